What follows belongs to an exercise in optimizing a design on an open flow for a short achievable clock period and few clock cycles; a production flow would make more cautious choices. The RTL was checked by simulation tests, not by an equivalence proof against the original design. Order is by start time. A run may have started before the one above it ended, and the first run may already hold edits. The series may have gaps, and a smaller design here may also do less where the tests do not look. Power and IR drop assume default switching activity.

File: flow/design.v
module assoc_wb_cache #(
    parameter int LINE_SIZE = 16,
    parameter int NUM_SETS  = 16,
    parameter int NUM_WAYS  = 2
) (
    input  logic                          clk,
    input  logic                          reset,
    input  logic                          is_input_valid,
    input  logic [31:0]                   addr,
    input  logic                          mem_rw,
    input  logic [31:0]                   din,
    input  logic [3:0]                    byte_en,
    output logic                          is_ready,
    output logic                          is_output_valid,
    output logic [31:0]                   dout,
    output logic                          is_hit,
    output logic                          mem_req_valid,
    input  logic                          mem_req_ready,
    output logic                          mem_req_write,
    output logic [31-$clog2(LINE_SIZE):0] mem_req_addr,
    output logic [8*LINE_SIZE-1:0]        mem_req_data,
    input  logic                          mem_resp_valid,
    input  logic [8*LINE_SIZE-1:0]        mem_resp_data,
    output logic [31:0]                   hit_count,
    output logic [31:0]                   miss_count
);
    localparam int OFF_W  = $clog2(LINE_SIZE);
    localparam int IDX_W  = $clog2(NUM_SETS);
    localparam int TAG_W  = 32 - IDX_W - OFF_W;
    localparam int LA_W   = 32 - OFF_W;
    localparam int WSEL_W = OFF_W - 2;
    localparam int LINE_W = 8 * LINE_SIZE;
    localparam int WAY_W  = (NUM_WAYS > 1) ? $clog2(NUM_WAYS) : 1;
    localparam int AGE_W  = WAY_W;
    typedef enum logic [1:0] {IDLE, WRITEBACK, FILL_REQ, FILL_WAIT} state_t;
    state_t state_q, state_d;
    logic [LINE_W-1:0] data_q  [NUM_SETS][NUM_WAYS];
    logic [TAG_W-1:0]  tag_q   [NUM_SETS][NUM_WAYS];
    logic              valid_q [NUM_SETS][NUM_WAYS];
    logic              dirty_q [NUM_SETS][NUM_WAYS];
    logic [AGE_W-1:0]  age_q   [NUM_SETS][NUM_WAYS];
    logic              miss_q;
    logic [LA_W-1:0]   miss_line_q;
    logic [WAY_W-1:0]  victim_q;
    logic [TAG_W-1:0]  req_tag;
    logic [IDX_W-1:0]  req_idx;
    logic [WSEL_W-1:0] req_wsel;
    logic [IDX_W-1:0]  fill_idx;
    logic [TAG_W-1:0]  fill_tag;
    logic              hit;
    logic [WAY_W-1:0]  hit_way;
    logic [WAY_W-1:0]  victim_way;
    logic              victim_dirty;
    logic [LINE_W-1:0] hit_line;
    logic [LINE_W-1:0] merged_line;
    logic              miss_detect;
    logic              write_hit;
    logic              wb_done;
    logic              fill_done;
    logic              lru_en;
    logic [IDX_W-1:0]  lru_idx;
    logic [WAY_W-1:0]  lru_way;
    logic              unused_addr_bits;
    function automatic logic [31:0] sat_inc(input logic [31:0] v);
        sat_inc = (v == 32'hFFFF_FFFF) ? v : v + 32'd1;
    endfunction
    assign req_tag          = addr[31 -: TAG_W];
    assign req_idx          = addr[OFF_W +: IDX_W];
    assign req_wsel         = addr[2 +: WSEL_W];
    assign fill_idx         = miss_line_q[IDX_W-1:0];
    assign fill_tag         = miss_line_q[LA_W-1:IDX_W];
    assign unused_addr_bits = ^addr[1:0];
    always_comb begin
        hit     = 1'b0;
        hit_way = '0;
        for (int w = 0; w < NUM_WAYS; w++) begin
            if (valid_q[req_idx][w] && (tag_q[req_idx][w] == req_tag)) begin
                hit     = 1'b1;
                hit_way = WAY_W'(w);
            end
        end
    end
    always_comb begin
        logic [AGE_W-1:0] oldest;
        logic             found;
        oldest     = '0;
        found      = 1'b0;
        victim_way = '0;
        for (int w = 0; w < NUM_WAYS; w++) begin
            if (age_q[req_idx][w] > oldest) begin
                oldest     = age_q[req_idx][w];
                victim_way = WAY_W'(w);
            end
        end
        for (int w = 0; w < NUM_WAYS; w++) begin
            if (!found && !valid_q[req_idx][w]) begin
                found      = 1'b1;
                victim_way = WAY_W'(w);
            end
        end
    end
    assign victim_dirty = valid_q[req_idx][victim_way] && dirty_q[req_idx][victim_way];
    assign hit_line     = data_q[req_idx][hit_way];
    always_comb begin
        merged_line = hit_line;
        for (int b = 0; b < 4; b++) begin
            if (byte_en[b]) merged_line[int'(req_wsel) * 32 + b * 8 +: 8] = din[b * 8 +: 8];
        end
    end
    assign is_ready        = (state_q == IDLE);
    assign is_output_valid = is_ready && is_input_valid && hit;
    assign is_hit          = is_output_valid && !miss_q;
    assign dout            = (is_output_valid && !mem_rw) ? hit_line[int'(req_wsel) * 32 +: 32] : 32'd0;
    assign miss_detect     = is_ready && is_input_valid && !hit;
    assign write_hit       = is_output_valid && mem_rw && (byte_en != 4'b0000);
    assign wb_done         = (state_q == WRITEBACK) && mem_req_ready;
    assign fill_done       = (state_q == FILL_WAIT) && mem_resp_valid;
    always_comb begin
        lru_en  = 1'b0;
        lru_idx = req_idx;
        lru_way = hit_way;
        if (is_output_valid) begin
            lru_en = 1'b1;
        end else if (fill_done) begin
            lru_en  = 1'b1;
            lru_idx = fill_idx;
            lru_way = victim_q;
        end
    end
    always_comb begin
        state_d       = state_q;
        mem_req_valid = 1'b0;
        mem_req_write = 1'b0;
        mem_req_addr  = '0;
        mem_req_data  = '0;
        case (state_q)
            IDLE: begin
                if (miss_detect) state_d = victim_dirty ? WRITEBACK : FILL_REQ;
            end
            WRITEBACK: begin
                mem_req_valid = 1'b1;
                mem_req_write = 1'b1;
                mem_req_addr  = {tag_q[fill_idx][victim_q], fill_idx};
                mem_req_data  = data_q[fill_idx][victim_q];
                if (mem_req_ready) state_d = FILL_REQ;
            end
            FILL_REQ: begin
                mem_req_valid = 1'b1;
                mem_req_addr  = miss_line_q;
                if (mem_req_ready) state_d = FILL_WAIT;
            end
            FILL_WAIT: begin
                if (mem_resp_valid) state_d = IDLE;
            end
            default: state_d = IDLE;
        endcase
    end
    always_ff @(posedge clk or negedge reset) begin
        if (!reset) begin
            state_q     <= IDLE;
            miss_q      <= 1'b0;
            miss_line_q <= '0;
            victim_q    <= '0;
            hit_count   <= 32'd0;
            miss_count  <= 32'd0;
            for (int s = 0; s < NUM_SETS; s++) begin
                for (int w = 0; w < NUM_WAYS; w++) begin
                    valid_q[s][w] <= 1'b0;
                    dirty_q[s][w] <= 1'b0;
                    age_q[s][w]   <= AGE_W'(w);
                end
            end
        end else begin
            state_q <= state_d;
            if (miss_detect) begin
                miss_q      <= 1'b1;
                miss_line_q <= addr[31:OFF_W];
                victim_q    <= victim_way;
                miss_count  <= sat_inc(miss_count);
            end else if (is_ready && (is_output_valid || !is_input_valid)) begin
                miss_q <= 1'b0;
            end
            if (is_hit) hit_count <= sat_inc(hit_count);
            if (write_hit) dirty_q[req_idx][hit_way] <= 1'b1;
            if (wb_done) begin
                valid_q[fill_idx][victim_q] <= 1'b0;
                dirty_q[fill_idx][victim_q] <= 1'b0;
            end
            if (fill_done) begin
                valid_q[fill_idx][victim_q] <= 1'b1;
                dirty_q[fill_idx][victim_q] <= 1'b0;
            end
            if (lru_en) begin
                for (int w = 0; w < NUM_WAYS; w++) begin
                    if (WAY_W'(w) == lru_way)
                        age_q[lru_idx][w] <= '0;
                    else if (age_q[lru_idx][w] < age_q[lru_idx][lru_way])
                        age_q[lru_idx][w] <= age_q[lru_idx][w] + 1'b1;
                end
            end
        end
    end
    always_ff @(posedge clk) begin
        if (fill_done) begin
            data_q[fill_idx][victim_q] <= mem_resp_data;
            tag_q[fill_idx][victim_q]  <= fill_tag;
        end
        if (write_hit) data_q[req_idx][hit_way] <= merged_line;
    end
endmodule
File: flow/run.sh
#!/bin/bash
# synth_recipe.tcl (not shown) runs the flow's synth.tcl, then flattens the netlist and writes it again
# the make line also repeats each setting of config.mk as NAME=value (left out here)
make -C /OpenROAD-flow-scripts/flow DESIGN_CONFIG=/design/flow/config.mk WORK_HOME=/design/flow/orfs CLKGATE_MAP_FILE= SYNTH_SCRIPT=/design/flow/synth_recipe.tcl finish
File: flow/config.mk
export PLATFORM = sky130hd
export DESIGN_NAME = assoc_wb_cache
export DESIGN_NICKNAME = assoc_wb_cache
export VERILOG_FILES = /design/flow/design.v
export SDC_FILE = /design/flow/constraint.sdc
export NUM_CORES = 4
export LEC_CHECK = 0
export CAP_MARGIN = 20
export CORE_MARGIN = 2
export CORE_UTILIZATION = 40
export SETUP_SLACK_MARGIN = 0.2
export SLEW_MARGIN = 20
File: flow/constraint.sdc
create_clock -name core_clock -period 11.0 [get_ports {clk}]
set_input_delay 2.2000 -clock core_clock [delete_from_list [all_inputs] [get_ports {clk}]]
set_output_delay 2.2000 -clock core_clock [all_outputs]
set_load 0.01 [all_outputs]
==> results of run 1 <==
## through the flow
| stage | cell area (sq um) | utilization [%] |
|---|---|---|
| 6_report | 275400 | 46.38 |
| 5_1_grt | 275400 | 46.38 |
| 4_1_cts | 274800 | 46.27 |
| 3_5_place_dp | 256700 | 43.22 |
| 3_3_place_gp | 256600 | 43.21 |
| 2_1_floorplan | 238200 | - |
## cell usage in the layout, fill, tap and decap left out, drive strengths merged, types with 24 or more instances in the layout
cell           Yosys  final
clkdlybuf4s50      0    445
nand2            149    149
clkbuf           503    694
a22o              31     31
o22ai             25     25
and2              32     32
nand3             63     63
xor2              31     31
nand4             27     27
and3              27     27
inv               56     78
mux2i            518    518
nor3              42     42
xnor2             86     86
nor2b            141    141
diode              0     29
edfxtp          4864   4864
nor2             466    466
a22oi             71     71
mux4            2926   2926
dfrtp            176    176
mux2              94     94
o22a              36     36
o21ai            116    116
bufinv             0     44
buf              396    676
o221ai            37     37
a221oi            24     24
a21oi            384    384
clkinv             1    233
## timing repair
item / 4_1_cts / 5_1_grt
endpoints found under the hold margin: 0 / 0
gates resized for setup: 0 / 5
setup endpoints to repair: 0 / 10
## power by group through the flow
stage | Combinational (mW) | Clock, mW | Sequential (mW)
2_1_floorplan | 10.5 | 0 | 22.7
3_3_place_gp | 16.5 | 0 | 22.9
6_report | 16.6 | 18.7 | 22.6
4_1_cts | 16.6 | 18.9 | 22.6
5_1_grt | 17.2 | 19.6 | 22.7
3_5_place_dp | 16.5 | 0 | 23.0
## area by class of cell
| cell class | count | area share (%) |
|---|---|---|
| antenna | 29 | 0.02635 |
| clock buffer | 692 | 5.355 |
| clock inverter | 318 | 1.218 |
| inverter | 57 | 0.08131 |
| multi-input combinational | 5524 | 30.81 |
| sequential | 5056 | 54.79 |
| tap | 7837 | 3.560 |
| timing repair buffer | 1124 | 4.164 |
## sequential cells by signal, indices dropped and copies added (netlist names)
name         cells
hit_count       32
valid_q         32
tag_q          768
dirty_q         32
age_q           32
miss_q           1
data_q        4096
miss_count      32
state_q          2
victim_q         1
miss_line_q     28
## worst max-delay path: stages
cell and delay [ns]:
buf_8 0.34, buf_4 0.43, mux2i_1 0.44, a22oi_1 0.22
a21oi_1 0.29, o221ai_1 0.18, o41ai_1 0.34, buf_4 0.22
nor2b_1 0.28, nand3_4 0.14, buf_12 0.23, buf_12 0.22
buf_12 0.19, buf_12 0.18, mux4_2 0.45, mux4_2 0.51
mux2i_2 0.32, buf_4 0.25, o221ai_1 0.17, buf_4 0.23
clkdlybuf4s50_1 0.51
## metal layers
metal / global-route usage [%] / share of wire, % / vias up
li1: - / - / 51910
met1: 36.18 / 37 / 75210
met2: 42.21 / 46 / 9545
met3: 7.396 / 12 / 1690
met4: 12.29 / 5.4 / 32
met5: 0 / 0.025 / -
## cells by family after synthesis
logic type / Yosys count / synth area share (%)
AOI/OAI and AO/OA: 838 / 2.207
and+or+nand+nor: 1019 / 2.020
buffers and inverters: 956 / 1.663
DFF: 5056 / 63.33
adders and majority gates: 12 / 0.06302
xor gates and xnor gates: 117 / 0.4301
muxes: 3538 / 30.28
## cell usage after synthesis, types with 16 or more instances
cell type and n:
nor3_1 42, nor4_1 16, nand4_1 26, dfstp_2 16, nor2_1 464, nand2_1 149, nand3_1 62, a22o_1 31
inv_1 53, xor2_1 31, xnor2_1 86, o22a_1 36, buf_2 130, mux2i_1 518, and2_1 31, a22oi_1 70
dfrtp_1 176, edfxtp_1 4864, and3_1 27, mux4_2 2926, o22ai_1 25, nor2b_1 141, a21oi_1 384, mux2_2 94
buf_1 222, a221oi_1 23, buf_4 32, clkbuf_1 503, o21ai_0 112, a31oi_1 23, o221ai_1 37
## worst max-delay path by stage
stage,startpoint,slack (ns),end
finish,addr[5],0.28,dout[7]
global route,addr[5],0.21,dout[15]
CTS,addr[4],0.22,dout[7]
detailed placement,addr[4],0.28,dout[7]
global placement,addr[4],0.29,dout[7]
floorplan,addr[4],-0.71,data_q[4][0]
==> results.txt, run 1 <==
routed vias 138400; Startpoint Class primary input; Routed WL per cell 40.40 um; global-route wire length before repair 1147 mm; Fin Clk Skew 0.1190 ns; min-delay src valid_q[16]; top post-synthesis cells by area edfxtp_1, mux4_2, mux2i_1; fill count 48680; Initial DRC Count 18560; die span in y 775.7 um; Switching Fraction a little under a third; number of port buffers 456; maxcap violations 0; Nets around 13000; Initial Utilization ~40%; Num CTS Buffers 556; Setup Viol. Count Final 0; Clock Path Buffers 4; Arr. time, crit path 8.52 ns; I/O pins between 400 and 500; final cycle utilization of the critical path 97.46%; Slew HR 16.42%; worst reg2reg path depth 16; Sw Pwr roughly 18 mW; initial antenna violation count 57; cts hold-fix bufs 0; row count 283; largest net degree at the start of global routing 128; Setup WS post-layout ~0.28 ns; Post-CTS Setup Bufs 0; critical path peak fanout 38; Post-synth EDFFs 4864; count of cell types in the netlist 87; Antenna Nets Post-Route 0; hold crit path type register to register; grt ovf 0; IR Drop Worst-Case VDD 0.0001930 V; H-tree levels 6; Worst-path clk slew 0.05 ns; WHS Endpoint valid_q[16]; worst flop-to-flop path endpoint data_q[1][106]; core area 593800 sq um; WP data required 8.80 ns; placed cell count ~20000; Register-to-Register Setup Slack 3.72 ns; Sequential Area 150900 sq um; vias in the first global route 139900; GPL Wtd Cong 0.8718; clock latency on the worst-skew pair 1.13 ns; Pwr Total about 58 mW; synthesized area per cell 20.65 sq um; Worst setup EP type output pin; r2r startpoint tag_q[31][17]; cell area after synthesis 238200 sq um; outcome complete, no violations; Yosys warnings 4; pre-CTS setup slack 0.2808 ns; CTS tree built; routed wire length 833.8 mm; non-filler cells, final approximately 21000; Overall Global Routing Usage 27.22%; DRC 0; Comb pwr share approximately 29%; die width approximately 780 um; Final Hold Vio Count 0; Max Freq 0.09328 GHz; Pins Over Slew Limit 0; PD cells about 210 nW/um^2; Clock Root Buffer clkbuf_16; P_int between 40 and 50 mW; share of the synthesized area in the top cell type between 60% and 70%; WHS around 0.48 ns; syn_nets 11750; critical path type primary input to output pin; clock share of power 32.3%; Synth-to-Final Area Change 15.61%; sequential power share 39.1%; cell count after synthesis 11540; full die area 601800 sq um; most common flop cell mapped by yosys edfxtp_1; biggest area consumer among synthesized cells edfxtp_1; sequential cell area fraction in the yosys report 63.33%; asr flop ratio synth under 10%; vias per cell approximately 6.7; RSZ-0062 raised after global routing false; Multi-input gate area 84860 sq um; Clock Sinks 5056; DP HPWL 482.9 mm; minimum clock period around 11 ns; proportion of layout cells with a drive suffix above 1 36.74%; hold depth 1; Lkg Pwr 86.59 nW; post-synthesis sequential element count 5056; Worst-Margin Slew 1.254 ns; drt pass-1 iters 8; setup TNS 0 ns
Testbench counts, summed over its fixed seeds: cycles 66,473.
==> inputs of run 2 (changes only) <==
==> flow/design.v (replaced) <==
module assoc_wb_cache #(
    parameter int LINE_SIZE = 16,
    parameter int NUM_SETS  = 16,
    parameter int NUM_WAYS  = 2
) (
    input  logic                          clk,
    input  logic                          reset,
    input  logic                          is_input_valid,
    input  logic [31:0]                   addr,
    input  logic                          mem_rw,
    input  logic [31:0]                   din,
    input  logic [3:0]                    byte_en,
    output logic                          is_ready,
    output logic                          is_output_valid,
    output logic [31:0]                   dout,
    output logic                          is_hit,
    output logic                          mem_req_valid,
    input  logic                          mem_req_ready,
    output logic                          mem_req_write,
    output logic [31-$clog2(LINE_SIZE):0] mem_req_addr,
    output logic [8*LINE_SIZE-1:0]        mem_req_data,
    input  logic                          mem_resp_valid,
    input  logic [8*LINE_SIZE-1:0]        mem_resp_data,
    output logic [31:0]                   hit_count,
    output logic [31:0]                   miss_count
);
    localparam int OFF_W  = $clog2(LINE_SIZE);
    localparam int IDX_W  = $clog2(NUM_SETS);
    localparam int TAG_W  = 32 - IDX_W - OFF_W;
    localparam int LA_W   = 32 - OFF_W;
    localparam int WSEL_W = OFF_W - 2;
    localparam int LINE_W = 8 * LINE_SIZE;
    localparam int WORDS  = LINE_SIZE / 4;
    logic st_idle, st_hit, st_fill_req, st_wb, st_wait, st_done;
    logic [LINE_W-1:0] data0_q  [NUM_SETS];
    logic [LINE_W-1:0] data1_q  [NUM_SETS];
    logic [TAG_W-1:0]  tag0_q   [NUM_SETS];
    logic [TAG_W-1:0]  tag1_q   [NUM_SETS];
    logic [NUM_SETS-1:0] valid0_q, valid1_q, dirty0_q, dirty1_q;
    logic [NUM_SETS-1:0] lru_q;      
    logic [TAG_W-1:0]  rtag_q;
    logic [IDX_W-1:0]  ridx_q;
    logic [WSEL_W-1:0] rwsel_q;
    logic              rrw_q;
    logic [31:0]       rdin_q;
    logic [3:0]        rbe_q;
    logic              way_q;        
    logic              victim_q;
    logic              got_resp_q;
    logic              miss_new_q;   
    logic              nready_q, ovalid_q, ishit_q, rvalid_q, rwrite_q;
    logic [LA_W-1:0]   raddr_q;
    logic [31:0]       dout_q;
    logic [LINE_W-1:0] wb_data_q;
    logic [LINE_W-1:0] resp_buf_q;
    logic [LINE_W-1:0] fill_src;
    logic [TAG_W-1:0]  tag;
    logic [IDX_W-1:0]  idx;
    logic [WSEL_W-1:0] wsel;
    logic [NUM_SETS-1:0] sel, eq0, eq1;
    logic [NUM_SETS*WORDS-1:0] wsel_oh;
    logic              m0, m1, hit;
    logic [31:0]       w0, w1;
    logic              victim, victim_dirty;
    logic [LINE_W-1:0] rline0, rline1;
    logic [LINE_W-1:0] wdata;
    logic [LINE_SIZE-1:0] we0 [NUM_SETS];
    logic [LINE_SIZE-1:0] we1 [NUM_SETS];
    logic              write_hit;
    logic              fill_now;
    logic              req_acc;
    logic              n_idle, n_hit, n_fill_req, n_wb, n_wait, n_done;
    logic              unused_addr_bits;
    function automatic logic [31:0] sat_inc(input logic [31:0] v);
        sat_inc = (v == 32'hFFFF_FFFF) ? v : v + 32'd1;
    endfunction
    assign tag              = addr[31 -: TAG_W];
    assign idx              = addr[OFF_W +: IDX_W];
    assign wsel             = addr[2 +: WSEL_W];
    assign unused_addr_bits = ^addr[1:0];
    always_comb begin
        for (int s = 0; s < NUM_SETS; s++) begin
            sel[s] = (idx == IDX_W'(s));
            eq0[s] = valid0_q[s] && (tag0_q[s] == tag);
            eq1[s] = valid1_q[s] && (tag1_q[s] == tag);
            for (int k = 0; k < WORDS; k++)
                wsel_oh[s * WORDS + k] = (idx == IDX_W'(s)) && (wsel == WSEL_W'(k));
        end
        m0 = |(eq0 & sel);
        m1 = |(eq1 & sel);
        w0 = '0;
        w1 = '0;
        for (int s = 0; s < NUM_SETS; s++)
            for (int k = 0; k < WORDS; k++) begin
                w0 = w0 | ({32{wsel_oh[s * WORDS + k]}} & data0_q[s][k * 32 +: 32]);
                w1 = w1 | ({32{wsel_oh[s * WORDS + k]}} & data1_q[s][k * 32 +: 32]);
            end
    end
    assign hit = m0 || m1;
    assign rline0       = data0_q[ridx_q];
    assign rline1       = data1_q[ridx_q];
    assign victim       = !valid0_q[ridx_q] ? 1'b0 : (!valid1_q[ridx_q] ? 1'b1 : lru_q[ridx_q]);
    assign victim_dirty = victim ? (valid1_q[ridx_q] && dirty1_q[ridx_q])
                                 : (valid0_q[ridx_q] && dirty0_q[ridx_q]);
    assign write_hit  = st_hit && rrw_q && (rbe_q != 4'b0000);
    assign fill_now   = (mem_resp_valid && (st_wait || (st_wb && mem_req_ready))) ||
                        (st_wb && mem_req_ready && got_resp_q);
    assign fill_src   = got_resp_q ? resp_buf_q : mem_resp_data;
    assign req_acc    = rvalid_q && mem_req_ready;
    assign is_ready        = !nready_q;
    assign is_output_valid = ovalid_q;
    assign is_hit          = ishit_q;
    assign dout            = dout_q;
    assign mem_req_valid   = rvalid_q;
    assign mem_req_write   = rwrite_q;
    assign mem_req_addr    = raddr_q;
    assign mem_req_data    = wb_data_q;
    assign n_idle     = (st_idle && !is_input_valid) || st_hit || st_done;
    assign n_hit      = st_idle && is_input_valid && hit;
    assign n_fill_req = (st_idle && is_input_valid && !hit) || (st_fill_req && !mem_req_ready);
    assign n_wb       = (st_fill_req && mem_req_ready && victim_dirty) || (st_wb && !mem_req_ready);
    assign n_wait     = (st_fill_req && mem_req_ready && !victim_dirty) ||
                        (st_wb && mem_req_ready && !got_resp_q && !mem_resp_valid) ||
                        (st_wait && !mem_resp_valid);
    assign n_done     = (st_wb && mem_req_ready && (got_resp_q || mem_resp_valid)) ||
                        (st_wait && mem_resp_valid);
    always_ff @(posedge clk or negedge reset) begin
        if (!reset) begin
            st_idle     <= 1'b1;
            st_hit      <= 1'b0;
            st_fill_req <= 1'b0;
            st_wb       <= 1'b0;
            st_wait     <= 1'b0;
            st_done     <= 1'b0;
            nready_q    <= 1'b0;
            ovalid_q    <= 1'b0;
            ishit_q     <= 1'b0;
            rvalid_q    <= 1'b0;
            rwrite_q    <= 1'b0;
            valid0_q    <= '0;
            valid1_q    <= '0;
            dirty0_q    <= '0;
            dirty1_q    <= '0;
            lru_q       <= '1;
            hit_count   <= 32'd0;
            miss_count  <= 32'd0;
            victim_q    <= 1'b0;
            got_resp_q  <= 1'b0;
            miss_new_q  <= 1'b0;
        end else begin
            st_idle     <= n_idle;
            st_hit      <= n_hit;
            st_fill_req <= n_fill_req;
            st_wb       <= n_wb;
            st_wait     <= n_wait;
            st_done     <= n_done;
            nready_q    <= !(n_idle || n_hit || n_done);
            ovalid_q    <= n_hit || n_done;
            ishit_q     <= n_hit;
            rvalid_q    <= n_fill_req || n_wb;
            rwrite_q    <= n_wb;
            if (st_hit) begin
                hit_count     <= sat_inc(hit_count);
                lru_q[ridx_q] <= !way_q;
                if (write_hit) begin
                    if (way_q) dirty1_q[ridx_q] <= 1'b1;
                    else       dirty0_q[ridx_q] <= 1'b1;
                end
            end
            miss_new_q <= st_idle && is_input_valid && !hit;
            if (miss_new_q) begin
                miss_count <= sat_inc(miss_count);
                got_resp_q <= 1'b0;
            end
            if (st_fill_req) victim_q <= victim;
            if (st_wb && mem_resp_valid && !mem_req_ready) got_resp_q <= 1'b1;
            if (fill_now) begin
                lru_q[ridx_q] <= !victim_q;
                if (victim_q) begin
                    valid1_q[ridx_q] <= 1'b1;
                    dirty1_q[ridx_q] <= rrw_q && (rbe_q != 4'b0000);
                end else begin
                    valid0_q[ridx_q] <= 1'b1;
                    dirty0_q[ridx_q] <= rrw_q && (rbe_q != 4'b0000);
                end
            end
        end
    end
    always_ff @(posedge clk) begin
        rtag_q  <= tag;
        ridx_q  <= idx;
        rwsel_q <= wsel;
        rrw_q   <= mem_rw;
        rdin_q  <= din;
        rbe_q   <= byte_en;
        way_q   <= m1;
        if (fill_now) dout_q <= fill_src[int'(rwsel_q) * 32 +: 32];
        else          dout_q <= m1 ? w1 : w0;
        if (n_wb) raddr_q <= {(victim ? tag1_q[ridx_q] : tag0_q[ridx_q]), ridx_q};
        else      raddr_q <= addr[31:OFF_W];
        wb_data_q <= victim ? rline1 : rline0;
        if (st_wb && mem_resp_valid) resp_buf_q <= mem_resp_data;
    end
    always_comb begin
        for (int b = 0; b < LINE_SIZE; b++) begin
            if (fill_now && !(rrw_q && (int'(rwsel_q) == b / 4) && rbe_q[b % 4]))
                wdata[b * 8 +: 8] = fill_src[b * 8 +: 8];
            else
                wdata[b * 8 +: 8] = rdin_q[(b % 4) * 8 +: 8];
        end
        for (int s = 0; s < NUM_SETS; s++)
            for (int b = 0; b < LINE_SIZE; b++) begin
                we0[s][b] = (ridx_q == IDX_W'(s)) &&
                            ((fill_now && !victim_q) ||
                             (write_hit && !way_q && (int'(rwsel_q) == b / 4) && rbe_q[b % 4]));
                we1[s][b] = (ridx_q == IDX_W'(s)) &&
                            ((fill_now && victim_q) ||
                             (write_hit && way_q && (int'(rwsel_q) == b / 4) && rbe_q[b % 4]));
            end
    end
    always_ff @(posedge clk) begin
        for (int s = 0; s < NUM_SETS; s++)
            for (int b = 0; b < LINE_SIZE; b++) begin
                if (we0[s][b]) data0_q[s][b * 8 +: 8] <= wdata[b * 8 +: 8];
                if (we1[s][b]) data1_q[s][b * 8 +: 8] <= wdata[b * 8 +: 8];
            end
        if (fill_now) begin
            if (victim_q) tag1_q[ridx_q] <= rtag_q;
            else          tag0_q[ridx_q] <= rtag_q;
        end
    end
endmodule
==> flow/flow/run.sh (new file) <==
#!/bin/bash
# Standard ORFS layout (standard.sh, standard synthesis unchanged), with
# timing repair asked to leave 7.2 ns of setup slack at the design's 11 ns clock,
# so that it optimises for the period the design can reach. make's full output
# goes to standard.log; each ORFS step keeps its own log under orfs/logs/.
set -euo pipefail
bash standard.sh SETUP_SLACK_MARGIN=7.2 finish > standard.log 2>&1
==> flow/standard.sh (new file) <==
#!/bin/bash
# synth_recipe.tcl (not shown) runs the flow's synth.tcl, then flattens the netlist and writes it again
# the make line also repeats each setting of config.mk as NAME=value (left out here)
make -C /OpenROAD-flow-scripts/flow DESIGN_CONFIG=/design/flow/config.mk WORK_HOME=/design/flow/orfs CLKGATE_MAP_FILE= SYNTH_SCRIPT=/design/flow/synth_recipe.tcl "${@:-finish}"
--- a/flow/config.mk
+++ b/flow/config.mk
@@ -7,6 +7,6 @@
 export LEC_CHECK = 0
+export ABC_CLOCK_PERIOD_IN_PS = 1500
 export CAP_MARGIN = 20
 export CORE_MARGIN = 2
-export CORE_UTILIZATION = 40
-export SETUP_SLACK_MARGIN = 0.2
+export CORE_UTILIZATION = 55
 export SLEW_MARGIN = 20
removed: flow/run.sh
==> run 2 against run 1 <==
Net effect:
- the flow now stops in global routing
- synthesized cell count up 35%
- area after synthesis decreased by 2.5%
==> results.txt, run 2 <==
cell count after synthesis 15540 (was 11540); Post-synth EDFFs 4992 (was 4864); synthesized area per cell 14.94 sq um (was 20.65 sq um); share of the synthesized area in the top cell type 64.56% (was 61.31%); syn_nets 15750 (was 11750); row count 238 (was 283); biggest area consumer among synthesized cells edfxtp_1 (unchanged); Clock Root Buffer clkbuf_16 (unchanged); Initial Utilization 55.26% (was 40.12%); most common flop cell mapped by yosys edfxtp_1 (unchanged); Clock Path Buffers 4 (unchanged); largest net degree at the start of global routing 106; cell area after synthesis 232200 sq um (was 238200 sq um); Run Error [ERROR GRT-0232] Routing congestion too high. Check the congestion heatmap in the GUI.; Clock Sinks 5404 (was 5056); failing step global routing; grt ovf 1; commonest cells in the netlist edfxtp_1, a22oi_1, xnor2_1, nor2_1, nand4_1 (was edfxtp_1, mux4_2, mux2i_1, clkbuf_1, nor2_1); top post-synthesis cells by area edfxtp_1, a22oi_1, mux4_2 (was edfxtp_1, mux4_2, mux2i_1); number of port buffers 456 (unchanged); GPL Wtd Cong 1.094 (was 0.8718); most numerous cell in the Yosys netlist edfxtp_1 (unchanged); die width 653.7 um (was 775.7 um); I/O pins 459 (unchanged); count of cell types in the netlist 81 (was 87); asr flop ratio synth 2.887% (was 3.797%); cts hold-fix bufs 0 (unchanged); pre-CTS setup slack 3.834 ns (was 0.2808 ns); Overall Global Routing Usage 72.05%; Num CTS Buffers 579 (was 556); post-synthesis sequential element count 5404 (was 5056); sequential cell area fraction in the yosys report 68.46% (was 63.33%); die span in y 653.7 um (was 775.7 um); DP HPWL 801.0 mm (was 482.9 mm); H-tree levels 6 (unchanged); outcome stopped before the end (was complete, no violations); Yosys warnings 5 (was 4)
-- run 2: kinds of logic after synthesis --
logic type / count (synthesis) / share of synthesized area, %
simple gates: 2810 / 6.245
fa+ha+maj: 7 / 0.03772
compound gates: 4645 / 15.35
flops: 5404 / 68.46
mux: 555 / 4.150
buf+inv: 1281 / 2.605
xor+xnor: 834 / 3.149
-- run 2: worst min-delay path by stage --
stage               slack [ns]         from  cells past startpoint             to
detailed placement        0.42    rtag_q[9]                      0  tag1_q[10][9]
global placement          0.41    rtag_q[9]                      0  tag1_q[10][9]
CTS                       0.44    rtag_q[9]                      0  tag1_q[10][9]
floorplan                 0.44  valid0_q[0]                      1    valid0_q[0]
-- run 2: power by group through the flow --
stage / logic [mW] / registers (mW) / clock network, mW
4_1_cts: 6.05 / 23.4 / 20.0
3_3_place_gp: 4.89 / 23.8 / 0
2_1_floorplan: 2.14 / 23.7 / 0
3_5_place_dp: 4.93 / 23.8 / 0
-- run 2: stage by stage --
| stage | cell area (sq um) | util, % | instances |
|---|---|---|---|
| after floorplan | 240100 | - | 15540 |
| after global placement | 249900 | 59.48 | 20900 |
| after detailed placement | 250000 | 59.51 | 20900 |
| after CTS | 295200 | 70.26 | 23450 |
-- run 2: timing repair --
action / CTS
gates cloned: 227
gates resized for setup: 2626
pin swaps: 651
endpoints found under the setup margin: 9545
setup buffers: 1264
-- run 2: routing by layer --
layer  global-route usage (%)  GRT overflow
met3                    63.78             0
met1                    74.95             0
met5                    46.51             0
met2                    81.57             1
met4                    63.71             0
Testbench counts for the RTL of run 2, summed over its fixed seeds: cycles 77,659.
==> inputs of run 3 (changes only) <==
--- a/flow/design.v
+++ b/flow/design.v
@@ -60,3 +60,2 @@
     logic [NUM_SETS-1:0] sel, eq0, eq1;
-    logic [NUM_SETS*WORDS-1:0] wsel_oh;
     logic              m0, m1, hit;
@@ -64,3 +63,3 @@
     logic              victim, victim_dirty;
-    logic [LINE_W-1:0] rline0, rline1;
+    logic [LINE_W-1:0] line0, line1;    
     logic [LINE_W-1:0] wdata;
@@ -85,4 +84,2 @@
             eq1[s] = valid1_q[s] && (tag1_q[s] == tag);
-            for (int k = 0; k < WORDS; k++)
-                wsel_oh[s * WORDS + k] = (idx == IDX_W'(s)) && (wsel == WSEL_W'(k));
         end
@@ -90,13 +87,16 @@
         m1 = |(eq1 & sel);
+        line0 = '0;
+        line1 = '0;
+        for (int s = 0; s < NUM_SETS; s++) begin
+            line0 = line0 | ({LINE_W{sel[s]}} & data0_q[s]);
+            line1 = line1 | ({LINE_W{sel[s]}} & data1_q[s]);
+        end
         w0 = '0;
         w1 = '0;
-        for (int s = 0; s < NUM_SETS; s++)
-            for (int k = 0; k < WORDS; k++) begin
-                w0 = w0 | ({32{wsel_oh[s * WORDS + k]}} & data0_q[s][k * 32 +: 32]);
-                w1 = w1 | ({32{wsel_oh[s * WORDS + k]}} & data1_q[s][k * 32 +: 32]);
-            end
+        for (int k = 0; k < WORDS; k++) begin
+            w0 = w0 | ({32{wsel == WSEL_W'(k)}} & line0[k * 32 +: 32]);
+            w1 = w1 | ({32{wsel == WSEL_W'(k)}} & line1[k * 32 +: 32]);
+        end
     end
     assign hit = m0 || m1;
-    assign rline0       = data0_q[ridx_q];
-    assign rline1       = data1_q[ridx_q];
     assign victim       = !valid0_q[ridx_q] ? 1'b0 : (!valid1_q[ridx_q] ? 1'b1 : lru_q[ridx_q]);
@@ -105,4 +105,3 @@
     assign write_hit  = st_hit && rrw_q && (rbe_q != 4'b0000);
-    assign fill_now   = (mem_resp_valid && (st_wait || (st_wb && mem_req_ready))) ||
-                        (st_wb && mem_req_ready && got_resp_q);
+    assign fill_now   = st_done;
     assign fill_src   = got_resp_q ? resp_buf_q : mem_resp_data;
@@ -175,3 +174,3 @@
             if (st_fill_req) victim_q <= victim;
-            if (st_wb && mem_resp_valid && !mem_req_ready) got_resp_q <= 1'b1;
+            if ((st_wb || st_wait) && mem_resp_valid) got_resp_q <= 1'b1;
             if (fill_now) begin
@@ -196,3 +195,3 @@
         way_q   <= m1;
-        if (fill_now) dout_q <= fill_src[int'(rwsel_q) * 32 +: 32];
+        if (n_done) dout_q <= fill_src[int'(rwsel_q) * 32 +: 32];
         else          dout_q <= m1 ? w1 : w0;
@@ -200,4 +199,4 @@
         else      raddr_q <= addr[31:OFF_W];
-        wb_data_q <= victim ? rline1 : rline0;
-        if (st_wb && mem_resp_valid) resp_buf_q <= mem_resp_data;
+        wb_data_q <= victim ? line1 : line0;
+        if (mem_resp_valid) resp_buf_q <= mem_resp_data;
     end
@@ -206,3 +205,3 @@
             if (fill_now && !(rrw_q && (int'(rwsel_q) == b / 4) && rbe_q[b % 4]))
-                wdata[b * 8 +: 8] = fill_src[b * 8 +: 8];
+                wdata[b * 8 +: 8] = resp_buf_q[b * 8 +: 8];
             else
--- a/flow/config.mk
+++ b/flow/config.mk
@@ -10,3 +10,3 @@
 export CORE_MARGIN = 2
-export CORE_UTILIZATION = 55
+export CORE_UTILIZATION = 45
 export SLEW_MARGIN = 20
==> run 3 against run 2 <==
Net effect:
- the layout now fails its checks (max-capacitance violations, max-slew violations)
- area after synthesis down 8.8%
- synthesized cell count down 20%
==> results.txt, run 3 <==
outcome complete, but fails checks (was stopped before the end); Layout Check Failures max-capacitance violations, max-slew violations; DRC 0; Routed WL per cell 42.93 um; WHS Endpoint lru_q[1]; Clock Sinks 5404 (unchanged); Max Freq 0.2285 GHz; critical path type primary input to register; leading registers by flop count data0_q: 2048 flops, data1_q: 2048 flops; Yosys warnings 5 (unchanged); sequential cell area fraction in the yosys report 75.09% (was 68.46%); count of cell types in the netlist 82 (was 81); drt pass-1 iters 7; Antenna Nets Post-Route 0; Worst setup startpoint addr[6]; Initial Utilization 45.24% (was 55.26%); synthesized area per cell 17.14 sq um (was 14.94 sq um); Clock Root Buffer clkbuf_16 (unchanged); Slew HR -6.507%; IR Drop Worst-Case VDD 0.0001756 V; Startpoint Class primary input; maxcap violations 1; minimum clock period approximately 4.4 ns; Buf+Inv Stages, Crit Path 7; CP peak stage delay 0.41 ns; I/O pins 459 (unchanged); r2r startpoint st_done; critical path peak fanout 7; commonest non-fill, non-tap cell in the layout edfxtp_1; syn_nets 12560 (was 15750); most common flop cell mapped by yosys edfxtp_1 (unchanged); Initial DRC Count roughly 25000; Setup WS post-layout ~6.6 ns; initial antenna violation count 100; Num CTS Buffers 565 (was 579); cell count after synthesis 12350 (was 15540); grt ovf 0; share of the synthesized area in the top cell type 70.81% (was 64.56%); Post-synth EDFFs 4992 (unchanged); most frequent cells in the layout edfxtp_1, a22oi_1, clkbuf_16; Register-to-Register Setup Slack 6.92 ns; hold crit path type register to register; Arr. time, crit path 5.31 ns; cell area after synthesis 211700 sq um (was 232200 sq um); commonest cells in the netlist edfxtp_1, a22oi_1, nor2_1, xnor2_1, a22o_1 (was edfxtp_1, a22oi_1, xnor2_1, nor2_1, nand4_1); hold depth 2; Crit path max-delay family buffers and inverters; Worst-Margin Slew 1.598 ns; Worst setup EP type register; die span in y 689.9 um (was 653.7 um); most numerous cell in the Yosys netlist edfxtp_1 (unchanged); largest net degree at the start of global routing approximately 100; Overall Global Routing Usage between 30% and 40%; PD cells 184.7 nW/um^2; Final Hold Vio Count 0; Nets 13600; fill count 36150; core area 467900 sq um; cell breakdown of the critical path bufbuf_16 > buf_4 > and4b_4 > buf_12 > buf_4 > nand4_1 > nor4_2 > a22oi_1 > and4_4 > nand4_4 > buf_12 > buf_12 > buf_16 > a21boi_2 > o31ai_2; GPL Wtd Cong 0.9543 (was 1.094); setup TNS 0 ns; vias per cell 6.875; biggest area consumer among synthesized cells edfxtp_1 (unchanged); worst reg2reg path depth 5; proportion of layout cells with a drive suffix above 1 25.07%; final instance area 253800 sq um; dpl cell area 223100 sq um (was 250000 sq um); Pwr Total between 40 and 50 mW; top post-synthesis cells by area edfxtp_1, a22oi_1, mux4_2 (unchanged); pre-CTS setup slack 3.610 ns (was 3.834 ns); H-tree levels 6 (unchanged); cts hold-fix bufs 0 (unchanged); CTS tree built; Pins Over Slew Limit 26; routed wire length 862.8 mm; post-synthesis sequential element count 5404 (unchanged); worst flop-to-flop path endpoint data1_q[2][80]; routed vias roughly 140k; Clock Path Buffers 4 (unchanged); clock latency on the worst-skew pair ~1.1 ns; Worst-path clk slew 0.06 ns; WP data required 11.94 ns; Synth-to-Final Area Change 19.90%; full die area about 480000 sq um; Lkg Pwr 81.77 nW; row count 251 (was 238); vias in the first global route roughly 130k; CP most frequent cell buf_12; RSZ-0062 raised after global routing true; slowest CP cell nor4_2; Setup Viol. Count Final 0; DP HPWL 475.6 mm (was 801.0 mm); number of port buffers 456 (unchanged); min-delay src lru_q[1]; Fin Clk Skew 0.04915 ns; final cycle utilization of the critical path 39.78%; die width 689.9 um (was 653.7 um); global-route wire length before repair approximately 1100 mm; asr flop ratio synth 2.887% (unchanged)
-- run 3: cell types whose count changed after synthesis, sizes merged, moves of 119 or more --
cell     previous run  this run
a2111oi           122         3
a22o              616       423
buf               788       594
nand2             440       223
nand4             730       370
a222oi            150         9
a221oi            532       399
mux2               30       189
clkbuf            477       228
xnor2             812       468
a21oi             401       125
a22oi            2510      1327
xor2               22       364
-- run 3: per-layer routing --
metal | vias to the layer above | global-route usage [%] | wire length [um]
met4 | 70 | 21.69 | 66090
met3 | 2607 | 12.60 | 136300
met1 | 70350 | 45.40 | 293700
met2 | 12530 | 50.46 | 366200
li1 | 52620 | - | -
met5 | - | 0.3233 | 561
-- run 3: power by group --
| part | switching, mW | leakage [nW] | internal (mW) |
|---|---|---|---|
| clock | 8.11 | 8.69 | 10.6 |
| combinational | 3.05 | 23.9 | 1.54 |
| sequential | 0.480 | 49.2 | 23.1 |
-- run 3: cell type report --
| class | instances | area, sq um | area share [%] |
|---|---|---|---|
| sequential | 5404 | 159300 | 62.75 |
| multi-input combinational | 6112 | 52810 | 20.81 |
| timing repair buffer | 1285 | 15960 | 6.287 |
| clock buffer | 752 | 15540 | 6.122 |
| tap | 6198 | 7755 | 3.055 |
| clock inverter | 270 | 2257 | 0.8893 |
| antenna | 55 | 137.6 | 0.05422 |
| inverter | 22 | 86.33 | 0.03401 |
-- run 3: through the flow --
stage	hold WS [ns]	instances	util [%]
after CTS	0.4901	19940	53.67
final	0.4903	20100	54.24
after global routing	0.4942	20060	54.22
after detailed placement	0.4767	18460	47.69
after global placement	0.4615	18450	47.67
after floorplan	0.4442	12350	-
-- run 3: cells by family after synthesis --
family	after synthesis	share of synthesized area, %
DFF	5404	75.09
xor gates and xnor gates	832	3.442
buffers and inverters	844	2.072
muxes	677	5.263
AOI/OAI and AO/OA	2489	9.143
adders and majority gates	7	0.04137
and+or+nand+nor	2099	4.951
-- run 3: tightest hold or removal path: stages (launching register included) --
cell and delay [ns]:
dfstp_2 0.37, nand2_1 0.06, o31ai_1 0.06
-- run 3: worst max-delay path by stage --
stage,slack [ns],to,depth (start not counted)
after floorplan,6.82,dout_q[26],10
after global placement,3.65,dout_q[18],11
after detailed placement,3.61,dout_q[18],11
after CTS,6.74,dout_q[19],13
after global routing,6.70,dout_q[19],16
final,6.62,dout_q[19],15
-- run 3: what timing repair did --
| action | CTS | global route |
|---|---|---|
| gates resized for setup | 2439 | 295 |
| setup endpoints to repair | 5862 | 2254 |
| pin swaps | 109 | 52 |
| setup buffers | 355 | 76 |
| gates cloned | 104 | 23 |
Testbench counts for the RTL of run 3, summed over its fixed seeds: cycles 77,659.
==> inputs of run 4 (changes only) <==
--- a/flow/design.v
+++ b/flow/design.v
@@ -196,3 +196,3 @@
         if (n_done) dout_q <= fill_src[int'(rwsel_q) * 32 +: 32];
-        else          dout_q <= m1 ? w1 : w0;
+        else        dout_q <= {(m0 ? w0[31:16] : w1[31:16]), (m1 ? w1[15:0] : w0[15:0])};
         if (n_wb) raddr_q <= {(victim ? tag1_q[ridx_q] : tag0_q[ridx_q]), ridx_q};
==> flow/flow/run.sh (replaced) <==
#!/bin/bash
# Standard ORFS layout (standard.sh, standard synthesis unchanged), with
# timing repair asked to leave 7.3 ns of setup slack at the design's 11 ns clock,
# so that it optimises for the period the design can reach. make's full output
# goes to standard.log; each ORFS step keeps its own log under orfs/logs/.
set -euo pipefail
bash standard.sh SETUP_SLACK_MARGIN=7.3 finish > standard.log 2>&1
==> run 4 against run 3 <==
Net effect:
- now clean on timing, DRC and antenna
- flip-flop and latch count unchanged
- sequential share of layout area shrank 0.36 points
- global-route usage down 1.6 points
- area after synthesis is 0.55% lower
- critical path type unchanged
- largest power group unchanged
- highest routed layer unchanged
==> results.txt, run 4 <==
DP HPWL 461.1 mm (was 475.6 mm); Worst-Margin Slew 1.303 ns (was 1.598 ns); dpl cell area 222200 sq um (was 223100 sq um); vias in the first global route 127800 (was 129700); routed wire length 828.1 mm (was 862.8 mm); clock latency on the worst-skew pair 1.14 ns (was 1.12 ns); Max Freq 0.2327 GHz (was 0.2285 GHz); IR Drop Worst-Case VDD 0.0002171 V (was 0.0001756 V); outcome complete, no violations (was complete, but fails checks); Lkg Pwr 81.75 nW (was 81.77 nW); Setup Viol. Count Final 0 (unchanged); biggest area consumer among synthesized cells edfxtp_1 (unchanged); number of port buffers 456 (unchanged); initial antenna violation count 83 (was 100); WHS Endpoint lru_q[1] (unchanged); RSZ-0062 raised after global routing true (unchanged); worst flop-to-flop path endpoint data0_q[10][58] (was data1_q[2][80]); Final Hold Vio Count 0 (unchanged); CP most frequent cell nand4_1 (was buf_12); drt pass-1 iters 7 (unchanged); setup TNS 0 ns (unchanged); minimum clock period 4.297 ns (was 4.376 ns); Yosys warnings 5 (unchanged); Register-to-Register Setup Slack 7.09 ns (was 6.92 ns); Worst setup EP type register (unchanged); commonest non-fill, non-tap cell in the layout edfxtp_1 (unchanged); DRC 0 (unchanged); GPL Wtd Cong 0.9524 (was 0.9543); Final Core Density 54.70% (was 54.24%); final instance area 255300 sq um (was 253800 sq um); syn_nets 12490 (was 12560); routed vias 135700 (was 138200); Pins Over Slew Limit 0 (was 26); full die area 473300 sq um (was 475900 sq um); most numerous cell in the Yosys netlist edfxtp_1 (unchanged); most common flop cell mapped by yosys edfxtp_1 (unchanged); Routed WL per cell 41.27 um (was 42.93 um); post-synthesis sequential element count 5404 (unchanged); commonest cells in the netlist edfxtp_1, a22oi_1, nor2_1, xnor2_1, a22o_1 (unchanged); cell area after synthesis 210500 sq um (was 211700 sq um); slowest CP cell nor3_1 (was nor4_2); asr flop ratio synth 2.887% (unchanged); r2r startpoint ridx_q[1] (was st_done); min-delay src lru_q[1] (unchanged); leading registers by flop count data0_q: 2048 flops, data1_q: 2048 flops (unchanged); Startpoint Class primary input (unchanged); I/O pins 459 (unchanged); Arr. time, crit path 5.33 ns (was 5.31 ns); Slew HR 13.15% (was -6.507%); cell count after synthesis 12280 (was 12350); CTS tree built (unchanged); Post-synth EDFFs 4992 (unchanged); sequential cell area fraction in the yosys report 75.50% (was 75.09%); cts hold-fix bufs 0 (unchanged); share of the synthesized area in the top cell type 71.20% (was 70.81%); core area 466700 sq um (was 467900 sq um); Clock Path Buffers 4 (unchanged); row count 251 (unchanged); top post-synthesis cells by area edfxtp_1, a22oi_1, mux4_2 (unchanged); Antenna Nets Post-Route 0 (unchanged); critical path type primary input to register (unchanged); die span in y 688.0 um (was 689.9 um); synthesized area per cell 17.14 sq um (about the same); final cycle utilization of the critical path 39.06% (was 39.78%); die width 688.0 um (was 689.9 um); Num CTS Buffers 565 (unchanged); global-route wire length before repair 1086 mm (was 1132 mm); CP peak stage delay 0.56 ns (was 0.41 ns); Clock Sinks 5404 (unchanged); largest net degree at the start of global routing 89 (was 99); Synth-to-Final Area Change 21.26% (was 19.90%); Worst-path clk slew 0.06 ns (about the same); Overall Global Routing Usage 33.50% (was 35.08%); H-tree levels 6 (unchanged); count of cell types in the netlist 79 (was 82); proportion of layout cells with a drive suffix above 1 27.03% (was 25.07%); worst reg2reg path depth 5 (unchanged); hold crit path type register to register (unchanged); maxcap violations 0 (was 1); vias per cell 6.760 (was 6.875); Fin Clk Skew 0.08287 ns (was 0.04915 ns); cell breakdown of the critical path buf_2 > clkbuf_8 > xnor2_1 > nand4_1 > nor3_1 > a22oi_1 > nand4_1 > buf_6 > nor2_4 > buf_12 > mux2_4 > o21ai_1 (was bufbuf_16 > buf_4 > and4b_4 > buf_12 > buf_4 > nand4_1 > nor4_2 > a22oi_1 > and4_4 > nand4_4 > buf_12 > buf_12 > buf_16 > a21boi_2 > o31ai_2); hold depth 2 (unchanged); Nets 13570 (was 13600); Initial Utilization 45.11% (was 45.24%); critical path peak fanout 34 (was 7); PD cells 185.1 nW/um^2 (was 184.7 nW/um^2); Clock Root Buffer clkbuf_16 (unchanged); most frequent cells in the layout edfxtp_1, a22oi_1, xnor2_1 (was edfxtp_1, a22oi_1, clkbuf_16); WP data required 12.03 ns (was 11.94 ns); grt ovf 0 (unchanged); Initial DRC Count 24320 (was 25120)
[run 4: changes by cell type after synthesis, sizes merged, moves of 26 or more]
| cell | previous run | this run |
|---|---|---|
| buf | 594 | 481 |
| and4 | 63 | 37 |
| clkbuf | 228 | 346 |
| xor2 | 364 | 11 |
| nor2 | 781 | 824 |
| nand2 | 223 | 189 |
| nand4 | 370 | 338 |
| xnor2 | 468 | 820 |
| nand3 | 295 | 369 |
| nor4 | 169 | 80 |
[run 4: what timing repair did]
| item | CTS | global route |
|---|---|---|
| pin swaps | 136 | 127 |
| endpoints found under the setup margin | 4928 | 2519 |
| setup buffers | 351 | 130 |
| resized for setup | 2576 | 463 |
| gates cloned | 93 | 35 |
[run 4: stage by stage]
step                setup WS [ns]  hold slack (ns)  std cells  power (mW)
global placement            3.677           0.4727      18380       27.57
finish                      6.703           0.4771      20070       47.25
detailed placement          3.628           0.4705      18380       27.64
global route                6.750           0.4943      20030       48.17
CTS                         6.807           0.4789      19850       46.91
floorplan                   6.646           0.4444      12280       25.57
[run 4: cell families (layout without fill, tap and decap cells)]
logic type      count (synthesis)  in the layout  synth area share [%]
compound gates               2461           2461                 9.097
xor+xnor                      831            831                 3.457
flops                        5404           5404                 75.50
other cells                     0             49                     0
mux                           700            700                 5.415
buf+inv                       843           2377                 1.779
fa+ha+maj                       7              7               0.04160
simple gates                 2036           2042                 4.707
[run 4: worst max-delay path: cells and delay by family]
family / cells / cell delay [ns]
mux: 1 / 0.33
buf+inv: 4 / 0.82
simple gates: 4 / 1.05
xor+xnor: 1 / 0.42
compound gates: 2 / 0.43
[run 4: metal layers]
layer	part of all wire, %	vias to the layer above	track usage [%]
met4	7.0	54	19.32
met5	0.074	-	0
met3	15	2301	10.79
met2	44	11760	50.45
met1	34	69300	42.79
li1	-	52270	-
[run 4: worst max-delay path by stage]
stage,start,to,slack (ns),depth (start not counted)
after floorplan,addr[7],dout_q[13],6.65,10
after global placement,addr[4],dout_q[4],3.68,12
after detailed placement,addr[4],dout_q[12],3.63,11
after CTS,addr[6],dout_q[4],6.81,13
after global routing,addr[6],dout_q[4],6.75,14
final,addr[17],dout_q[28],6.70,12
[run 4: report_power, final]
part / internal [mW] / total [mW] / switching, mW
Combinational: 1.67 / 4.68 / 3.01
Clock: 10.9 / 19.1 / 8.25
Sequential: 23.1 / 23.5 / 0.394
Total: 35.6 / 47.2 / 11.7
[run 4: cell type report]
class | count | area, sq um
fillers | 35850 | 211400
flip-flops and latches | 5404 | 159300
multi-input cells | 6041 | 52960
repair buffers | 1335 | 16700
clock buffers | 744 | 15310
well taps | 6198 | 7755
clock inverters | 282 | 3109
diodes | 49 | 122.6
inverters | 16 | 60.06
Testbench counts for the RTL of run 4, summed over its fixed seeds: cycles 77,659.
==> inputs of run 5 (changes only) <==
--- a/flow/design.v
+++ b/flow/design.v
@@ -196,3 +196,6 @@
         if (n_done) dout_q <= fill_src[int'(rwsel_q) * 32 +: 32];
-        else        dout_q <= {(m0 ? w0[31:16] : w1[31:16]), (m1 ? w1[15:0] : w0[15:0])};
+        else        dout_q <= {((m1 || !m0) ? w1[31:24] : w0[31:24]),
+                               ((m1 && !m0) ? w1[23:16] : w0[23:16]),
+                               (!m0         ? w1[15:8]  : w0[15:8]),
+                               (m1          ? w1[7:0]   : w0[7:0])};
         if (n_wb) raddr_q <= {(victim ? tag1_q[ridx_q] : tag0_q[ridx_q]), ridx_q};
--- a/flow/config.mk
+++ b/flow/config.mk
@@ -8,5 +8,5 @@
 export ABC_CLOCK_PERIOD_IN_PS = 1500
-export CAP_MARGIN = 20
+export CAP_MARGIN = 30
 export CORE_MARGIN = 2
 export CORE_UTILIZATION = 45
-export SLEW_MARGIN = 20
+export SLEW_MARGIN = 30
==> run 5 against run 4 <==
Net effect:
- flip-flop and latch count unchanged
- non-clock buffer count decreased by 43
- highest routed layer unchanged
- critical endpoint is now rvalid_q
- total power is 0.12% higher
- first-iteration DRC count grew 0.95%
- clock power about the same
- largest cell class unchanged
==> results.txt, run 5 <==
most numerous cell in the Yosys netlist edfxtp_1 (unchanged); WHS Endpoint dirty1_q[15] (was lru_q[1]); vias in the first global route 127700 (was 127800); Clock Root Buffer clkbuf_16 (unchanged); cell count after synthesis 12280 (about the same); routed wire length 835.7 mm (was 828.1 mm); Clock Path Buffers 4 (unchanged); DRC 0 (unchanged); syn_nets 12490 (about the same); Yosys warnings 5 (unchanged); Comb pwr share 10.3% (was 9.9%); Synth-to-Final Area Change 21.35% (was 21.26%); worst reg2reg path depth 4 (was 5); sequential power share 49.7% (was 49.6%); Setup Viol. Count Final 0 (unchanged); Register-to-Register Setup Slack 7.16 ns (was 7.09 ns); clock latency on the worst-skew pair 1.11 ns (was 1.14 ns); I/O pins 459 (unchanged); commonest cells in the netlist edfxtp_1, a22oi_1, nor2_1, xnor2_1, nand3_1 (was edfxtp_1, a22oi_1, nor2_1, xnor2_1, a22o_1); Arr. time, crit path 5.39 ns (was 5.33 ns); cell area after synthesis 210700 sq um (was 210500 sq um); count of cell types in the netlist 71 (was 79); die width 688.2 um (was 688.0 um); Switching Fraction 24.73% (was 24.66%); full die area 473700 sq um (was 473300 sq um); most frequent cells in the layout edfxtp_1, a22oi_1, xnor2_1 (unchanged); post-synthesis sequential element count 5404 (unchanged); synthesized area per cell 17.16 sq um (was 17.14 sq um); DP HPWL 441.3 mm (was 461.1 mm); top layer in use met5 (unchanged); commonest non-fill, non-tap cell in the layout edfxtp_1 (unchanged); Nets 13540 (was 13570); share of the synthesized area in the top cell type 71.15% (was 71.20%); row count 251 (unchanged); outcome complete, no violations (unchanged); critical path type primary input to register (unchanged); asr flop ratio synth 2.887% (unchanged); WP data required 11.97 ns (was 12.03 ns); Post-synth EDFFs 4992 (unchanged); Overall Global Routing Usage 33.30% (was 33.50%); top post-synthesis cells by area edfxtp_1, a22oi_1, mux4_2 (unchanged); met2 WL post-DR 369.8 mm (was 367.5 mm); CTS tree built (unchanged); IR Drop Worst-Case VDD 0.0001856 V (was 0.0002171 V); met3 wire length 120.1 mm (was 121.2 mm); hold depth 2 (unchanged); r2r startpoint st_done (was ridx_q[1]); proportion of layout cells with a drive suffix above 1 27.55% (was 27.03%); number of port buffers 456 (unchanged); Fin Clk Skew 0.04331 ns (was 0.08287 ns); most common flop cell mapped by yosys edfxtp_1 (unchanged); Sw Pwr 11.70 mW (was 11.65 mW); Pins Over Slew Limit 0 (unchanged); Clock Sinks 5404 (unchanged); Worst-path clk slew 0.06 ns (about the same); Setup WS post-layout 6.585 ns (was 6.703 ns); Initial DRC Count 24550 (was 24320); Startpoint Class primary input (unchanged); worst flop-to-flop path endpoint data1_q[8][80] (was data0_q[10][58]); largest net degree at the start of global routing 91 (was 89); setup TNS 0 ns (unchanged); P_int 35.61 mW (was 35.59 mW); Lkg Pwr 81.87 nW (was 81.75 nW); critical path peak fanout 25 (was 34); GPL Wtd Cong 0.9384 (was 0.9524); final cycle utilization of the critical path 40.13% (was 39.06%); drt pass-1 iters 8 (was 7); leading registers by flop count data0_q: 2048 flops, data1_q: 2048 flops (unchanged); Initial Utilization 45.15% (was 45.11%); maxcap violations 0 (unchanged); initial antenna violation count 62 (was 83); met1 wire length 285.1 mm (was 281.2 mm); routed vias 135900 (was 135700); hold crit path type register to register (unchanged); Routed WL per cell 41.75 um (was 41.27 um); Num CTS Buffers 568 (was 565); PD cells 185.0 nW/um^2 (was 185.1 nW/um^2); H-tree levels 6 (unchanged); vias per cell 6.791 (was 6.760); biggest area consumer among synthesized cells edfxtp_1 (unchanged); Worst setup EP type register (unchanged); min-delay src dirty1_q[15] (was lru_q[1]); grt ovf 0 (unchanged); sequential cell area fraction in the yosys report 75.45% (was 75.50%); Final Hold Vio Count 0 (unchanged); global-route wire length before repair 1083 mm (was 1086 mm); core area 466700 sq um (unchanged); minimum clock period 4.415 ns (was 4.297 ns); Antenna Nets Post-Route 0 (unchanged); Worst-Margin Slew 1.189 ns (was 1.303 ns); RSZ-0062 raised after global routing true (unchanged); Final Core Density 54.79% (was 54.70%); Max Freq 0.2265 GHz (was 0.2327 GHz); Pwr Total 47.30 mW (was 47.25 mW); pre-CTS setup slack 3.634 ns (was 3.628 ns); clock share of power 40.0% (was 40.5%); die span in y 688.2 um (was 688.0 um); Slew HR 20.46% (was 13.15%)
## run 5: layer usage
metal	vias up	GRT usage, %
met1	69520	43.27
met5	-	0
met3	2406	9.491
met4	38	19.00
met2	11890	50.36
li1	52070	-
## run 5: logic make-up (layout without fill, tap and decap cells)
family / Yosys count / in the layout / synth area share [%]
other cells: 0 / 28 / 0
xor+xnor: 833 / 833 / 3.463
compound gates: 2366 / 2366 / 8.659
fa+ha+maj: 7 / 7 / 0.04157
flops: 5404 / 5404 / 75.45
mux: 702 / 702 / 5.758
buf+inv: 835 / 2338 / 1.825
simple gates: 2133 / 2140 / 4.807
## run 5: repair_timing
action                                   CTS  global route
pin swaps                                 94           110
setup buffers                            259           148
gates resized for setup                 2279           461
cloned                                   119            58
endpoints found under the setup margin  4690          1698
hold buffers                               0             0
endpoints found under the hold margin      0             0
## run 5: cell type report
class / count / area (sq um)
Fill cell: 35710 / 211000
Sequential cell: 5404 / 159200
Multi-Input combinational cell: 6048 / 53300
Timing Repair Buffer: 1292 / 17170
Clock buffer: 736 / 15430
Tap cell: 6198 / 7755
Clock inverter: 293 / 2646
Antenna cell: 28 / 70.07
Inverter: 17 / 63.81
## run 5: worst max-delay path, stage by stage
cell and delay, ns:
buf_4 0.32, buf_12 0.30, xnor2_1 0.26, nand4_1 0.25, or3_1 0.47, o32a_1 0.26, nand4_1 0.25, or2_4 0.21
buf_12 0.14, buf_16 0.22, o31ai_4 0.10, buf_6 0.16, or2_1 0.21
## run 5: worst max-delay path by stage
stage          startpoint         to  cells after the start
2_1_floorplan     addr[6]  dout_q[4]                     11
3_3_place_gp      addr[6]  dout_q[6]                     11
3_5_place_dp      addr[6]  dout_q[6]                     11
4_1_cts          addr[16]   rvalid_q                     13
5_1_grt           addr[6]   rvalid_q                     15
6_report         addr[29]   rvalid_q                     13
## run 5: through the flow
stage / std cells / hold WS (ns) / cell area (sq um)
2_1_floorplan: 12280 / 0.4243 / 212800
3_3_place_gp: 18350 / 0.4651 / 222800
3_5_place_dp: 18370 / 0.4669 / 223500
4_1_cts: 19780 / 0.4804 / 250700
5_1_grt: 19990 / 0.5155 / 255600
6_report: 20020 / 0.4861 / 255700
## run 5: power groups by stage
stage               Combinational (mW)  Sequential [mW]  Clock, mW
detailed placement                4.06             23.8          0
finish                            4.87             23.5       18.9
CTS                               4.47             23.5       19.0
global route                      4.93             23.5       19.8
floorplan                         1.94             23.7          0
global placement                  3.99             23.8          0
Testbench counts for the RTL of run 5, summed over its fixed seeds: cycles 77,659.
==> inputs of run 6 (changes only) <==
==> flow/flow/run.sh (replaced) <==
#!/bin/bash
# Standard ORFS layout (standard.sh, standard synthesis unchanged), with
# timing repair asked to leave 7.7 ns of setup slack at the design's 11 ns clock,
# so that it optimises for the period the design can reach. make's full output
# goes to standard.log; each ORFS step keeps its own log under orfs/logs/.
set -euo pipefail
bash standard.sh SETUP_SLACK_MARGIN=7.7 finish > standard.log 2>&1
==> run 6 against run 5 <==
Net effect:
- still clean
- clock power about the same
- clock skew up 0.043 ns
- cell area up 5.2%
- critical path type unchanged
- critical endpoint is now dout_q[6]
- largest power group unchanged
==> results.txt, run 6 <==
outcome complete, no violations (unchanged); Arr. time, crit path 5.34 ns (was 5.39 ns); Num CTS Buffers 563 (was 568); worst reg2reg path depth 9 (was 4); largest net degree at the start of global routing 73 (was 91); count of cell types in the netlist 71 (unchanged); Worst-Margin Slew 1.235 ns (was 1.189 ns); Setup WS post-layout 6.735 ns (was 6.585 ns); global-route wire length before repair 1207 mm (was 1083 mm); commonest non-fill, non-tap cell in the layout edfxtp_1 (unchanged); most numerous cell in the Yosys netlist edfxtp_1 (unchanged); drt pass-1 iters 8 (unchanged); Multi-input gate area 58100 sq um (was 53300 sq um); most frequent cells in the layout edfxtp_1, a22oi_1, xnor2_1 (unchanged); critical path peak fanout 18 (was 25); CP peak stage delay 0.47 ns (about the same); row count 251 (unchanged); P_int 35.83 mW (was 35.61 mW); share of the synthesized area in the top cell type 71.15% (unchanged); die width 688.2 um (unchanged); Clock Sinks 5404 (unchanged); most common flop cell mapped by yosys edfxtp_1 (unchanged); Clock Path Buffers 4 (unchanged); Antenna Nets Post-Route 0 (unchanged); clock share of power 39.1% (was 40.0%); I/O pins 459 (unchanged); Initial DRC Count 28400 (was 24550); routed vias 144400 (was 135900); WHS 0.4326 ns (was 0.4861 ns); post-synthesis sequential element count 5404 (unchanged); leading registers by flop count data0_q: 2048 flops, data1_q: 2048 flops (unchanged); minimum clock period 4.265 ns (was 4.415 ns); cell area after synthesis 210700 sq um (unchanged); Synth-to-Final Area Change 27.66% (was 21.35%); full die area 473700 sq um (unchanged); cell breakdown of the critical path buf_8 > buf_8 > xnor2_1 > nand4_1 > or4_1 > o32a_1 > nand4_1 > or2_4 > buf_12 > buf_16 > mux2_4 > a21oi_2 (was buf_4 > buf_12 > xnor2_1 > nand4_1 > or3_1 > o32a_1 > nand4_1 > or2_4 > buf_12 > buf_16 > o31ai_4 > buf_6 > or2_1); pre-CTS setup slack 3.651 ns (was 3.634 ns); GPL Wtd Cong 0.9565 (was 0.9384); Setup Viol. Count Final 0 (unchanged); Worst-path clk slew 0.06 ns (about the same); asr flop ratio synth 2.887% (unchanged); clock latency on the worst-skew pair 1.16 ns (was 1.11 ns); H-tree levels 6 (unchanged); Worst setup startpoint addr[16] (was addr[29]); Pins Over Slew Limit 0 (unchanged); DRC 0 (unchanged); fill count 34090 (was 35710); Register-to-Register Setup Slack 7.44 ns (was 7.16 ns); Routed WL per cell 45.37 um (was 41.75 um); Sequential Area 159300 sq um (was 159200 sq um); Sw Pwr 12.30 mW (was 11.70 mW); vias in the first global route 132700 (was 127700); Lkg Pwr 86.84 nW (was 81.87 nW); r2r startpoint ridx_q[0] (was st_done); Yosys warnings 5 (unchanged); synthesized area per cell 17.16 sq um (unchanged); maxcap violations 0 (unchanged); worst flop-to-flop path endpoint wb_data_q[11] (was data1_q[8][80]); final instance area 269000 sq um (was 255700 sq um); slowest CP cell or4_1 (was or3_1); Max Freq 0.2345 GHz (was 0.2265 GHz); Post-synth EDFFs 4992 (unchanged); Final Hold Vio Count 0 (unchanged); proportion of layout cells with a drive suffix above 1 33.08% (was 27.55%); Startpoint Class primary input (unchanged); Final Core Density 57.63% (was 54.79%); WP data required 12.07 ns (was 11.97 ns); vias per cell 7.043 (was 6.791); RSZ-0062 raised after global routing true (unchanged); IR Drop Worst-Case VDD 0.0001904 V (was 0.0001856 V); sequential power share 48.8% (was 49.7%); min-delay src rtag_q[9] (was dirty1_q[15]); commonest cells in the netlist edfxtp_1, a22oi_1, nor2_1, xnor2_1, nand3_1 (unchanged); CTS tree built (unchanged); cell count after synthesis 12280 (unchanged); Pwr Total 48.12 mW (was 47.30 mW); die span in y 688.2 um (unchanged); setup TNS 0 ns (unchanged); hold crit path type register to register (unchanged); hold depth 0 (was 2); grt ovf 0 (unchanged); syn_nets 12490 (unchanged); PD cells 178.9 nW/um^2 (was 185.0 nW/um^2); number of port buffers 456 (unchanged); WHS Endpoint tag0_q[14][9] (was dirty1_q[15]); Nets 13970 (was 13540); routed wire length 930.4 mm (was 835.7 mm); Fin Clk Skew 0.08672 ns (was 0.04331 ns); Clock Root Buffer clkbuf_16 (unchanged); non-filler cells, final 20510 (was 20020); Worst setup EP type register (unchanged); cts hold-fix bufs 0 (unchanged); initial antenna violation count 113 (was 62); top post-synthesis cells by area edfxtp_1, a22oi_1, mux4_2 (unchanged); sequential cell area fraction in the yosys report 75.45% (unchanged); dpl cell area 223900 sq um (was 223500 sq um); DP HPWL 452.9 mm (was 441.3 mm); Slew HR 17.69% (was 20.46%); critical path type primary input to register (unchanged); placed cell count 18360 (was 18370); core area 466700 sq um (unchanged); Initial Utilization 45.15% (unchanged); Comb pwr share 12.1% (was 10.3%); biggest area consumer among synthesized cells edfxtp_1 (unchanged); Switching Fraction 25.55% (was 24.73%); Overall Global Routing Usage 37.96% (was 33.30%); final cycle utilization of the critical path 38.77% (was 40.13%)
-- run 6: how the worst max path moves through the flow --
stage | cells past startpoint | end
detailed placement | 13 | dout_q[12]
CTS | 13 | dout_q[5]
global route | 16 | dout_q[15]
finish | 12 | dout_q[6]
floorplan | 11 | dout_q[4]
global placement | 13 | dout_q[12]
-- run 6: kinds of logic after synthesis --
logic type      share of synthesized area, %
flops                                  75.45
compound gates                         8.659
simple gates                           4.807
buf+inv                                1.825
xor+xnor                               3.463
mux                                    5.758
fa+ha+maj                            0.04157
-- run 6: layout make-up --
type	count	share of cell area (%)
clock inverters	254	0.8244
flip-flops and latches	5404	59.22
inverters	17	0.02373
clock buffers	763	5.777
well taps	6198	2.883
diodes	93	0.08653
multi-input cells	6048	21.60
repair buffers	1728	9.585
-- run 6: timing repair --
action,CTS,global route
endpoints found under the setup margin,8312,1611
pin swaps,415,267
gates cloned,288,23
setup buffers,529,193
resized for setup,3528,445
-- run 6: critical path: cells and delay by family --
| family | cells | cell delay (ns) |
|---|---|---|
| AO/OA/AOI/OAI | 2 | 0.51 |
| XOR/XNOR | 1 | 0.15 |
| buffers and inverters | 4 | 0.91 |
| multiplexers | 1 | 0.38 |
| AND/OR/NAND/NOR | 4 | 1.08 |
-- run 6: layer usage --
metal  GRT usage [%]  share of wire (%)
met5               0              0.079
met3           14.48                 17
met1           47.94                 32
met2           54.33                 42
met4           25.65                8.5
-- run 6: power by group through the flow --
stage	Sequential (mW)	Combinational, mW	Clock, mW
3_5_place_dp	23.8	4.16	0
4_1_cts	23.5	5.37	18.7
3_3_place_gp	23.8	4.09	0
6_report	23.5	5.82	18.8
5_1_grt	23.5	5.81	19.5
2_1_floorplan	23.7	1.95	0
==> inputs of run 7 (changes only) <==
--- a/flow/design.v
+++ b/flow/design.v
@@ -196,6 +196,3 @@
         if (n_done) dout_q <= fill_src[int'(rwsel_q) * 32 +: 32];
-        else        dout_q <= {((m1 || !m0) ? w1[31:24] : w0[31:24]),
-                               ((m1 && !m0) ? w1[23:16] : w0[23:16]),
-                               (!m0         ? w1[15:8]  : w0[15:8]),
-                               (m1          ? w1[7:0]   : w0[7:0])};
+        else        dout_q <= {(m0 ? w0[31:16] : w1[31:16]), (m1 ? w1[15:0] : w0[15:0])};
         if (n_wb) raddr_q <= {(victim ? tag1_q[ridx_q] : tag0_q[ridx_q]), ridx_q};
==> flow/flow/run.sh (replaced) <==
#!/bin/bash
# Standard ORFS layout (standard.sh, standard synthesis unchanged), with
# timing repair asked to leave 7.3 ns of setup slack at the design's 11 ns clock,
# so that it optimises for the period the design can reach. make's full output
# goes to standard.log; each ORFS step keeps its own log under orfs/logs/.
set -euo pipefail
bash standard.sh SETUP_SLACK_MARGIN=7.3 finish > standard.log 2>&1
--- a/flow/config.mk
+++ b/flow/config.mk
@@ -10,3 +10,3 @@
 export CORE_MARGIN = 2
-export CORE_UTILIZATION = 45
+export CORE_UTILIZATION = 50
 export SLEW_MARGIN = 30
==> run 7 against run 6 <==
Net effect:
- total power is 2.9% lower
- largest cell class unchanged
- combinational power decreased by 24%
- fmax is 4.1% lower
- clock power hardly changed
- setup slack got worse by 0.18 ns
- count of clock-buffer cells in the layout decreased by 15
- largest power group unchanged
- non-clock buffer count is 580 lower
==> results.txt, run 7 <==
met1 track demand over resource 47.54% (was 47.94%); top post-synthesis cells by area edfxtp_1, a22oi_1, mux4_2 (unchanged); dpl cell area 222200 sq um (was 223900 sq um); vias in the first global route 125400 (was 132700); Worst-Margin Slew 1.158 ns (was 1.235 ns); core area 419600 sq um (was 466700 sq um); WP data required 11.96 ns (was 12.07 ns); GPL Wtd Cong 0.9442 (was 0.9565); cts hold-fix bufs 0 (unchanged); Worst setup EP type register (unchanged); cell area after synthesis 210500 sq um (was 210700 sq um); maxcap violations 0 (unchanged); global-route wire length before repair 1047 mm (was 1207 mm); critical path peak fanout 8 (was 18); routed wire length 801.9 mm (was 930.4 mm); Lkg Pwr 80.11 nW (was 86.84 nW); Overall Global Routing Usage 35.68% (was 37.96%); grt ovf 0 (unchanged); final cycle utilization of the critical path 40.41% (was 38.77%); Final Core Density 59.72% (was 57.63%); H-tree levels 6 (unchanged); DP HPWL 452.9 mm (about the same); Setup Viol. Count Final 0 (unchanged); setup TNS 0 ns (unchanged); Arr. time, crit path 5.40 ns (was 5.34 ns); most common flop cell mapped by yosys edfxtp_1 (unchanged); PD cells 186.5 nW/um^2 (was 178.9 nW/um^2); Yosys warnings 5 (unchanged); drt pass-1 iters 8 (unchanged); row count 238 (was 251); Pins Over Slew Limit 0 (unchanged); critical path type primary input to register (unchanged); Register-to-Register Setup Slack 7.20 ns (was 7.44 ns); largest net degree at the start of global routing 87 (was 73); Synth-to-Final Area Change 19.02% (was 27.66%); Fin Clk Skew 0.09209 ns (was 0.08672 ns); minimum clock period 4.445 ns (was 4.265 ns); Initial DRC Count 24610 (was 28400); final instance area 250600 sq um (was 269000 sq um); die width 652.9 um (was 688.2 um); GR Util met3 8.489% (was 14.48%); commonest non-fill, non-tap cell in the layout edfxtp_1 (unchanged); Clock Sinks 5404 (unchanged); Num CTS Buffers 566 (was 563); count of cell types in the netlist 79 (was 71); Nets 13380 (was 13970); post-synthesis sequential element count 5404 (unchanged); asr flop ratio synth 2.887% (unchanged); DRC 0 (unchanged); Initial Utilization 50.18% (was 45.15%); vias per cell 6.955 (was 7.043); Routed WL per cell 41.78 um (was 45.37 um); CTS tree built (unchanged); Final Hold Vio Count 0 (unchanged); synthesized area per cell 17.14 sq um (was 17.16 sq um); fill count 30540 (was 34090); outcome complete, no violations (unchanged); Max Freq 0.2250 GHz (was 0.2345 GHz); most numerous cell in the Yosys netlist edfxtp_1 (unchanged); commonest cells in the netlist edfxtp_1, a22oi_1, nor2_1, xnor2_1, a22o_1 (was edfxtp_1, a22oi_1, nor2_1, xnor2_1, nand3_1); biggest area consumer among synthesized cells edfxtp_1 (unchanged); Post-synth EDFFs 4992 (unchanged); sequential cell area fraction in the yosys report 75.50% (was 75.45%); initial antenna violation count 41 (was 113); hold crit path type register to register (unchanged); clock latency on the worst-skew pair 1.09 ns (was 1.16 ns); most frequent cells in the layout edfxtp_1, a22oi_1, xnor2_1 (unchanged); Clock Path Buffers 4 (unchanged); proportion of layout cells with a drive suffix above 1 24.87% (was 33.08%); Pwr Total 46.74 mW (was 48.12 mW); number of port buffers 456 (unchanged); CP peak stage delay 0.59 ns (was 0.47 ns); cell count after synthesis 12280 (about the same); GR peak layer met2 (unchanged); RSZ-0062 raised after global routing true (unchanged); CP most frequent cell buf_12; routed vias 133500 (was 144400); share of the synthesized area in the top cell type 71.20% (was 71.15%); Clock Root Buffer clkbuf_16 (unchanged); Slew HR 22.53% (was 17.69%); M2 GR Usage 54.77% (was 54.33%); die span in y 652.9 um (was 688.2 um); cell breakdown of the critical path buf_4 > buf_12 > buf_12 > xnor2_1 > nand4_1 > nor3_1 > a22oi_1 > nand4_1 > buf_6 > nor2_4 > buf_12 > buf_4 > a21boi_2 > o31ai_1 (was buf_8 > buf_8 > xnor2_1 > nand4_1 > or4_1 > o32a_1 > nand4_1 > or2_4 > buf_12 > buf_16 > mux2_4 > a21oi_2); slowest CP cell nand4_1 (was or4_1); leading registers by flop count data0_q: 2048 flops, data1_q: 2048 flops (unchanged); IR Drop Worst-Case VDD 0.0001736 V (was 0.0001904 V); syn_nets 12490 (about the same); Worst-path clk slew 0.06 ns (about the same); I/O pins 459 (unchanged); Startpoint Class primary input (unchanged); full die area 426300 sq um (was 473700 sq um); Antenna Nets Post-Route 0 (unchanged)
## run 7: repair_timing
action	in CTS	in global routing
setup buffers	209	92
gates cloned	62	45
endpoints found under the setup margin	4967	757
pin swaps	68	71
gates resized for setup	2173	312
## run 7: stage by stage
| step | setup WS [ns] | hold slack [ns] | std cells |
|---|---|---|---|
| CTS | 6.850 | 0.4971 | 19020 |
| floorplan | 6.646 | 0.4444 | 12280 |
| finish | 6.555 | 0.4978 | 19190 |
| detailed placement | 3.778 | 0.4771 | 17720 |
| global placement | 3.762 | 0.4625 | 17700 |
| global route | 6.627 | 0.5070 | 19170 |
## run 7: worst max-delay path, delay by kind of cell
| kind | cells | cell delay (ns) |
|---|---|---|
| compound gates | 3 | 0.53 |
| xor+xnor | 1 | 0.16 |
| buf+inv | 6 | 1.11 |
| simple gates | 4 | 1.35 |
## run 7: cell families (layout without fill, tap and decap cells)
family	Yosys count	after routing	share of synthesized area, %
xor+xnor	831	831	3.457
simple gates	2036	2040	4.707
buf+inv	843	2196	1.779
compound gates	2461	2461	9.097
mux	700	700	5.415
flops	5404	5404	75.50
fa+ha+maj	7	7	0.04160
other cells	0	34	0
## run 7: where the power goes
group          switching, mW  total [mW]  internal (mW)
combinational           2.92        4.44           1.52
sequential             0.324        23.4           23.0
clock                   8.19        18.9           10.7
## run 7: final timing paths
kind,from,end,cells after the start
hold reg to reg,dirty1_q[11],dirty1_q[11],1
max in group asynchronous,reset,miss_count[22],3
setup / recovery,addr[17],dout_q[17],14
setup reg to reg,rbe_q[1],data1_q[4][34],7
min in group asynchronous,reset,hit_count[25],1
hold / removal,dirty1_q[11],dirty1_q[11],1
## run 7: final cells by class
cell class	instances	area (sq um)	share of cell area, %
inverter	16	60.06	0.02397
sequential	5404	159200	63.54
tap	5520	6907	2.756
clock buffer	748	15370	6.132
clock inverter	284	2790	1.114
antenna	34	85.08	0.03395
multi-input combinational	6039	52190	20.83
timing repair buffer	1148	13960	5.572
## run 7: per-layer routing
layer  up-vias  part of all wire (%)
li1      51860                     -
met1     68520                    35
met2     11120                    45
met3      1970                    13
met4        24                   6.4
met5         -                 0.025
Testbench counts for the RTL of run 7, summed over its fixed seeds: cycles 77,659.
==> inputs of run 8 (changes only) <==
--- a/flow/design.v
+++ b/flow/design.v
@@ -196,3 +196,6 @@
         if (n_done) dout_q <= fill_src[int'(rwsel_q) * 32 +: 32];
-        else        dout_q <= {(m0 ? w0[31:16] : w1[31:16]), (m1 ? w1[15:0] : w0[15:0])};
+        else        dout_q <= {((m1 || !m0) ? w1[31:24] : w0[31:24]),
+                               ((m1 && !m0) ? w1[23:16] : w0[23:16]),
+                               (!m0         ? w1[15:8]  : w0[15:8]),
+                               (m1          ? w1[7:0]   : w0[7:0])};
         if (n_wb) raddr_q <= {(victim ? tag1_q[ridx_q] : tag0_q[ridx_q]), ridx_q};
==> flow/flow/run.sh (replaced) <==
#!/bin/bash
# Standard ORFS layout (standard.sh, standard synthesis unchanged), with
# timing repair asked to leave 8.0 ns of setup slack at the design's 11 ns clock,
# so that it optimises for the period the design can reach. make's full output
# goes to standard.log; each ORFS step keeps its own log under orfs/logs/.
set -euo pipefail
bash standard.sh SETUP_SLACK_MARGIN=8.0 finish > standard.log 2>&1
--- a/flow/config.mk
+++ b/flow/config.mk
@@ -10,3 +10,3 @@
 export CORE_MARGIN = 2
-export CORE_UTILIZATION = 50
+export CORE_UTILIZATION = 45
 export SLEW_MARGIN = 30
==> run 8 against run 7 <==
Net effect:
- largest cell class unchanged
- first-iteration DRC count grew 12%
- clock skew shrank 0.024 ns
- setup slack gained 0.037 ns
- total power rose by 4.9%
- global-route usage is 0.87 points higher
- die area grew 11%
- via count grew 7.4%
- cell count increased by 8.0%
- sequential power about the same
- synthesized cell count about the same
- critical path type unchanged
- hold slack worse by 0.015 ns
- fmax grew 0.84%
==> results.txt, run 8 <==
Num CTS Buffers 566 (unchanged); row count 251 (was 238); initial antenna violation count 73 (was 41); cell count after synthesis 12280 (about the same); count of cell types in the netlist 71 (was 79); leading registers by flop count data0_q: 2048 flops, data1_q: 2048 flops (unchanged); Pwr Total 49.03 mW (was 46.74 mW); Initial DRC Count 27520 (was 24610); full die area 473700 sq um (was 426300 sq um); Multi-input gate area 59960 sq um (was 52190 sq um); final cycle utilization of the critical path 40.08% (was 40.41%); Routed WL per cell 43.53 um (was 41.78 um); DP HPWL 444.7 mm (was 452.9 mm); commonest non-fill, non-tap cell in the layout edfxtp_1 (unchanged); sequential cell area fraction in the yosys report 75.45% (was 75.50%); cell area after synthesis 210700 sq um (was 210500 sq um); Pins Over Slew Limit 0 (unchanged); die span in y 688.2 um (was 652.9 um); commonest cells in the netlist edfxtp_1, a22oi_1, nor2_1, xnor2_1, nand3_1 (was edfxtp_1, a22oi_1, nor2_1, xnor2_1, a22o_1); minimum clock period 4.408 ns (was 4.445 ns); Lkg Pwr 88.93 nW (was 80.11 nW); maxcap violations 0 (unchanged); setup TNS 0 ns (unchanged); clock latency on the worst-skew pair 1.10 ns (was 1.09 ns); Overall Global Routing Usage 36.55% (was 35.68%); syn_nets 12490 (about the same); Post-synth EDFFs 4992 (unchanged); I/O pins 459 (unchanged); GPL Wtd Cong 0.9466 (was 0.9442); Buf+Inv Stages, Crit Path 10 (was 6); Clock Path Buffers 4 (unchanged); global-route wire length before repair 1173 mm (was 1047 mm); number of port buffers 456 (unchanged); most frequent cells in the layout edfxtp_1, a22oi_1, xnor2_1 (unchanged); Worst setup EP type register (unchanged); cts hold-fix bufs 0 (unchanged); synthesized area per cell 17.16 sq um (was 17.14 sq um); placed cell count 18350 (was 17720); die width 688.2 um (was 652.9 um); post-synthesis sequential element count 5404 (unchanged); biggest area consumer among synthesized cells edfxtp_1 (unchanged); core area 466700 sq um (was 419600 sq um); Fin Clk Skew 0.06834 ns (was 0.09209 ns); CP peak stage delay 0.46 ns (was 0.59 ns); Final Hold Vio Count 0 (unchanged); Initial Utilization 45.15% (was 50.18%); share of the synthesized area in the top cell type 71.15% (was 71.20%); vias in the first global route 134000 (was 125400); Slew HR 27.20% (was 22.53%); RSZ-0062 raised after global routing true (unchanged); CTS tree built (unchanged); drt pass-1 iters 8 (unchanged); routed wire length 902.3 mm (was 801.9 mm); Clock Root Buffer clkbuf_16 (unchanged); most common flop cell mapped by yosys edfxtp_1 (unchanged); hold crit path type register to register (unchanged); WP data required 12.01 ns (was 11.96 ns); top post-synthesis cells by area edfxtp_1, a22oi_1, mux4_2 (unchanged); most numerous cell in the Yosys netlist edfxtp_1 (unchanged); IR Drop Worst-Case VDD 0.0001482 V (was 0.0001736 V); vias per cell 6.915 (was 6.955); routed vias 143300 (was 133500); Yosys warnings 5 (unchanged); Crit path max-delay family buffers and inverters (was simple AND/OR/NAND/NOR gates); Antenna Nets Post-Route 0 (unchanged); proportion of layout cells with a drive suffix above 1 34.83% (was 24.87%); Clock Sinks 5404 (unchanged); cell breakdown of the critical path buf_16 > buf_16 > nor4bb_4 > buf_12 > buf_12 > buf_16 > buf_12 > buf_16 > buf_16 > buf_12 > buf_12 > a22o_1 > a221oi_2 > nand3_1 > nor2_2 > mux4_2 > mux2_4 > a21oi_2 (was buf_4 > buf_12 > buf_12 > xnor2_1 > nand4_1 > nor3_1 > a22oi_1 > nand4_1 > buf_6 > nor2_4 > buf_12 > buf_4 > a21boi_2 > o31ai_1); DRC 0 (unchanged); fill count 33360 (was 30540); largest net degree at the start of global routing 96 (was 87); grt ovf 0 (unchanged); non-filler cells, final 20730 (was 19190); H-tree levels 6 (unchanged); PD cells 178.8 nW/um^2 (was 186.5 nW/um^2); critical path peak fanout 7 (was 8); Max Freq 0.2268 GHz (was 0.2250 GHz); Nets 14230 (was 13380); Arr. time, crit path 5.42 ns (was 5.40 ns); outcome complete, no violations (unchanged); Synth-to-Final Area Change 30.13% (was 19.02%); slowest CP cell mux4_2 (was nand4_1); Sequential Area 159200 sq um (about the same); Setup Viol. Count Final 0 (unchanged); critical path type primary input to register (unchanged); Worst-path clk slew 0.06 ns (about the same); asr flop ratio synth 2.887% (unchanged); Startpoint Class primary input (unchanged); Worst-Margin Slew 1.092 ns (was 1.158 ns)
[run 8: cell types whose count changed in the layout (fill, tap and decap cells not counted), moves of 91 or more]
cell / previous run / this run
buf_16: 71 / 263
nor2_2: 466 / 170
buf_12: 85 / 356
buf_4: 381 / 626
a22oi_1: 1289 / 1158
nand3_2: 3 / 97
mux2_4: 6 / 113
a22oi_2: 13 / 148
buf_6: 218 / 309
nor2_4: 140 / 626
mux2_2: 204 / 37
a221oi_2: 58 / 235
mux2i_1: 141 / 45
a221oi_1: 352 / 106
[run 8: cells by family (layout without fill, tap and decap cells)]
logic type	after synthesis	in the layout	synth area share, %
flip-flops	5404	5404	75.45
AO/OA/AOI/OAI	2366	2366	8.659
AND/OR/NAND/NOR	2133	2157	4.807
buffers and inverters	835	3014	1.825
XOR/XNOR	833	833	3.463
multiplexers	702	702	5.758
adder cells (fa/ha/maj)	7	7	0.04157
other	0	44	0
[run 8: layer usage]
| metal | up-vias | GRT usage [%] | wire length [um] | share of wire (%) |
|---|---|---|---|---|
| met3 | 3147 | 11.85 | 139400 | 15 |
| met1 | 72920 | 46.15 | 296800 | 33 |
| met4 | 40 | 25.16 | 78200 | 8.7 |
| li1 | 53640 | - | - | - |
| met2 | 13560 | 53.71 | 387500 | 43 |
| met5 | - | 0 | 315 | 0.035 |
[run 8: per-stage QoR]
stage	hold slack [ns]	worst slack (ns)	util, %	area (sq um)
2_1_floorplan	0.4243	6.641	-	213500
3_3_place_gp	0.4675	3.612	47.80	223100
3_5_place_dp	0.4702	3.586	47.99	224000
4_1_cts	0.4822	6.697	57.55	268600
5_1_grt	0.5046	6.614	58.73	274100
6_report	0.4832	6.592	58.75	274200
[run 8: what timing repair did]
item                                   4_1_cts  5_1_grt
setup buffers                              809      210
pin swaps                                  511      281
gates cloned                               236       35
gates resized for setup                   3823      511
endpoints found under the hold margin        0        0
setup endpoints to repair                 9505     3009
[run 8: where the power goes]
group,switching (mW),internal [mW],leakage [nW]
Sequential,0.339,23.1,49.2
Clock,8.31,11.3,9.15
Combinational,3.72,2.29,30.6
Total,12.4,36.7,88.9
[run 8: final timing paths]
path                         startpoint            end  slack [ns]  depth (start not counted)
setup / recovery                addr[6]      dout_q[0]        6.59                         18
hold / removal             dirty1_q[15]   dirty1_q[15]        0.48                          2
setup reg to reg              ridx_q[0]  wb_data_q[68]        7.54                          8
hold reg to reg            dirty1_q[15]   dirty1_q[15]        0.48                          2
max in group asynchronous         reset        st_idle        8.65                          3
min in group asynchronous         reset       ovalid_q        1.14                          1
[run 8: area by class of cell]
type | instances | share of cell area, %
multi-input cells | 6065 | 21.87
repair buffers | 1968 | 10.33
well taps | 6198 | 2.828
diodes | 44 | 0.04016
clock buffers | 744 | 5.711
clock inverters | 285 | 1.122
inverters | 17 | 0.02464
flip-flops and latches | 5404 | 58.08
[run 8: tightest hold or removal path: stages (launching register included)]
cell and delay (ns):
dfrtp_1 0.34, nand2_1 0.05, o21ai_0 0.06
Testbench counts for the RTL of run 8, summed over its fixed seeds: cycles 77,659.
==> inputs of run 9 (changes only) <==
==> flow/flow/run.sh (replaced) <==
#!/bin/bash
# Standard ORFS layout (standard.sh, standard synthesis unchanged), with
# timing repair asked to leave 7.7 ns of setup slack at the design's 11 ns clock,
# so that it optimises for the period the design can reach. make's full output
# goes to standard.log; each ORFS step keeps its own log under orfs/logs/.
set -euo pipefail
bash standard.sh SETUP_SLACK_MARGIN=7.7 finish > standard.log 2>&1
--- a/flow/config.mk
+++ b/flow/config.mk
@@ -7,3 +7,3 @@
 export LEC_CHECK = 0
-export ABC_CLOCK_PERIOD_IN_PS = 1500
+export ABC_CLOCK_PERIOD_IN_PS = 1000
 export CAP_MARGIN = 30
==> run 9 against run 8 <==
Net effect:
- register-to-register slack lost 0.10 ns
- cell count shrank 1.1%
- non-clock buffer count is 240 lower
- fmax up 3.4%
- first-iteration DRC count grew 3.2%
- total power decreased by 1.8%
- largest power group unchanged
- area after synthesis is the same
- utilization shrank 1.1 points
- synthesized cell count is the same
==> results.txt, run 9 <==
Initial Utilization 45.15% (unchanged); placed cell count 18360 (was 18350); routed vias 144400 (was 143300); cell count after synthesis 12280 (unchanged); asr flop ratio synth 2.887% (unchanged); Worst-Margin Slew 1.235 ns (was 1.092 ns); leading registers by flop count data0_q: 2048 flops, data1_q: 2048 flops (unchanged); DP HPWL 452.9 mm (was 444.7 mm); GPL Wtd Cong 0.9565 (was 0.9466); CTS tree built (unchanged); global-route wire length before repair 1207 mm (was 1173 mm); hold crit path type register to register (unchanged); syn_nets 12490 (unchanged); non-filler cells, final 20510 (was 20730); number of port buffers 456 (unchanged); clock latency on the worst-skew pair 1.16 ns (was 1.10 ns); Setup Viol. Count Final 0 (unchanged); WP data required 12.07 ns (was 12.01 ns); minimum clock period 4.265 ns (was 4.408 ns); synthesized area per cell 17.16 sq um (unchanged); share of the synthesized area in the top cell type 71.15% (unchanged); Fin Clk Skew 0.08672 ns (was 0.06834 ns); Overall Global Routing Usage 37.96% (was 36.55%); Post-synth EDFFs 4992 (unchanged); dpl cell area 223900 sq um (was 224000 sq um); vias per cell 7.043 (was 6.915); DRC 0 (unchanged); Lkg Pwr 86.84 nW (was 88.93 nW); Clock Path Buffers 4 (unchanged); Yosys warnings 5 (unchanged); full die area 473700 sq um (unchanged); outcome complete, no violations (unchanged); H-tree levels 6 (unchanged); critical path type primary input to register (unchanged); Slew HR 17.69% (was 27.20%); most frequent cells in the layout edfxtp_1, a22oi_1, xnor2_1 (unchanged); met3 wire length 157.5 mm (was 139.4 mm); Arr. time, crit path 5.34 ns (was 5.42 ns); cell area after synthesis 210700 sq um (unchanged); CP peak stage delay 0.47 ns (was 0.46 ns); Initial DRC Count 28400 (was 27520); most numerous cell in the Yosys netlist edfxtp_1 (unchanged); met1 wire length 300.6 mm (was 296.8 mm); IR Drop Worst-Case VDD 0.0001904 V (was 0.0001482 V); PD cells 178.9 nW/um^2 (was 178.8 nW/um^2); Clock Root Buffer clkbuf_16 (unchanged); drt pass-1 iters 8 (unchanged); Routed WL per cell 45.37 um (was 43.53 um); initial antenna violation count 113 (was 73); core area 466700 sq um (unchanged); die span in y 688.2 um (unchanged); post-synthesis sequential element count 5404 (unchanged); maxcap violations 0 (unchanged); Nets 13970 (was 14230); I/O pins 459 (unchanged); count of cell types in the netlist 71 (unchanged); final cycle utilization of the critical path 38.77% (was 40.08%); row count 251 (unchanged); die width 688.2 um (unchanged); Antenna Nets Post-Route 0 (unchanged); critical path peak fanout 18 (was 7); Worst-path clk slew 0.06 ns (about the same); commonest non-fill, non-tap cell in the layout edfxtp_1 (unchanged); met2 WL post-DR 392.6 mm (was 387.5 mm); Max Freq 0.2345 GHz (was 0.2268 GHz); cell breakdown of the critical path buf_8 > buf_8 > xnor2_1 > nand4_1 > or4_1 > o32a_1 > nand4_1 > or2_4 > buf_12 > buf_16 > mux2_4 > a21oi_2 (was buf_16 > buf_16 > nor4bb_4 > buf_12 > buf_12 > buf_16 > buf_12 > buf_16 > buf_16 > buf_12 > buf_12 > a22o_1 > a221oi_2 > nand3_1 > nor2_2 > mux4_2 > mux2_4 > a21oi_2); Worst setup EP type register (unchanged); Clock Sinks 5404 (unchanged); vias in the first global route 132700 (was 134000); Setup WS post-layout 6.735 ns (was 6.592 ns); most common flop cell mapped by yosys edfxtp_1 (unchanged); Num CTS Buffers 563 (was 566); RSZ-0062 raised after global routing true (unchanged); pre-CTS setup slack 3.651 ns (was 3.586 ns); final instance area 269000 sq um (was 274200 sq um); proportion of layout cells with a drive suffix above 1 33.08% (was 34.83%); slowest CP cell or4_1 (was mux4_2); commonest cells in the netlist edfxtp_1, a22oi_1, nor2_1, xnor2_1, nand3_1 (unchanged); grt ovf 0 (unchanged); Pins Over Slew Limit 0 (unchanged); Synth-to-Final Area Change 27.66% (was 30.13%); Final Hold Vio Count 0 (unchanged); sequential cell area fraction in the yosys report 75.45% (unchanged); routed wire length 930.4 mm (was 902.3 mm); largest net degree at the start of global routing 73 (was 96); Startpoint Class primary input (unchanged); setup TNS 0 ns (unchanged); top post-synthesis cells by area edfxtp_1, a22oi_1, mux4_2 (unchanged); top layer in use met5 (unchanged); cts hold-fix bufs 0 (unchanged); biggest area consumer among synthesized cells edfxtp_1 (unchanged)
-- run 9: timing repair --
item / 4_1_cts / 5_1_grt
setup buffers: 529 / 193
setup endpoints to repair: 8312 / 1611
gates resized for setup: 3528 / 445
pin swaps: 415 / 267
cloned: 288 / 23
-- run 9: layout make-up --
class | instances | area, sq um
repair buffers | 1728 | 25780
flip-flops and latches | 5404 | 159300
fillers | 34090 | 197700
multi-input cells | 6048 | 58100
well taps | 6198 | 7755
clock inverters | 254 | 2217
inverters | 17 | 63.81
clock buffers | 763 | 15540
diodes | 93 | 232.7
-- run 9: report_power, final --
group          internal, mW  total (mW)  switching, mW
Combinational          2.14        5.82           3.68
Clock                  10.6        18.8           8.26
Sequential             23.1        23.5          0.359
Total                  35.8        48.1           12.3
-- run 9: final timing paths --
kind / start / to / slack (ns) / cells after the start
hold / removal: rtag_q[9] / tag0_q[14][9] / 0.43 / 0
setup / recovery: addr[16] / dout_q[6] / 6.73 / 12
setup reg to reg: ridx_q[0] / wb_data_q[11] / 7.44 / 9
max in group asynchronous: reset / st_done / 8.74 / 2
hold reg to reg: rtag_q[9] / tag0_q[14][9] / 0.43 / 0
min in group asynchronous: reset / rvalid_q / 0.99 / 1
-- run 9: worst max-delay path: cells and delay by family --
family / cells / cell delay, ns
XOR/XNOR: 1 / 0.15
AND/OR/NAND/NOR: 4 / 1.08
AO/OA/AOI/OAI: 2 / 0.51
buffers and inverters: 4 / 0.91
multiplexers: 1 / 0.38
-- run 9: through the flow --
step	hold WS, ns	utilization (%)	power, mW
after CTS	0.4354	56.58	47.55
after detailed placement	0.4218	47.98	27.99
after global routing	0.4658	57.59	48.84
after global placement	0.4136	47.82	27.91
final	0.4326	57.63	48.12
after floorplan	0.4243	-	25.69
-- run 9: logic make-up (layout without fill, tap and decap cells) --
logic type               Yosys count  after routing  share of synthesized area, %
AO/OA/AOI/OAI                   2366           2366                         8.659
XOR/XNOR                         833            833                         3.463
adder cells (fa/ha/maj)            7              7                       0.04157
buffers and inverters            835           2762                         1.825
flip-flops                      5404           5404                         75.45
multiplexers                     702            702                         5.758
other                              0             93                             0
AND/OR/NAND/NOR                 2133           2140                         4.807
-- run 9: per-layer routing --
layer | global-route usage, % | vias to the layer above
li1 | - | 53170
met2 | 54.33 | 14900
met5 | 0 | -
met4 | 25.65 | 77
met1 | 47.94 | 72910
met3 | 14.48 | 3355

==> port drivers added, routing unchanged <==
No port has a modelled driver above. Below, the same layouts with a new extraction and two added sets of constraints. Step 1 sets driving cells, clkbuf_16 on the clock port and buf_2 on the other inputs (assumed; they add their load-dependent delay and slew). Step 2 moves the port delays by t, midway between the first and last clock arrival at a register: inputs arrive t later, outputs are due t later. That takes back most of the time a late clock gives input paths. Three values: ideal, step 1, step 2; two values: the first two.
run | t, ns | setup WS [ns] | worst setup path after step 2
run 1 | 1.204 | 0.280 / 0.148 / 0.148 | input to output
run 3 | 1.217 | 6.624 / 6.386 / 5.169 | input to register
run 4 | 1.210 | 6.703 / 6.470 / 5.260 | input to register
run 5 | 1.213 | 6.585 / 6.662 / 5.449 | input to register
run 6 | 1.249 | 6.735 / 6.812 / 5.563 | input to register
run 7 | 1.169 | 6.555 / 6.324 / 5.155 | input to register
run 8 | 1.191 | 6.592 / 6.633 / 5.443 | input to register
run 9 | 1.249 | 6.735 / 6.812 / 5.563 | input to register
The setup slack of run 3, which loses most, moves by -0.238 ns with the drivers and by -1.455 ns with both steps.
